This is an optimization exercise on Yosys and OpenROAD, whose aim is small area, not a production implementation. The RTL was checked by simulation tests, not by an equivalence proof against the original design. Runs are listed by start time; runs that overlapped did not see each other's results, and the first one shown may already differ from the original design. Not every run is shown, and edits may drop behaviour that the tests do not exercise. Power is estimated from default activity; no workload was simulated.

<file path="flow/run.sh">
#!/bin/bash
# synth_recipe.tcl (not shown) runs the flow's synth.tcl, then flattens the netlist and writes it again
# the make line also repeats each setting of config.mk as NAME=value (left out here)
make -C /OpenROAD-flow-scripts/flow DESIGN_CONFIG=/design/flow/config.mk WORK_HOME=/design/flow/orfs CLKGATE_MAP_FILE= SYNTH_SCRIPT=/design/flow/synth_recipe.tcl finish
</file>
<file path="flow/config.mk">
export PLATFORM = sky130hd
export DESIGN_NAME = decode_stage
export DESIGN_NICKNAME = decode_stage
export VERILOG_FILES = /design/flow/design.v
export SDC_FILE = /design/flow/constraint.sdc
export NUM_CORES = 4
export LEC_CHECK = 0
export CAP_MARGIN = 20
export CORE_MARGIN = 2
export CORE_UTILIZATION = 40
export SLEW_MARGIN = 20
</file>
<file path="flow/constraint.sdc">
create_clock -name core_clock -period 5.0 [get_ports {clk}]
set_input_delay 1.0000 -clock core_clock [delete_from_list [all_inputs] [get_ports {clk}]]
set_output_delay 1.0000 -clock core_clock [all_outputs]
set_load 0.01 [all_outputs]
</file>
<file path="flow/design.v">
module decode_stage #(
   parameter int NREG = 32,
   parameter int XLEN = 32
) (
   input  logic            clk,
   input  logic            rst_n,
   input  logic            if_valid,
   input  logic [31:0]     if_instr,
   output logic            if_ready,
   input  logic            wb_en,
   input  logic [4:0]      wb_addr,
   input  logic [XLEN-1:0] wb_data,
   output logic            ex_valid,
   input  logic            ex_ready,
   output logic [5:0]      ex_opcode,
   output logic [5:0]      ex_func,
   output logic [XLEN-1:0] ex_opr1,
   output logic [XLEN-1:0] ex_opr2,
   output logic [4:0]      ex_rd,
   output logic            ex_illegal
);
   logic [5:0]  opcode;
   logic [4:0]  rs, rt, rd_f;
   logic [5:0]  func_f;
   logic [15:0] imm;
   assign opcode = if_instr[31:26];
   assign rs     = if_instr[25:21];
   assign rt     = if_instr[20:16];
   assign rd_f   = if_instr[15:11];
   assign imm    = if_instr[15:0];
   assign func_f = if_instr[5:0];
   logic [XLEN-1:0] regs_q [NREG];
   logic [XLEN-1:0] regs_d [NREG];
   logic [NREG-1:0] pend_q, pend_d;
   logic            ex_valid_q, ex_valid_d;
   logic [5:0]      ex_opcode_q, ex_opcode_d;
   logic [5:0]      ex_func_q, ex_func_d;
   logic [XLEN-1:0] ex_opr1_q, ex_opr1_d;
   logic [XLEN-1:0] ex_opr2_q, ex_opr2_d;
   logic [4:0]      ex_rd_q, ex_rd_d;
   logic            ex_illegal_q, ex_illegal_d;
   logic            is_r, legal;
   logic [4:0]      dest;
   logic            busy_rs, busy_rt, busy_dest, hazard;
   logic [XLEN-1:0] rd1, rd2, opr1, opr2, func_out;
   logic            out_free, dispatch;
   always_comb begin
      is_r  = (opcode == 6'd0);
      legal = (opcode <= 6'd4);
      dest  = is_r ? rd_f : (legal ? rt : 5'd0);
      busy_rs   = pend_q[rs]   && !(wb_en && (wb_addr == rs));
      busy_rt   = pend_q[rt]   && !(wb_en && (wb_addr == rt));
      busy_dest = pend_q[dest] && !(wb_en && (wb_addr == dest));
      hazard    = (legal && busy_rs) || (is_r && busy_rt) ||
                  ((dest != 5'd0) && busy_dest);
      rd1 = (rs == 5'd0) ? '0 : ((wb_en && (wb_addr == rs)) ? wb_data : regs_q[rs]);
      rd2 = (rt == 5'd0) ? '0 : ((wb_en && (wb_addr == rt)) ? wb_data : regs_q[rt]);
      opr1 = legal ? rd1 : '0;
      if (is_r)
         opr2 = rd2;
      else if (!legal)
         opr2 = '0;
      else if (opcode == 6'd4)
         opr2 = {{(XLEN-16){1'b0}}, imm};
      else
         opr2 = {{(XLEN-16){imm[15]}}, imm};
      func_out = is_r ? {{(XLEN-6){1'b0}}, func_f} : '0;
      out_free = !ex_valid_q || ex_ready;
      if_ready = out_free && !hazard;
      dispatch = if_valid && if_ready;
   end
   always_comb begin
      ex_valid_d   = ex_valid_q;
      ex_opcode_d  = ex_opcode_q;
      ex_func_d    = ex_func_q;
      ex_opr1_d    = ex_opr1_q;
      ex_opr2_d    = ex_opr2_q;
      ex_rd_d      = ex_rd_q;
      ex_illegal_d = ex_illegal_q;
      if (dispatch) begin
         ex_valid_d   = 1'b1;
         ex_opcode_d  = opcode;
         ex_func_d    = func_out[5:0];
         ex_opr1_d    = opr1;
         ex_opr2_d    = opr2;
         ex_rd_d      = dest;
         ex_illegal_d = !legal;
      end else if (out_free) begin
         ex_valid_d = 1'b0;
      end
   end
   always_comb begin
      pend_d = pend_q;
      if (wb_en)
         pend_d[wb_addr] = 1'b0;
      if (dispatch && (dest != 5'd0))
         pend_d[dest] = 1'b1;
      pend_d[0] = 1'b0;
   end
   assign regs_d[0] = '0;
   for (genvar gi = 1; gi < NREG; gi++) begin : g_rf
      assign regs_d[gi] = (wb_en && (wb_addr == 5'(gi))) ? wb_data : regs_q[gi];
   end
   for (genvar gi = 0; gi < NREG; gi++) begin : g_rf_q
      always_ff @(posedge clk or negedge rst_n) begin
         if (!rst_n)
            regs_q[gi] <= '0;
         else
            regs_q[gi] <= regs_d[gi];
      end
   end
   always_ff @(posedge clk or negedge rst_n) begin
      if (!rst_n) begin
         ex_valid_q   <= 1'b0;
         ex_opcode_q  <= '0;
         ex_func_q    <= '0;
         ex_opr1_q    <= '0;
         ex_opr2_q    <= '0;
         ex_rd_q      <= '0;
         ex_illegal_q <= 1'b0;
         pend_q       <= '0;
      end else begin
         ex_valid_q   <= ex_valid_d;
         ex_opcode_q  <= ex_opcode_d;
         ex_func_q    <= ex_func_d;
         ex_opr1_q    <= ex_opr1_d;
         ex_opr2_q    <= ex_opr2_d;
         ex_rd_q      <= ex_rd_d;
         ex_illegal_q <= ex_illegal_d;
         pend_q       <= pend_d;
      end
   end
   assign ex_valid   = ex_valid_q;
   assign ex_opcode  = ex_opcode_q;
   assign ex_func    = ex_func_q;
   assign ex_opr1    = ex_opr1_q;
   assign ex_opr2    = ex_opr2_q;
   assign ex_rd      = ex_rd_q;
   assign ex_illegal = ex_illegal_q;
endmodule
</file>
==> results of run 1 <==
[synth_stat cells, types with 9 or more instances]
cell      instances  area share [%]
a21oi_1          97            0.88
a221o_1          11            0.20
a221oi_1         34            0.54
a222oi_1         55             1.0
a22o_1           30            0.48
a22oi_1         783              11
and3_1           10            0.11
and4_1           10            0.16
buf_1            78            0.53
buf_2            24            0.22
clkbuf_1        336             2.3
dfrtp_1        1106              50
inv_1            21            0.14
mux2_2         1069              22
mux2i_1          17            0.31
mux4_2           17            0.69
nand2_1         283             1.9
nand2b_1         10            0.11
nand3_1          85            0.77
nand3b_1         13            0.18
nand4_1          83            0.94
nor2_1          103            0.70
nor2b_1           9            0.10
nor3_1           43            0.39
nor4_1           47            0.53
o21ai_0         152             1.4
o31ai_1          32            0.44
or3_1            39            0.44
xnor2_1          11            0.17
xor2_1           11            0.17
[flip-flops by register name (all words and copies together), names as in the netlist]
register and cells:
ex_func_q 6, ex_illegal_q 1, ex_opcode_q 6, ex_opr1_q 32
ex_opr2_q 32, ex_rd_q 5, ex_valid_q 1, pend_q 31
regs_q 992
[cell families (layout without fill, tap and decap cells)]
logic type | count (synthesis) | in the layout | synth area share (%)
AOI/OAI and AO/OA | 1241 | 1241 | 16.27
DFF | 1106 | 1106 | 50.21
muxes | 1103 | 1103 | 22.84
and+or+nand+nor | 759 | 759 | 6.733
buffers and inverters | 474 | 818 | 3.432
xor gates and xnor gates | 22 | 22 | 0.3496
adders and majority gates | 7 | 7 | 0.1589
other | 0 | 6 | 0
[worst paths after layout]
check                        startpoint             end  slack, ns  cells past startpoint
setup / recovery           if_instr[29]        if_ready       0.34                     16
max in group asynchronous         rst_n  regs_q[11][16]       3.47                      2
hold reg to reg            ex_opr1_q[4]    ex_opr1_q[4]       0.50                      1
min in group core_clock    ex_opr1_q[4]    ex_opr1_q[4]       0.50                      1
setup reg to reg              pend_q[4]      pend_q[12]       1.60                      9
hold / removal                    rst_n    regs_q[5][5]       0.21                      1
[through the flow]
stage          cell area, um^2  utilization [%]
2_1_floorplan            55120                -
3_3_place_gp             61740            45.01
3_5_place_dp             61790            45.05
4_1_cts                  66040            48.15
5_1_grt                  66100            48.20
6_report                 66120            48.21
[worst reg2reg max path, delay by kind of cell, from the launching register on]
kind	cells	cell delay (ns)
compound gates	3	0.75
buf+inv	2	0.54
flops	1	0.52
mux	2	0.96
simple gates	2	0.53
[final cells by class]
cell class              count  share of cell area [%]
multi-input cells        3132                   39.79
well taps                1794                   3.395
flip-flops and latches   1106                   41.86
clock inverters            52                  0.9557
repair buffers            572                   8.480
diodes                      6                 0.02271
clock buffers             172                   5.373
inverters                  22                  0.1249
[timing repair]
action | in CTS | in global routing
setup endpoints to repair | 1 | 1
pin swaps | 2 | 2
setup buffers | 2 | 0
resized for setup | 12 | 11
[per-layer routing]
metal,global-route usage [%],routed length [um],vias to the layer above
met5,0.6175,232,-
met4,22.98,20440,8
met3,14.93,40040,1333
met2,53.14,111500,4453
met1,48.81,101500,24960
li1,-,-,18580
[power by group through the flow]
stage / combinational, uW / sequential [uW] / clock (uW)
after floorplan: 2080 / 11600 / 0
after global placement: 3160 / 12100 / 0
after detailed placement: 3250 / 12100 / 0
after CTS: 3260 / 12000 / 9540
after global routing: 3520 / 12200 / 9870
final: 3320 / 12100 / 9500
==> flow_summary.yaml, run 1 <==
yosys:
  yosysWarnings: 3
  ys_ff_latch: 1106
  synth_seq_area_share_pct: 50.21
  syn_area_per_cell_um2: 11.70
  synthCells: 4712
  ys.flop_type: "dfrtp_1"
  syn_area_mm2: 0.05512
  synth_edf_count: 0
  synth_cell_types: 65
  synthArstFlopShare_pct: 100.0
setup_path:
  path_buf_inv: 7
  cpMostUsedCell: "inv_1"
  slowest_stage: "clkdlybuf4s50_1"
  worstPathCellList: "clkdlybuf4s50_1 > buf_4 > nor3_4 > buf_6 > nand2_1 > nor2_2 > inv_1 > ha_1 > nor2b_1 > ha_1 > inv_1 > o41ai_4 > a221oi_4 > nand2b_4 > inv_1 > dlymetal6s2s_1"
  start_kind: "input port"
  max_stage_delay_ns: 0.43
  worstSetupPathType: "in -> out"
  crit_arrival_ns: 3.66
  crit_path_max_fanout: 5
  cpLargestDelayFamily: "buffers and inverters"
  critPathCaptureType: "primary output"
  worstPathRequired_ns: 4.00
route:
  drt-pass1-iter-count: 9
  vias: 49340
  initialDrtViolationCount: 8973
  wirelength_um: 273700
  viasPerCell: 7.196
  wl_per_cell_um: 39.93
  ant_nets: 0
  drcViolationCount: 0
floorplanning:
  die_h_um: 375.2
  die-area_mm2: 0.1408
  floorplan.rows: 136
  die_x_um: 375.2
  io_pins: 158
  start_util_pct: 40.19
  core_area_mm2: 0.1372
cells_and_area:
  nFillCells: 12430
  finalNonFillerCells: 6856
  final_common_cell: "dfrtp_1"
  mostFrequentLayoutCells: "1106 x dfrtp_1, 1069 x mux2_2, 783 x a22oi_1"
  synthToLayoutAreaGrowth_pct: 19.95
  fin_nets: 5036
  multi_input_area_mm2: 0.02631
  layout.area.seq_mm2: 0.02768
  drive_gt1_share_pct: 36.51
pwr:
  switchingPower_uw: 7166
  p_clk_share_pct: 38.1
  p_per_area_mw_per_mm2: 377.3
  pwr-share-seq_pct: 48.6
  ir_worst_vdd_uv: 290.4
  leakagePower_uw: 0.02870
  finalPower_uw: 24950
  intPower_uw: 17780
  swShare_pct: 28.73
  combPwrFrac_pct: 13.3
timing:
  layout_min_cycle_time_ns: 4.657
  finalCritPeriodShare_pct: 93.15
  fin_skew_ns: 0.05901
  holdWs_ns: 0.2129
  final-hold-violation-count: 0
  setup_viol: 0
  setup_tns_ns: 0
  max-slew-margin-rel_pct: 11.88
  worst_pin_slew_ns: 1.319
  final_max_slew_viol_count: 0
  max_freq_ghz: 0.2147
  timing.final.ws_setup_ns: 0.3428
  rsz0062_at_grt: "no"
place:
  dp.cells: 6622
  hpwl_um: 166000
  io_buffers: 157
  place_congestion: 0.9559
  place_ws_ns: -0.1392
hold_path:
  hold_path_class: "in -> async"
global_route:
  antenna_found_initial: 8
  grt_pass1_vias: 47350
  grt_pass1_wl_um: 376600
  grt_usage_pct: 37.85
  grt-ovfl-total: 0
  grt_max_degree: 139
job:
  maxCapViolations: 0
run_status:
  status: "no timing/DRC/antenna violations"
cts:
  cts_buffer_depth: 3
  numClockSinks: 1106
  cts_buffers: 121
  clk_latency_ns: 0.78
  h-tree-depth: 3
  cts_hold_buf: 0
  path_clk_slew_ns: 0.06
  tritoncts: "done"
  root_buffer: "clkbuf_16"
==> run 2, diff against run 1 <==
==> flow/design.v (replaced) <==
module decode_stage #(
   parameter int NREG = 32,
   parameter int XLEN = 32
) (
   input  logic            clk,
   input  logic            rst_n,
   input  logic            if_valid,
   input  logic [31:0]     if_instr,
   output logic            if_ready,
   input  logic            wb_en,
   input  logic [4:0]      wb_addr,
   input  logic [XLEN-1:0] wb_data,
   output logic            ex_valid,
   input  logic            ex_ready,
   output logic [5:0]      ex_opcode,
   output logic [5:0]      ex_func,
   output logic [XLEN-1:0] ex_opr1,
   output logic [XLEN-1:0] ex_opr2,
   output logic [4:0]      ex_rd,
   output logic            ex_illegal
);
   logic [5:0]  opcode;
   logic [4:0]  rs, rt, rd_f;
   logic [5:0]  func_f;
   logic [15:0] imm;
   assign opcode = if_instr[31:26];
   assign rs     = if_instr[25:21];
   assign rt     = if_instr[20:16];
   assign rd_f   = if_instr[15:11];
   assign imm    = if_instr[15:0];
   assign func_f = if_instr[5:0];
   logic [XLEN-1:0] regs_q [1:NREG-1];
   logic [NREG-1:0] vld_q;
   logic [NREG-1:0] pend_q, pend_d;
   logic            ex_valid_q;
   logic [5:0]      ex_opcode_q;
   logic [5:0]      ex_func_q;
   logic [XLEN-1:0] ex_opr1_q;
   logic [XLEN-1:0] ex_opr2_q;
   logic [4:0]      ex_rd_q;
   logic            is_r, legal, is_zx;
   logic [4:0]      dest;
   logic [NREG-1:0] we, busy, rs_oh, rt_oh, dest_oh, sel1, sel2;
   logic            byp1, byp2, hazard;
   logic [XLEN-1:0] opr1, opr2, imm_ext;
   logic            out_free, dispatch;
   assign we[0]      = 1'b0;
   assign dest_oh[0] = 1'b0;
   assign rs_oh[0]   = (rs == 5'd0);
   assign rt_oh[0]   = (rt == 5'd0);
   for (genvar gi = 1; gi < NREG; gi++) begin : g_dec
      assign we[gi]      = wb_en && (wb_addr == gi);
      assign rs_oh[gi]   = (rs == gi);
      assign rt_oh[gi]   = (rt == gi);
      assign dest_oh[gi] = (dest == gi);
   end
   assign busy = pend_q & ~we;
   always_comb begin
      is_r  = (opcode == 6'd0);
      legal = (opcode <= 6'd4);
      is_zx = (opcode == 6'd4);
      dest  = is_r ? rd_f : (legal ? rt : 5'd0);
      hazard = (legal && |(busy & rs_oh)) || (is_r && |(busy & rt_oh)) ||
               |(busy & dest_oh);
      byp1 = legal && |(we & rs_oh);
      byp2 = is_r  && |(we & rt_oh);
      sel1 = (legal ? rs_oh : '0) & vld_q & ~we;
      sel2 = (is_r  ? rt_oh : '0) & vld_q & ~we;
      imm_ext = {{(XLEN-16){imm[15] && !is_zx}}, imm};
      opr1 = byp1 ? wb_data : '0;
      opr2 = byp2 ? wb_data : '0;
      if (legal && !is_r)
         opr2 = imm_ext;
      for (int i = 1; i < NREG; i++) begin
         opr1 = opr1 | (sel1[i] ? regs_q[i] : '0);
         opr2 = opr2 | (sel2[i] ? regs_q[i] : '0);
      end
      out_free = !ex_valid_q || ex_ready;
      if_ready = out_free && !hazard;
      dispatch = if_valid && if_ready;
   end
   assign pend_d = (pend_q & ~we) | (dispatch ? dest_oh : '0);
   for (genvar gi = 1; gi < NREG; gi++) begin : g_rf
      always_ff @(posedge clk) begin
         if (we[gi])
            regs_q[gi] <= wb_data;
      end
   end
   always_ff @(posedge clk or negedge rst_n) begin
      if (!rst_n) begin
         vld_q  <= '0;
         pend_q <= '0;
      end else begin
         vld_q  <= vld_q | we;
         pend_q <= pend_d;
      end
   end
   always_ff @(posedge clk or negedge rst_n) begin
      if (!rst_n)
         ex_valid_q <= 1'b0;
      else if (out_free)
         ex_valid_q <= dispatch;
   end
   always_ff @(posedge clk) begin
      if (out_free) begin
         ex_opcode_q <= opcode;
         ex_func_q   <= is_r ? func_f : 6'd0;
         ex_opr1_q   <= opr1;
         ex_opr2_q   <= opr2;
         ex_rd_q     <= dest;
      end
   end
   assign ex_valid   = ex_valid_q;
   assign ex_opcode  = ex_opcode_q;
   assign ex_func    = ex_func_q;
   assign ex_opr1    = ex_opr1_q;
   assign ex_opr2    = ex_opr2_q;
   assign ex_rd      = ex_rd_q;
   assign ex_illegal = (ex_opcode_q > 6'd4);
endmodule
==> flow_summary.yaml, run 2 <==
yosys:
  synthCells: 3460
  syn_area_per_cell_um2: 14.15
  synth.most_common_cell: "edfxtp_1"
  ys_ff_latch: 1136
  synth_area_leaders: "edfxtp_1 66%, a22oi_1 10%, dfrtp_1 3.2%"
  synth_cell_types: 81
  syn_area_mm2: 0.04895
  synthTopCellsByCount: "1073 x edfxtp_1, 674 x a22oi_1, 181 x clkbuf_1"
  synthArstFlopShare_pct: 5.546
  synth_top_cell_area_share_pct: 65.83
  synth_edf_count: 1073
  synth_seq_area_share_pct: 69.05
  yosysWarnings: 2
  ys.flop_type: "edfxtp_1"
  post-synth-top-area-cell: "edfxtp_1"
cts:
  cts_buffer_depth: 3
  tritoncts: "done"
  cts_hold_buf: 0
  numClockSinks: 1136
  root_buffer: "clkbuf_16"
  cts_buffers: 118
  post_cts_buffers: 0
  path_clk_slew_ns: 0.06
  h-tree-depth: 3
  clk_latency_ns: 0.79
setup_path:
  cpLargestDelayFamily: "simple AND/OR/NAND/NOR gates"
  path_buf_inv: 2
  max_stage_delay_ns: 0.56
  r2r_start: "vld_q[3]"
  crit_path_max_fanout: 6
  critPathCaptureType: "primary output"
  worstPathRequired_ns: 4.00
  crit_arrival_ns: 3.89
  worstPathCellList: "clkdlybuf4s50_1 > nor2b_1 > nand2_1 > o22ai_1 > a211oi_1 > a21oi_1 > or4_4 > a221o_1 > nor2_2 > clkdlybuf4s15_2"
  r2r_slack_ns: 1.91
  start_kind: "input port"
  reg2regPathDepth: 9
  slowest_stage: "or4_4"
  worstSetupPathType: "in -> out"
  reg2reg_to: "ex_opr1_q[18]"
route:
  wl_per_cell_um: 44.44
  viasPerCell: 7.587
  initialDrtViolationCount: 10730
  vias: 43450
  wirelength_um: 254500
  drt-pass1-iter-count: 11
  drcViolationCount: 0
  ant_nets: 0
hold_path:
  hold_path_class: "in -> async"
global_route:
  gr-usage-met3_pct: 16.32
  grt_use_met1_pct: 50.57
  grt_max_degree: 52
  grt_pass1_wl_um: 339700
  antenna_found_initial: 9
  gr-usage-met2_pct: 55.53
  grt_usage_pct: 39.35
  grt-ovfl-total: 0
  busiest_layer: "met2"
  grt_pass1_vias: 40530
cells_and_area:
  biggestRegsByFlops: "regs_q: 992 flops, ex_opr1_q: 32 flops, ex_opr2_q: 32 flops"
  fin_util_pct: 49.88
  largest-register: "regs_q"
  synthToLayoutAreaGrowth_pct: 23.86
  mostFrequentLayoutCells: "1073 x edfxtp_1, 674 x a22oi_1, 452 x buf_4"
  largest_reg_flops: 992
  nFillCells: 10320
  fin_nets: 4061
  fin_area_mm2: 0.06063
  final_common_cell: "edfxtp_1"
  layout.area.seq_mm2: 0.03380
  finalNonFillerCells: 5727
  drive_gt1_share_pct: 20.50
  multi_input_area_mm2: 0.01465
place:
  dp.cells: 5492
  hpwl_um: 148600
  post_dp_cell_area_mm2: 0.05654
  io_buffers: 157
  place_congestion: 0.9772
floorplanning:
  die-area_mm2: 0.1252
  core_area_mm2: 0.1216
  io_pins: 158
  start_util_pct: 40.27
  floorplan.rows: 128
  die_x_um: 353.8
  die_h_um: 353.8
timing:
  max-slew-margin-rel_pct: 11.57
  fin_skew_ns: 0.05370
  finalCritPeriodShare_pct: 97.82
  holdWs_ns: 0.3679
  max_freq_ghz: 0.2045
  layout_min_cycle_time_ns: 4.891
  rsz0062_at_grt: "no"
  setup_viol: 0
  final_max_slew_viol_count: 0
  worst_pin_slew_ns: 1.322
  final-hold-violation-count: 0
pwr:
  switchingPower_uw: 4837
  ir_worst_vdd_uv: 301.6
  combPwrFrac_pct: 5.7
  swShare_pct: 22.72
  pwr-share-seq_pct: 50.7
  intPower_uw: 16450
  leakagePower_uw: 0.02043
  p_clk_share_pct: 43.6
  p_per_area_mw_per_mm2: 351.1
job:
  maxCapViolations: 0
run_status:
  status: "no timing/DRC/antenna violations"
-- run 2: kinds of logic (layout without fill, tap and decap cells) --
group                  after synthesis  count (layout)  share of synthesized area (%)
other                                0              15                              0
AO/OA/AOI/OAI                     1264            1264                          19.83
multiplexers                         5               5                         0.1304
flip-flops                        1136            1136                          69.05
buffers and inverters              286             913                          2.347
AND/OR/NAND/NOR                    769             769                          8.645
-- run 2: final cells by class --
cell class / count / share of cell area (%)
Sequential cell: 1136 / 55.75
Multi-Input combinational cell: 2038 / 24.16
Timing Repair Buffer: 661 / 9.848
Clock buffer: 134 / 5.005
Tap cell: 1625 / 3.354
Clock inverter: 86 / 1.622
Inverter: 32 / 0.1981
Antenna cell: 15 / 0.06191
-- run 2: worst max-delay path by stage --
stage	start	endpoint	cells after the start
finish	if_instr[18]	if_ready	10
global route	if_instr[28]	if_ready	12
CTS	wb_addr[3]	if_ready	11
detailed placement	wb_addr[4]	if_ready	12
global placement	wb_addr[4]	if_ready	12
floorplan	wb_addr[4]	if_ready	9
-- run 2: stage by stage --
stage	worst slack, ns	power (uW)	setup TNS, ns
after floorplan	0.1064	11300	0
after global placement	-0.6308	12150	-2.053
after detailed placement	-0.6649	12150	-0.6649
after CTS	0.0007176	21220	0
after global routing	0.006672	21690	0
final	0.1092	21290	0
-- run 2: power groups by stage --
stage               combinational [uW]  sequential, uW  clock, uW
floorplan                          335           11000          0
global placement                  1170           11000          0
finish                            1220           10800       9280
detailed placement                1180           11000          0
CTS                               1190           10800       9250
global route                      1260           10800       9620
-- run 2: routing by layer --
layer	share of wire, %	wire length [um]
met4	7.8	19880
met2	40	103000
met5	0.069	175
met1	35	87920
met3	17	43550
-- run 2: what timing repair did --
action / in CTS / in global routing
gates resized for setup: 19 / 8
setup endpoints to repair: 1 / 1
gates cloned: 0 / 0
pin swaps: 1 / 3
==> run 3, diff against run 2 <==
--- a/flow/design.v
+++ b/flow/design.v
@@ -31,4 +31,5 @@
    assign func_f = if_instr[5:0];
    logic [XLEN-1:0] regs_q [1:NREG-1];
+   logic [XLEN-1:0] regs_d [1:NREG-1];
    logic [NREG-1:0] vld_q;
    logic [NREG-1:0] pend_q, pend_d;
@@ -36,12 +37,12 @@
    logic [5:0]      ex_opcode_q;
    logic [5:0]      ex_func_q;
-   logic [XLEN-1:0] ex_opr1_q;
-   logic [XLEN-1:0] ex_opr2_q;
+   logic [XLEN-1:0] ex_opr1_q, ex_opr1_d;
+   logic [XLEN-1:0] ex_opr2_q, ex_opr2_d;
    logic [4:0]      ex_rd_q;
-   logic            is_r, legal, is_zx;
+   logic            is_r, legal, is_i, is_sx;
    logic [4:0]      dest;
-   logic [NREG-1:0] we, busy, rs_oh, rt_oh, dest_oh, sel1, sel2;
-   logic            byp1, byp2, hazard;
-   logic [XLEN-1:0] opr1, opr2, imm_ext;
+   logic [NREG-1:0] we, nwe, rs_oh, rt_oh, dest_oh, sel1, sel2;
+   logic            busy_rs, busy_rt, busy_rd, hazard;
+   logic            byp1, byp2, imm_sel, sx_sel, hold;
    logic            out_free, dispatch;
    assign we[0]      = 1'b0;
@@ -55,35 +56,58 @@
       assign dest_oh[gi] = (dest == gi);
    end
-   assign busy = pend_q & ~we;
+   assign nwe = ~we;
    always_comb begin
       is_r  = (opcode == 6'd0);
       legal = (opcode <= 6'd4);
-      is_zx = (opcode == 6'd4);
+      is_i  = legal && !is_r;
+      is_sx = is_i && (opcode != 6'd4);
       dest  = is_r ? rd_f : (legal ? rt : 5'd0);
-      hazard = (legal && |(busy & rs_oh)) || (is_r && |(busy & rt_oh)) ||
-               |(busy & dest_oh);
-      byp1 = legal && |(we & rs_oh);
-      byp2 = is_r  && |(we & rt_oh);
-      sel1 = (legal ? rs_oh : '0) & vld_q & ~we;
-      sel2 = (is_r  ? rt_oh : '0) & vld_q & ~we;
-      imm_ext = {{(XLEN-16){imm[15] && !is_zx}}, imm};
-      opr1 = byp1 ? wb_data : '0;
-      opr2 = byp2 ? wb_data : '0;
-      if (legal && !is_r)
-         opr2 = imm_ext;
-      for (int i = 1; i < NREG; i++) begin
-         opr1 = opr1 | (sel1[i] ? regs_q[i] : '0);
-         opr2 = opr2 | (sel2[i] ? regs_q[i] : '0);
-      end
+      busy_rs = pend_q[rs]   && !(wb_en && (wb_addr == rs));
+      busy_rt = pend_q[rt]   && !(wb_en && (wb_addr == rt));
+      busy_rd = pend_q[rd_f] && !(wb_en && (wb_addr == rd_f));
+      hazard  = (legal && (busy_rs || busy_rt)) || (is_r && busy_rd);
       out_free = !ex_valid_q || ex_ready;
       if_ready = out_free && !hazard;
       dispatch = if_valid && if_ready;
+      hold    = !out_free;
+      byp1    = out_free && legal && |(we & rs_oh);
+      byp2    = out_free && is_r  && |(we & rt_oh);
+      imm_sel = out_free && is_i;
+      sx_sel  = out_free && is_sx;
+      sel1    = (out_free && legal ? rs_oh : '0) & vld_q & nwe;
+      sel2    = (out_free && is_r  ? rt_oh : '0) & vld_q & nwe;
    end
-   assign pend_d = (pend_q & ~we) | (dispatch ? dest_oh : '0);
+   for (genvar b = 0; b < XLEN; b++) begin : g_rd
+      logic [32:0] s1, d1, s2, d2;
+      for (genvar gi = 1; gi < NREG; gi++) begin : g_e
+         assign s1[gi-1] = sel1[gi];
+         assign d1[gi-1] = regs_q[gi][b];
+         assign s2[gi-1] = sel2[gi];
+         assign d2[gi-1] = regs_q[gi][b];
+      end
+      assign s1[31] = byp1;  assign d1[31] = wb_data[b];
+      assign s1[32] = hold;  assign d1[32] = ex_opr1_q[b];
+      assign s2[31] = byp2;  assign d2[31] = wb_data[b];
+      assign s2[32] = hold;  assign d2[32] = ex_opr2_q[b];
+      ds_aor33 u_rd1 (.s(s1), .d(d1), .x(1'b0), .y(ex_opr1_d[b]));
+      logic x2;
+      if (b < 16) begin : g_lo
+         assign x2 = imm_sel && imm[b];
+      end else begin : g_hi
+         assign x2 = sx_sel && imm[15];
+      end
+      ds_aor33 u_rd2 (.s(s2), .d(d2), .x(x2), .y(ex_opr2_d[b]));
+   end
+   always_comb begin
+      pend_d    = (pend_q & ~we) | (dispatch ? dest_oh : '0);
+      pend_d[0] = 1'b0;
+   end
    for (genvar gi = 1; gi < NREG; gi++) begin : g_rf
-      always_ff @(posedge clk) begin
-         if (we[gi])
-            regs_q[gi] <= wb_data;
+      for (genvar b = 0; b < XLEN; b++) begin : g_b
+         ds_ao22 u_w (.a0(we[gi]), .b0(wb_data[b]), .a1(nwe[gi]), .b1(regs_q[gi][b]),
+                      .y(regs_d[gi][b]));
       end
+      always_ff @(posedge clk)
+         regs_q[gi] <= regs_d[gi];
    end
    always_ff @(posedge clk or negedge rst_n) begin
@@ -103,9 +127,11 @@
    end
    always_ff @(posedge clk) begin
+      ex_opr1_q <= ex_opr1_d;
+      ex_opr2_q <= ex_opr2_d;
+   end
+   always_ff @(posedge clk) begin
       if (out_free) begin
          ex_opcode_q <= opcode;
          ex_func_q   <= is_r ? func_f : 6'd0;
-         ex_opr1_q   <= opr1;
-         ex_opr2_q   <= opr2;
          ex_rd_q     <= dest;
       end
@@ -119,2 +145,50 @@
    assign ex_illegal = (ex_opcode_q > 6'd4);
 endmodule
+module ds_aor33 (
+   input  logic [32:0] s,
+   input  logic [32:0] d,
+   input  logic        x,
+   output logic        y
+);
+   logic [10:0] n;
+   logic [3:0]  t;
+   for (genvar k = 0; k < 11; k++) begin : g_k
+      ds_aoi222 u_a (.a0(s[3*k]), .b0(d[3*k]), .a1(s[3*k+1]), .b1(d[3*k+1]),
+                     .a2(s[3*k+2]), .b2(d[3*k+2]), .y(n[k]));
+   end
+   ds_nand4 u_n0 (.a(n[0]), .b(n[1]), .c(n[2]),  .d(n[3]), .y(t[0]));
+   ds_nand4 u_n1 (.a(n[4]), .b(n[5]), .c(n[6]),  .d(n[7]), .y(t[1]));
+   ds_nand3 u_n2 (.a(n[8]), .b(n[9]), .c(n[10]),           .y(t[2]));
+   assign t[3] = x;
+   ds_or4 u_o (.a(t[0]), .b(t[1]), .c(t[2]), .d(t[3]), .y(y));
+endmodule
+module ds_aoi222 (
+   input  logic a0, b0, a1, b1, a2, b2,
+   output logic y
+);
+   assign y = ~((a0 & b0) | (a1 & b1) | (a2 & b2));
+endmodule
+module ds_ao22 (
+   input  logic a0, b0, a1, b1,
+   output logic y
+);
+   assign y = (a0 & b0) | (a1 & b1);
+endmodule
+module ds_nand4 (
+   input  logic a, b, c, d,
+   output logic y
+);
+   assign y = ~(a & b & c & d);
+endmodule
+module ds_nand3 (
+   input  logic a, b, c,
+   output logic y
+);
+   assign y = ~(a & b & c);
+endmodule
+module ds_or4 (
+   input  logic a, b, c, d,
+   output logic y
+);
+   assign y = a | b | c | d;
+endmodule
==> flow/flow/run.sh (new file) <==
#!/bin/bash
# Own layout flow: the standard ORFS flow (standard.sh: unchanged synthesis,
# floorplan, power grid, placement, CTS and routing) with two changes:
# - the buffer placed on every input and output port is sky130_fd_sc_hd__buf_2
#   instead of the default delay-cell buffer;
# - CTS clusters up to 40 sinks within 60 um per leaf buffer and inserts no
#   dummy loads (clock skew balancing otherwise as the standard flow does).
# make's full output goes to flow_make.log in the work folder; each ORFS step
# also keeps its own log under orfs/logs/.
set -euo pipefail
bash standard.sh \
   "BUFFER_PORTS_ARGS=-buffer_cell sky130_fd_sc_hd__buf_2" \
   "CTS_ARGS=-sink_clustering_enable -repair_clock_nets -dont_use_dummy_load -sink_clustering_size 40 -sink_clustering_max_diameter 60" \
   finish > flow_make.log 2>&1
==> flow/standard.sh (new file) <==
#!/bin/bash
# synth_recipe.tcl (not shown) runs the flow's synth.tcl, then flattens the netlist and writes it again
# the make line also repeats each setting of config.mk as NAME=value (left out here)
make -C /OpenROAD-flow-scripts/flow DESIGN_CONFIG=/design/flow/config.mk WORK_HOME=/design/flow/orfs CLKGATE_MAP_FILE= SYNTH_SCRIPT=/design/flow/synth_recipe.tcl "${@:-finish}"
--- a/flow/config.mk
+++ b/flow/config.mk
@@ -8,4 +8,6 @@
 export CAP_MARGIN = 20
 export CORE_MARGIN = 2
-export CORE_UTILIZATION = 40
+export CORE_UTILIZATION = 50
 export SLEW_MARGIN = 20
+export SYNTH_HIERARCHICAL = 1
+export SYNTH_MINIMUM_KEEP_SIZE = 0
removed: flow/run.sh
==> flow_summary.yaml, run 3 <==
run_status:
  status: "no timing/DRC/antenna violations"
cts:
  cts_buffer_depth: 3
  root_buffer: "clkbuf_16"
  tritoncts: "done"
  h-tree-depth: 3
  cts_buffers: 85
  cts_resized: 0
  path_clk_slew_ns: 0.06
  cts_hold_buf: 0
  post_cts_buffers: 0
  numClockSinks: 1136
  clk_latency_ns: 0.70
floorplanning:
  die-area_mm2: 0.09161
  die_x_um: 302.7
  core_area_mm2: 0.08837
  floorplan.rows: 109
  start_util_pct: 50.47
  die_h_um: 302.7
  io_pins: 158
timing:
  final-hold-violation-count: 0
  worst_pin_slew_ns: 1.114
  max_freq_ghz: 0.2324
  final_max_slew_viol_count: 0
  finalCritPeriodShare_pct: 86.06
  layout_min_cycle_time_ns: 4.303
  rsz0062_at_grt: "no"
  setup_tns_ns: 0
  fin_skew_ns: 0.06796
  max-slew-margin-rel_pct: 25.67
  setup_viol: 0
cells_and_area:
  nFillCells: 7349
  fin_util_pct: 57.55
  synthToLayoutAreaGrowth_pct: 14.03
  layout.area.seq_mm2: 0.02323
  final_common_cell: "dfxtp_1"
  largest-register: "regs_q"
  largest_reg_flops: 992
  multi_input_area_mm2: 0.02133
  biggestRegsByFlops: "regs_q: 992 flops, ex_opr1_q: 32 flops, ex_opr2_q: 32 flops"
  drive_gt1_share_pct: 13.54
  fin_nets: 4197
  mostFrequentLayoutCells: "1056 x dfxtp_1, 992 x a22o_1, 704 x a222oi_1"
route:
  ant_nets: 0
  viasPerCell: 8.521
  drt-pass1-iter-count: 13
  initialDrtViolationCount: 11100
  vias: 45090
  wirelength_um: 215600
  drcViolationCount: 0
  wl_per_cell_um: 40.76
global_route:
  antenna_found_initial: 6
  grt_pass1_wl_um: 304500
  grt-ovfl-total: 0
  grt_pass1_vias: 42930
  grt_usage_pct: 45.07
  grt_max_degree: 65
pwr:
  leakagePower_uw: 0.02055
  p_per_area_mw_per_mm2: 404.7
  ir_worst_vdd_uv: 412.3
setup_path:
  crit_path_max_fanout: 22
  slowest_stage: "mux4_1"
  critPathCaptureType: "primary output"
  crit_arrival_ns: 3.30
  worstSetupPathType: "in -> out"
  max_stage_delay_ns: 0.66
  cpMostUsedCell: "buf_2"
  worstPathRequired_ns: 4.00
  worstPathCellList: "buf_2 > mux4_1 > mux4_2 > o2111ai_2 > o211ai_4 > nor2_1 > buf_2"
  start_kind: "input port"
hold_path:
  hold_path_class: "reg -> reg"
yosys:
  synth_cell_types: 67
  synth_top_cell_area_share_pct: 47.40
  synth_seq_area_share_pct: 52.08
  syn_area_mm2: 0.04460
  synth.most_common_cell: "dfxtp_1"
  yosysWarnings: 10
  ys.flop_type: "dfxtp_1"
  synth_area_leaders: "dfxtp_1 47%, a22o_1 19%, a222oi_1 16%"
  synthCells: 3746
  synth_edf_count: 17
  synthTopCellsByCount: "1056 x dfxtp_1, 992 x a22o_1, 704 x a222oi_1"
  ys_ff_latch: 1136
  syn_area_per_cell_um2: 11.91
  synthArstFlopShare_pct: 5.546
  post-synth-top-area-cell: "dfxtp_1"
job:
  maxCapViolations: 0
place:
  place_congestion: 1.002
  io_buffers: 157
  hpwl_um: 129400
==> run 3: cell count changes in the layout (fill, tap and decap cells not counted), moves of 139 or more <==
| cell | previous run | this run |
|---|---|---|
| a22o_1 | 135 | 992 |
| dfxtp_1 | 0 | 1056 |
| edfxtp_1 | 1073 | 17 |
| clkdlybuf4s50_1 | 145 | 0 |
| a22oi_1 | 674 | 1 |
| buf_4 | 452 | 153 |
| buf_2 | 5 | 157 |
| a222oi_1 | 32 | 704 |
| a221oi_1 | 140 | 1 |
==> run 3: path summary, 6_finish.rpt <==
| kind | start | to | slack, ns | depth (start not counted) |
|---|---|---|---|---|
| worst min-delay path | vld_q[4] | vld_q[4] | 0.47 | 1 |
| min in group asynchronous | rst_n | vld_q[4] | 0.50 | 2 |
| max in group asynchronous | rst_n | pend_q[3] | 3.82 | 2 |
| worst max register to register | ex_valid_q | ex_opr1_q[4] | 1.21 | 9 |
| worst min register to register | vld_q[4] | vld_q[4] | 0.47 | 1 |
| worst max-delay path | if_instr[21] | if_ready | 0.70 | 7 |
==> run 3: modules after synthesis, one instance, submodules excluded, excerpt <==
module        flip-flops and latches  cells  times used  cell area, um^2
ds_ao22                            0      1         992            8.758
ds_nand4                           0      1         128            6.256
ds_aoi222                          0      1         704            10.01
ds_or4                             0      1          64            7.507
ds_nand3                           0      1          64            5.005
decode_stage                    1136   1794           1            27270
==> run 3: logic make-up after synthesis <==
group	Yosys count	share of synthesized area (%)
AOI/OAI and AO/OA	1801	36.97
DFF	1136	52.08
and+or+nand+nor	632	7.857
buffers and inverters	128	1.433
muxes	33	1.361
xor gates and xnor gates	15	0.2946
other	1	0.008408
==> run 3: critical path, delay by kind of cell <==
| kind | cells | cell delay [ns] |
|---|---|---|
| buffers and inverters | 2 | 0.67 |
| muxes | 2 | 1.15 |
| AOI/OAI and AO/OA | 2 | 0.34 |
| and+or+nand+nor | 1 | 0.13 |
==> run 3: stage by stage <==
step	setup WS [ns]	cell area, um^2	cells	hold WS [ns]	total power (uW)
floorplan	0.06480	44760	3777	0.4346	13410
global placement	0.5177	48720	5201	0.4482	14190
CTS	0.7325	50850	5286	0.4640	20450
global route	0.6602	50850	5286	0.4869	21230
detailed placement	0.4488	48720	5201	0.4520	14390
finish	0.6969	50860	5291	0.4686	20580
==> run 3: final cells by class <==
type,count,area share [%]
sequential,1136,45.67
multi-input combinational,2513,41.93
timing repair buffer,340,4.984
clock buffer,85,4.182
tap,1165,2.866
inverter,47,0.3469
antenna,5,0.02460
==> run 3: per-layer routing <==
layer,global-route usage [%],vias to the layer above,wire length [um]
met5,0,-,0
met4,33.02,0,18790
met3,13.30,922,33070
met2,63.32,4603,87190
met1,58.71,21900,76600
li1,-,17670,-
==> run 3: where the power goes <==
part	internal (uW)	leakage, uW	switching, uW	total, uW
Sequential	10800	0.00976	1400	12200
Clock	3000	0.00105	3220	6220
Combinational	1220	0.00975	966	2190
Total	15000	0.0206	5590	20600
==> run 4, diff against run 3 <==
==> flow/run.sh (new file) <==
#!/bin/bash
# synth_recipe.tcl (not shown) runs the flow's synth.tcl, then flattens the netlist and writes it again
# the make line also repeats each setting of config.mk as NAME=value (left out here)
make -C /OpenROAD-flow-scripts/flow DESIGN_CONFIG=/design/flow/config.mk WORK_HOME=/design/flow/orfs CLKGATE_MAP_FILE= SYNTH_SCRIPT=/design/flow/synth_recipe.tcl finish
--- a/flow/config.mk
+++ b/flow/config.mk
@@ -9,4 +9,6 @@
 export CORE_MARGIN = 2
 export CORE_UTILIZATION = 50
+export CTS_CLUSTER_DIAMETER = 60
+export CTS_CLUSTER_SIZE = 30
 export SLEW_MARGIN = 20
 export SYNTH_HIERARCHICAL = 1
removed: flow/flow/run.sh
removed: flow/standard.sh
==> flow_summary.yaml, run 4 <==
setup_path:
  worstPathRequired_ns: 4.00
  crit_arrival_ns: 3.86
  start_kind: "input port"
  worstSetupPathType: "in -> out"
  critPathCaptureType: "primary output"
  crit_path_max_fanout: 5
cts:
  cts_buffer_depth: 3
  post_cts_buffers: 0
  cts_hold_buf: 0
  cts_buffers: 87
  h-tree-depth: 3
  numClockSinks: 1136
  tritoncts: "done"
  root_buffer: "clkbuf_16"
  cts_resized: 0
  path_clk_slew_ns: 0.08
  clk_latency_ns: 0.72
yosys:
  synth_top_cell_area_share_pct: 47.40
  synth_cell_types: 67
  post-synth-top-area-cell: "dfxtp_1"
  syn_area_per_cell_um2: 11.91
  synthCells: 3746
  synth_edf_count: 17
  ys.flop_type: "dfxtp_1"
  synthArstFlopShare_pct: 5.546
  syn_area_mm2: 0.04460
  yosysWarnings: 10
  synthTopCellsByCount: "1056 x dfxtp_1, 992 x a22o_1, 704 x a222oi_1"
  synth.most_common_cell: "dfxtp_1"
  synth_seq_area_share_pct: 52.08
  synth_area_leaders: "dfxtp_1 47%, a22o_1 19%, a222oi_1 16%"
  ys_ff_latch: 1136
timing:
  final-hold-violation-count: 0
  setup_viol: 0
  setup_tns_ns: 0
  timing.final.ws_setup_ns: 0.1403
  rsz0062_at_grt: "no"
  max_freq_ghz: 0.2058
  fin_skew_ns: 0.04086
  final_max_slew_viol_count: 0
  layout_min_cycle_time_ns: 4.860
  finalCritPeriodShare_pct: 97.19
  max-slew-margin-rel_pct: 12.13
  worst_pin_slew_ns: 1.311
global_route:
  grt_max_degree: 65
  grt_pass1_wl_um: 308100
  grt_pass1_vias: 44410
  antenna_found_initial: 5
  grt_usage_pct: 45.59
  grt-ovfl-total: 0
job:
  maxCapViolations: 0
floorplanning:
  die-area_mm2: 0.09161
  die_x_um: 302.7
  floorplan.rows: 109
  die_h_um: 302.7
  io_pins: 158
  core_area_mm2: 0.08837
  start_util_pct: 50.47
place:
  place_congestion: 1.018
  place_ws_ns: 0.1616
  io_buffers: 157
  dp.cells: 5280
  hpwl_um: 132100
  post_dp_cell_area_mm2: 0.05031
cells_and_area:
  largest-register: "regs_q"
  biggestRegsByFlops: "regs_q: 992 flops, ex_opr1_q: 32 flops, ex_opr2_q: 32 flops"
  mostFrequentLayoutCells: "1056 x dfxtp_1, 992 x a22o_1, 704 x a222oi_1"
  finalNonFillerCells: 5446
  drive_gt1_share_pct: 13.02
  fin_nets: 4279
  fin_area_mm2: 0.05352
  largest_reg_flops: 992
  final_common_cell: "dfxtp_1"
  synthToLayoutAreaGrowth_pct: 20.00
route:
  drt-pass1-iter-count: 14
  vias: 45760
  drcViolationCount: 0
  viasPerCell: 8.403
  initialDrtViolationCount: 10420
  wl_per_cell_um: 39.99
  ant_nets: 0
  wirelength_um: 217800
hold_path:
  hold_path_class: "in -> async"
run_status:
  status: "no timing/DRC/antenna violations"
pwr:
  ir_worst_vdd_uv: 407.0
  leakagePower_uw: 0.02143
  p_per_area_mw_per_mm2: 416.2
run 4: worst max-delay path, cell delays in order:
cell	delay (ns)
clkdlybuf4s50_1	0.68
mux4_1	0.63
mux4_2	0.49
o2111ai_2	0.23
o211ai_4	0.12
nor2_1	0.14
clkdlybuf4s50_1	0.58
run 4: logic make-up after synthesis:
kind of cell	Yosys count	share of synthesized area, %
xor+xnor	15	0.2946
simple gates	632	7.857
mux	33	1.361
buf+inv	128	1.433
compound gates	1801	36.97
other cells	1	0.008408
flops	1136	52.08
run 4: Yosys stat by module (local to each module, per instance), a selection:
module / flops+latches / times used
decode_stage: 1136 / 1
ds_aoi222: 0 / 704
ds_ao22: 0 / 992
ds_or4: 0 / 64
ds_nand4: 0 / 128
ds_nand3: 0 / 64
run 4: stage by stage:
step	hold WS [ns]	power, uW	utilization, %
global placement	0.4494	14260	56.92
floorplan	0.4346	13410	-
detailed placement	0.4522	14500	56.92
finish	0.1754	22280	60.56
CTS	0.1600	22160	60.53
global route	0.1827	22960	60.56
run 4: worst paths after layout:
path                         startpoint             to  slack [ns]  depth (start not counted)
max                        if_instr[21]       if_ready        0.14                          7
min                               rst_n       vld_q[9]        0.18                          1
max reg2reg                  ex_valid_q  ex_opr1_q[30]        1.36                          8
min reg2reg                    vld_q[7]       vld_q[7]        0.47                          1
max in group asynchronous         rst_n      vld_q[17]        3.76                          2
min in group core_clock        vld_q[7]       vld_q[7]        0.47                          1
run 4: where the power goes:
group | switching [uW] | total [uW] | internal (uW)
logic | 990 | 2310 | 1320
registers | 1390 | 12200 | 10800
clock network | 4080 | 7810 | 3730
run 4: cell type report:
class | count | area, um^2
fill | 7131 | 34850
clock buffer | 94 | 2286
antenna | 2 | 5.005
tap | 1165 | 1458
timing repair buffer | 420 | 4136
sequential | 1136 | 23230
multi-input combinational | 2513 | 21330
inverter | 47 | 176.4
clock inverter | 69 | 903.4
run 4: metal layers:
metal	up-vias	track usage, %	share of wire (%)
li1	17930	-	-
met1	22270	57.31	35
met5	-	0.4141	0.023
met3	996	15.37	16
met4	6	34.64	8.8
met2	4556	64.43	41
==> run 5, diff against run 4 <==
--- a/flow/design.v
+++ b/flow/design.v
@@ -32,5 +32,5 @@
    logic [XLEN-1:0] regs_q [1:NREG-1];
    logic [XLEN-1:0] regs_d [1:NREG-1];
-   logic [NREG-1:0] vld_q;
+   logic            clr_q;
    logic [NREG-1:0] pend_q, pend_d;
    logic            ex_valid_q;
@@ -42,5 +42,5 @@
    logic            is_r, legal, is_i, is_sx;
    logic [4:0]      dest;
-   logic [NREG-1:0] we, nwe, rs_oh, rt_oh, dest_oh, sel1, sel2;
+   logic [NREG-1:0] we, hold_rf, rs_oh, rt_oh, dest_oh, sel1, sel2;
    logic            busy_rs, busy_rt, busy_rd, hazard;
    logic            byp1, byp2, imm_sel, sx_sel, hold;
@@ -56,5 +56,5 @@
       assign dest_oh[gi] = (dest == gi);
    end
-   assign nwe = ~we;
+   assign hold_rf = ~we & {NREG{~clr_q}};
    always_comb begin
       is_r  = (opcode == 6'd0);
@@ -63,7 +63,7 @@
       is_sx = is_i && (opcode != 6'd4);
       dest  = is_r ? rd_f : (legal ? rt : 5'd0);
-      busy_rs = pend_q[rs]   && !(wb_en && (wb_addr == rs));
-      busy_rt = pend_q[rt]   && !(wb_en && (wb_addr == rt));
-      busy_rd = pend_q[rd_f] && !(wb_en && (wb_addr == rd_f));
+      busy_rs = pend_q[rs]   && !clr_q && !(wb_en && (wb_addr == rs));
+      busy_rt = pend_q[rt]   && !clr_q && !(wb_en && (wb_addr == rt));
+      busy_rd = pend_q[rd_f] && !clr_q && !(wb_en && (wb_addr == rd_f));
       hazard  = (legal && (busy_rs || busy_rt)) || (is_r && busy_rd);
       out_free = !ex_valid_q || ex_ready;
@@ -75,6 +75,6 @@
       imm_sel = out_free && is_i;
       sx_sel  = out_free && is_sx;
-      sel1    = (out_free && legal ? rs_oh : '0) & vld_q & nwe;
-      sel2    = (out_free && is_r  ? rt_oh : '0) & vld_q & nwe;
+      sel1    = (out_free && legal ? rs_oh : '0) & hold_rf;
+      sel2    = (out_free && is_r  ? rt_oh : '0) & hold_rf;
    end
    for (genvar b = 0; b < XLEN; b++) begin : g_rd
@@ -100,10 +100,10 @@
    end
    always_comb begin
-      pend_d    = (pend_q & ~we) | (dispatch ? dest_oh : '0);
+      pend_d    = (pend_q & hold_rf) | (dispatch ? dest_oh : '0);
       pend_d[0] = 1'b0;
    end
    for (genvar gi = 1; gi < NREG; gi++) begin : g_rf
       for (genvar b = 0; b < XLEN; b++) begin : g_b
-         ds_ao22 u_w (.a0(we[gi]), .b0(wb_data[b]), .a1(nwe[gi]), .b1(regs_q[gi][b]),
+         ds_ao22 u_w (.a0(we[gi]), .b0(wb_data[b]), .a1(hold_rf[gi]), .b1(regs_q[gi][b]),
                       .y(regs_d[gi][b]));
       end
@@ -111,12 +111,11 @@
          regs_q[gi] <= regs_d[gi];
    end
+   always_ff @(posedge clk)
+      pend_q <= pend_d;
    always_ff @(posedge clk or negedge rst_n) begin
-      if (!rst_n) begin
-         vld_q  <= '0;
-         pend_q <= '0;
-      end else begin
-         vld_q  <= vld_q | we;
-         pend_q <= pend_d;
-      end
+      if (!rst_n)
+         clr_q <= 1'b1;
+      else
+         clr_q <= 1'b0;
    end
    always_ff @(posedge clk or negedge rst_n) begin
==> flow/flow/run.sh (new file) <==
#!/bin/bash
# Own layout flow: the standard ORFS flow (standard.sh: unchanged synthesis,
# floorplan, power grid, placement, CTS and routing) with two changes:
# - the buffer placed on every input and output port is sky130_fd_sc_hd__buf_2
#   instead of the default delay-cell buffer;
# - CTS clusters up to 20 sinks within 40 um per clkbuf_8 buffer and inserts
#   no dummy loads (clock skew balancing otherwise as the standard flow does).
# make's full output goes to flow_make.log in the work folder; each ORFS step
# also keeps its own log under orfs/logs/.
set -euo pipefail
bash standard.sh \
   "BUFFER_PORTS_ARGS=-buffer_cell sky130_fd_sc_hd__buf_2" \
   "CTS_ARGS=-sink_clustering_enable -repair_clock_nets -dont_use_dummy_load -sink_clustering_size 20 -sink_clustering_max_diameter 40 -buf_list sky130_fd_sc_hd__clkbuf_8" \
   finish > flow_make.log 2>&1
==> flow/standard.sh (new file) <==
#!/bin/bash
# synth_recipe.tcl (not shown) runs the flow's synth.tcl, then flattens the netlist and writes it again
# the make line also repeats each setting of config.mk as NAME=value (left out here)
make -C /OpenROAD-flow-scripts/flow DESIGN_CONFIG=/design/flow/config.mk WORK_HOME=/design/flow/orfs CLKGATE_MAP_FILE= SYNTH_SCRIPT=/design/flow/synth_recipe.tcl "${@:-finish}"
--- a/flow/config.mk
+++ b/flow/config.mk
@@ -8,7 +8,5 @@
 export CAP_MARGIN = 20
 export CORE_MARGIN = 2
-export CORE_UTILIZATION = 50
-export CTS_CLUSTER_DIAMETER = 60
-export CTS_CLUSTER_SIZE = 30
+export CORE_UTILIZATION = 60
 export SLEW_MARGIN = 20
 export SYNTH_HIERARCHICAL = 1
removed: flow/run.sh
==> flow_summary.yaml, run 5 <==
global_route:
  grt_usage_pct: 51.29
  grt_pass1_vias: 44040
  gr-usage-met3_pct: 18.77
  grt-ovfl-total: 0
  grt_pass1_wl_um: 287200
  grt_max_degree: 66
  busiest_layer: "met2"
  grt_use_met1_pct: 62.97
  gr-usage-met2_pct: 71.43
  antenna_found_initial: 8
setup_path:
  reg2regPathDepth: 6
  r2r_start: "clr_q"
  worstPathRequired_ns: 4.00
  crit_arrival_ns: 3.26
  critPathCaptureType: "primary output"
  start_kind: "input port"
  worstSetupPathType: "in -> out"
  r2r_slack_ns: 1.23
  crit_path_max_fanout: 18
  crit_start: "if_instr[22]"
  reg2reg_to: "ex_opr1_q[14]"
yosys:
  yosysWarnings: 10
  syn_area_mm2: 0.04343
  ys_ff_latch: 1106
  synthTopCellsByCount: "1087 x dfxtp_1, 992 x a22o_1, 704 x a222oi_1"
  synth_seq_area_share_pct: 51.40
  synth_area_leaders: "dfxtp_1 50%, a22o_1 20%, a222oi_1 16%"
  synth_cell_types: 66
  synthCells: 3667
  synthArstFlopShare_pct: 0.1808
  synth.most_common_cell: "dfxtp_1"
  syn_area_per_cell_um2: 11.84
  ys.flop_type: "dfxtp_1"
  post-synth-top-area-cell: "dfxtp_1"
  synth_edf_count: 17
  synth_top_cell_area_share_pct: 50.11
cts:
  cts_buffer_depth: 3
  cts_buffers: 133
  h-tree-depth: 4
  root_buffer: "clkbuf_8"
  clk_latency_ns: 0.83
  numClockSinks: 1106
  tritoncts: "done"
  path_clk_slew_ns: 0.05
timing:
  final_max_slew_viol_count: 0
  layout_min_cycle_time_ns: 4.259
  rsz0062_at_grt: "no"
  finalCritPeriodShare_pct: 85.19
  fin_skew_ns: 0.1089
  setup_viol: 0
  timing.final.ws_setup_ns: 0.7407
  max-slew-margin-rel_pct: 24.37
  worst_pin_slew_ns: 1.131
  final-hold-violation-count: 0
  max_freq_ghz: 0.2348
job:
  maxCapViolations: 0
floorplanning:
  die_x_um: 273.0
  start_util_pct: 60.65
  io_pins: 158
  floorplan.rows: 98
  die_h_um: 273.0
  die-area_mm2: 0.07455
  core_area_mm2: 0.07161
route:
  wirelength_um: 200400
  drt-pass1-iter-count: 14
  initialDrtViolationCount: 12270
  ant_nets: 0
  drcViolationCount: 0
  vias: 45420
  wl_per_cell_um: 39.92
  viasPerCell: 9.046
hold_path:
  holdPathEnd: "ex_opcode_q[4]"
  min_from: "if_instr[30]"
  hold_depth: 1
  hold_path_class: "in -> reg"
pwr:
  swShare_pct: 25.66
  ir_worst_vdd_uv: 241.3
  p_clk_share_pct: 34.8
  pwr-share-seq_pct: 58.4
  switchingPower_uw: 4006
  p_per_area_mw_per_mm2: 316.5
  combPwrFrac_pct: 6.8
  leakagePower_uw: 0.01774
  intPower_uw: 11610
cells_and_area:
  fin_nets: 4140
  drive_gt1_share_pct: 15.26
  largest_reg_flops: 992
  final_common_cell: "dfxtp_1"
  largest-register: "regs_q"
  synthToLayoutAreaGrowth_pct: 13.59
  fin_area_mm2: 0.04933
  biggestRegsByFlops: "regs_q: 992 flops, ex_opr1_q: 32 flops, ex_opr2_q: 32 flops"
  mostFrequentLayoutCells: "1087 x dfxtp_1, 992 x a22o_1, 704 x a222oi_1"
place:
  place_ws_ns: 0.6155
  post_dp_cell_area_mm2: 0.04732
  place_congestion: 1.015
  io_buffers: 157
  hpwl_um: 117700
run_status:
  status: "no timing/DRC/antenna violations"
## run 5: changes by cell type after synthesis, moves of 18 or more
cell and change:
nand2_1 -67, dfrtp_1 -62, nor2_1 +58, nor4_1 +58, nor3_1 -44, dfxtp_1 +31
o31ai_1 -30, inv_1 -28, nand2b_1 -23, clkbuf_1 +18, o21ai_0 +18
## run 5: modules after synthesis (local to each module, per instance), a selection
module	copies in the design	flops+latches	area, um^2
decode_stage	1	1106	26090
ds_ao22	992	0	8.758
ds_nand3	64	0	5.005
ds_aoi222	704	0	10.01
ds_nand4	128	0	6.256
ds_or4	64	0	7.507
## run 5: power by group through the flow
stage	clock [uW]	combinational [uW]	sequential, uW
final	5440	1060	9110
after global routing	5710	1070	9120
after CTS	5370	983	9100
after detailed placement	0	981	9300
after global placement	0	957	9290
after floorplan	0	445	9260
## run 5: repair_timing
item / in CTS / in global routing
hold buffers: 1 / 0
resized for setup: 0 / 0
hold endpoints to repair: 1 / 0
setup buffers: 0 / 0
## run 5: layout make-up
cell class / count / area, um^2
flip-flops and latches: 1106 / 22330
fillers: 5347 / 22280
multi-input cells: 2486 / 21730
repair buffers: 320 / 2165
clock buffers: 133 / 1831
well taps: 950 / 1189
inverters: 19 / 75.07
diodes: 7 / 17.52
## run 5: cell families after synthesis
| group | count (synthesis) | synth area share, % |
|---|---|---|
| AO/OA/AOI/OAI | 1801 | 37.84 |
| XOR/XNOR | 15 | 0.3025 |
| buffers and inverters | 107 | 1.247 |
| flip-flops | 1106 | 51.40 |
| multiplexers | 33 | 1.368 |
| other | 1 | 0.008635 |
| AND/OR/NAND/NOR | 604 | 7.839 |
## run 5: metal layers
metal / vias to the layer above / part of all wire [%]
met5: - / 0.030
met4: 6 / 10
met3: 1293 / 18
met2: 5131 / 40
met1: 21450 / 32
li1: 17540 / -
## run 5: how the worst max path moves through the flow
stage                         endpoint  slack (ns)  depth (start not counted)
after floorplan           ex_opr1_q[4]       -0.20                          8
after global placement    ex_opr1_q[8]        0.71                          8
after detailed placement  ex_opr1_q[8]        0.62                          8
after CTS                     if_ready        0.75                          8
after global routing          if_ready        0.63                          8
final                         if_ready        0.74                          8
## run 5: stage by stage
step	power (uW)	setup TNS (ns)	util, %	cells	hold slack [ns]
after global placement	10250	0	66.08	4873	0.4677
after floorplan	9703	-6.128	-	3699	0.4465
final	15610	0	68.89	5021	0.4812
after global routing	15900	0	68.87	5015	0.4821
after CTS	15460	0	68.65	5007	0.4519
after detailed placement	10280	0	66.08	4873	0.4769
## run 5: critical path: stages
cell     delay, ns
buf_2         0.43
mux4_2        0.57
mux2i_1       0.29
o22ai_1       0.17
o21ai_0       0.30
nand2_1       0.21
nor2_1        0.13
buf_2         0.15
==> run 6, diff against run 5 <==
==> flow/flow/run.sh (replaced) <==
#!/bin/bash
# Own layout flow: the standard ORFS flow (standard.sh: unchanged synthesis,
# floorplan, power grid, placement, CTS and routing) with two changes:
# - the buffer placed on every input and output port is sky130_fd_sc_hd__buf_2
#   instead of the default delay-cell buffer;
# - CTS clusters up to 15 sinks within 60 um per clkbuf_8 buffer and inserts
#   no dummy loads (clock skew balancing otherwise as the standard flow does).
# make's full output goes to flow_make.log in the work folder; each ORFS step
# also keeps its own log under orfs/logs/.
set -euo pipefail
bash standard.sh \
   "BUFFER_PORTS_ARGS=-buffer_cell sky130_fd_sc_hd__buf_2" \
   "CTS_ARGS=-sink_clustering_enable -repair_clock_nets -dont_use_dummy_load -sink_clustering_size 15 -sink_clustering_max_diameter 60 -buf_list sky130_fd_sc_hd__clkbuf_8" \
   finish > flow_make.log 2>&1
==> flow_summary.yaml, run 6 <==
run_status:
  status: "no timing/DRC/antenna violations"
timing:
  holdWs_ns: 0.05894
  setup_viol: 0
  final-hold-violation-count: 0
  max-slew-margin-rel_pct: 25.29
  layout_min_cycle_time_ns: 4.293
  max_freq_ghz: 0.2330
  rsz0062_at_grt: "no"
  worst_pin_slew_ns: 1.117
  final_max_slew_viol_count: 0
  finalCritPeriodShare_pct: 85.85
  fin_skew_ns: 0.1002
job:
  maxCapViolations: 0
cells_and_area:
  biggestRegsByFlops: "regs_q: 992 flops, ex_opr1_q: 32 flops, ex_opr2_q: 32 flops"
  synthToLayoutAreaGrowth_pct: 12.19
  largest-register: "regs_q"
  mostFrequentLayoutCells: "1087 x dfxtp_1, 992 x a22o_1, 704 x a222oi_1"
  drive_gt1_share_pct: 14.31
  fin_nets: 4094
  fin_area_mm2: 0.04872
  final_common_cell: "dfxtp_1"
  largest_reg_flops: 992
yosys:
  syn_area_per_cell_um2: 11.84
  synthCells: 3667
  post-synth-top-area-cell: "dfxtp_1"
  synth_edf_count: 17
  yosysWarnings: 10
  synth_top_cell_area_share_pct: 50.11
  synth_area_leaders: "dfxtp_1 50%, a22o_1 20%, a222oi_1 16%"
  synth_seq_area_share_pct: 51.40
  synthTopCellsByCount: "1087 x dfxtp_1, 992 x a22o_1, 704 x a222oi_1"
  ys.flop_type: "dfxtp_1"
  synth_cell_types: 66
  syn_area_mm2: 0.04343
  ys_ff_latch: 1106
  synth.most_common_cell: "dfxtp_1"
  synthArstFlopShare_pct: 0.1808
route:
  viasPerCell: 9.075
  initialDrtViolationCount: 12610
  vias: 45140
  wl_per_cell_um: 40.13
  drt-pass1-iter-count: 15
  wirelength_um: 199600
  drcViolationCount: 0
  ant_nets: 0
setup_path:
  worstPathRequired_ns: 4.00
  start_kind: "input port"
  critPathCaptureType: "primary output"
  worstSetupPathType: "in -> out"
  crit_arrival_ns: 3.29
  crit_path_max_fanout: 18
place:
  place_congestion: 1.015
  hpwl_um: 117700
  io_buffers: 157
  post_dp_cell_area_mm2: 0.04732
floorplanning:
  io_pins: 158
  start_util_pct: 60.65
  die_h_um: 273.0
  die_x_um: 273.0
  die-area_mm2: 0.07455
  core_area_mm2: 0.07161
  floorplan.rows: 98
global_route:
  grt_pass1_vias: 43430
  grt-ovfl-total: 0
  grt_pass1_wl_um: 285900
  grt_usage_pct: 50.97
  grt_max_degree: 66
  antenna_found_initial: 8
cts:
  cts_hold_buf: 0
  clk_latency_ns: 0.75
  tritoncts: "done"
  numClockSinks: 1106
  cts_buffers: 88
  path_clk_slew_ns: 0.06
  post_cts_buffers: 0
  root_buffer: "clkbuf_8"
  h-tree-depth: 3
  cts_resized: 0
  cts_buffer_depth: 3
hold_path:
  hold_path_class: "in -> async"
pwr:
  ir_worst_vdd_uv: 279.7
  leakagePower_uw: 0.01742
  p_per_area_mw_per_mm2: 300.4
-- run 6: cell counts after synthesis --
No cell type changed its count.
-- run 6: critical path: stages --
cell,delay (ns)
buf_2,0.44
mux4_2,0.56
mux2i_1,0.30
o22ai_1,0.17
o21ai_0,0.30
nand2_1,0.23
nor2_1,0.13
buf_2,0.15
-- run 6: stage by stage --
stage               setup WS, ns  cells  setup TNS (ns)  util, %  power, uW
CTS                       0.7531   4961               0    67.77      14480
finish                    0.7074   4974               0    68.04      14640
global route              0.6276   4969               0    68.02      14920
detailed placement        0.6155   4873               0    66.08      10280
floorplan                -0.1964   3699          -6.128        -       9703
global placement          0.7102   4873               0    66.08      10250
-- run 6: layout make-up --
class	count	area [um^2]
flip-flops and latches	1106	22330
clock buffers	88	1211
well taps	950	1189
fillers	5414	22890
repair buffers	319	2177
inverters	19	75.07
multi-input cells	2486	21730
diodes	6	15.01
-- run 6: worst paths after layout --
kind | start | end | slack (ns) | depth (start not counted)
hold reg to reg | pend_q[11] | pend_q[11] | 0.50 | 2
setup / recovery | if_instr[22] | if_ready | 0.71 | 8
max in group asynchronous | rst_n | clr_q | 4.75 | 1
min in group core_clock | pend_q[11] | pend_q[11] | 0.50 | 2
hold / removal | rst_n | ex_valid_q | 0.06 | 1
setup reg to reg | clr_q | ex_opr1_q[14] | 1.27 | 6
-- run 6: cell families after synthesis --
group           count (synthesis)  synth area share (%)
mux                            33                 1.368
buf+inv                       107                 1.247
xor+xnor                       15                0.3025
compound gates               1801                 37.84
simple gates                  604                 7.839
other cells                     1              0.008635
flops                        1106                 51.40
-- run 6: modules after synthesis, one instance, submodules excluded, excerpt --
module	cells	copies in the design	cell area [um^2]
ds_ao22	1	992	8.758
ds_or4	1	64	7.507
ds_nand4	1	128	6.256
ds_nand3	1	64	5.005
decode_stage	1715	1	26090
ds_aoi222	1	704	10.01
-- run 6: layer usage --
layer / wire, um / GRT usage [%] / part of all wire (%) / vias to the layer above
li1: - / - / - / 17450
met1: 64510 / 63.40 / 32 / 21340
met2: 79710 / 71.53 / 40 / 5126
met3: 35540 / 18.48 / 18 / 1209
met4: 19790 / 39.72 / 9.9 / 8
met5: 55 / 0 / 0.028 / -
-- run 6: where the power goes --
group	leakage (uW)	internal [uW]	switching, uW	total [uW]
sequential	0.00899	8970	137	9110
clock	0.000633	1570	2890	4470
combinational	0.00780	276	787	1060
==> run 7, diff against run 6 <==
==> flow/run.sh (new file) <==
#!/bin/bash
# synth_recipe.tcl (not shown) runs the flow's synth.tcl, then flattens the netlist and writes it again
# the make line also repeats each setting of config.mk as NAME=value (left out here)
make -C /OpenROAD-flow-scripts/flow DESIGN_CONFIG=/design/flow/config.mk WORK_HOME=/design/flow/orfs CLKGATE_MAP_FILE= SYNTH_SCRIPT=/design/flow/synth_recipe.tcl finish
--- a/flow/config.mk
+++ b/flow/config.mk
@@ -8,5 +8,7 @@
 export CAP_MARGIN = 20
 export CORE_MARGIN = 2
-export CORE_UTILIZATION = 60
+export CORE_UTILIZATION = 50
+export CTS_CLUSTER_DIAMETER = 60
+export CTS_CLUSTER_SIZE = 30
 export SLEW_MARGIN = 20
 export SYNTH_HIERARCHICAL = 1
removed: flow/flow/run.sh
removed: flow/standard.sh
==> flow_summary.yaml, run 7 <==
run_status:
  status: "no timing/DRC/antenna violations"
yosys:
  synthTopCellsByCount: "1087 x dfxtp_1, 992 x a22o_1, 704 x a222oi_1"
  post-synth-top-area-cell: "dfxtp_1"
  synth_edf_count: 17
  syn_area_per_cell_um2: 11.84
  synthCells: 3667
  synthArstFlopShare_pct: 0.1808
  yosysWarnings: 10
  syn_area_mm2: 0.04343
  ys_ff_latch: 1106
  synth.most_common_cell: "dfxtp_1"
  ys.flop_type: "dfxtp_1"
  synth_top_cell_area_share_pct: 50.11
  synth_cell_types: 66
  synth_seq_area_share_pct: 51.40
  synth_area_leaders: "dfxtp_1 50%, a22o_1 20%, a222oi_1 16%"
cells_and_area:
  fin_nets: 4178
  mostFrequentLayoutCells: "1087 x dfxtp_1, 992 x a22o_1, 704 x a222oi_1"
  final_common_cell: "dfxtp_1"
  largest_reg_flops: 992
  multi_input_area_mm2: 0.02174
  finalNonFillerCells: 5339
  fin_util_pct: 61.15
  layout.area.seq_mm2: 0.02233
  nFillCells: 6926
  biggestRegsByFlops: "regs_q: 992 flops, ex_opr1_q: 32 flops, ex_opr2_q: 32 flops"
  drive_gt1_share_pct: 13.79
  synthToLayoutAreaGrowth_pct: 21.77
  fin_area_mm2: 0.05288
  largest-register: "regs_q"
route:
  drcViolationCount: 0
  initialDrtViolationCount: 10460
  vias: 45260
  wirelength_um: 214400
  ant_nets: 0
  wl_per_cell_um: 40.16
  viasPerCell: 8.476
  drt-pass1-iter-count: 13
setup_path:
  crit_arrival_ns: 3.76
  worstPathRequired_ns: 4.00
  critPathCaptureType: "primary output"
  r2r_start: "clr_q"
  worstSetupPathType: "in -> out"
  crit_path_max_fanout: 7
  reg2regPathDepth: 6
  start_kind: "input port"
  r2r_slack_ns: 0.84
  reg2reg_to: "ex_opr2_q[4]"
cts:
  cts_hold_buf: 0
  cts_buffer_depth: 3
  path_clk_slew_ns: 0.09
  h-tree-depth: 3
  tritoncts: "done"
  cts_buffers: 87
  post_cts_buffers: 0
  numClockSinks: 1106
  clk_latency_ns: 0.71
  root_buffer: "clkbuf_16"
  cts_resized: 0
floorplanning:
  start_util_pct: 50.22
  die_h_um: 298.7
  floorplan.rows: 108
  die_x_um: 298.7
  io_pins: 158
  die-area_mm2: 0.08923
  core_area_mm2: 0.08648
pwr:
  leakagePower_uw: 0.01883
  p_per_area_mw_per_mm2: 343.6
  ir_worst_vdd_uv: 330.7
timing:
  worst_pin_slew_ns: 1.256
  final_max_slew_viol_count: 0
  holdWs_ns: 0.4996
  max-slew-margin-rel_pct: 16.04
  finalCritPeriodShare_pct: 95.28
  layout_min_cycle_time_ns: 4.764
  fin_skew_ns: 0.05616
  max_freq_ghz: 0.2099
  setup_viol: 0
  final-hold-violation-count: 0
  timing.final.ws_setup_ns: 0.2359
  rsz0062_at_grt: "no"
hold_path:
  min_from: "regs_q[14][31]"
  hold_path_class: "reg -> reg"
  holdPathEnd: "regs_q[14][31]"
  hold_depth: 1
global_route:
  grt_usage_pct: 45.66
  grt_max_degree: 66
  grt-ovfl-total: 0
  grt_pass1_wl_um: 304600
  antenna_found_initial: 10
  grt_pass1_vias: 43250
place:
  place_congestion: 1.092
  dp.cells: 5163
  hpwl_um: 132600
  io_buffers: 157
  place_ws_ns: 0.1535
  post_dp_cell_area_mm2: 0.04944
job:
  maxCapViolations: 0
-- run 7: how the worst max path moves through the flow --
stage,from,end,depth (start not counted)
floorplan,ex_ready,ex_opr1_q[4],8
detailed placement,wb_addr[0],ex_opr2_q[27],8
finish,if_instr[11],if_ready,10
CTS,if_instr[22],if_ready,8
global placement,wb_addr[2],ex_opr2_q[18],12
global route,if_instr[22],if_ready,8
-- run 7: report_power, final --
group          internal (uW)  leakage, uW  switching (uW)  total [uW]
Clock                   3700      0.00157            4150        7850
Combinational            387      0.00827             813        1200
Sequential              8970      0.00899             149        9120
Total                  13100       0.0188            5110       18200
-- run 7: critical path, stage by stage --
cell and delay [ns]:
clkdlybuf4s50_1 0.58, buf_4 0.22, mux2_2 0.34, a221o_1 0.36, a31oi_1 0.23, a2111oi_2 0.14
nor2_1 0.11, nand2_1 0.07, nor2_1 0.14, clkdlybuf4s50_1 0.57
-- run 7: final cells by class --
type	instances	share of cell area, %
antenna	7	0.03312
clock buffer	93	4.259
clock inverter	69	1.879
inverter	19	0.1420
multi-input combinational	2486	41.11
sequential	1106	42.22
tap	1155	2.733
timing repair buffer	404	7.623
-- run 7: stage by stage --
step,total power (uW),setup TNS (ns)
4_1_cts,18080,0
2_1_floorplan,9703,-6.128
5_1_grt,18530,0
3_5_place_dp,10440,0
6_report,18170,0
3_3_place_gp,10400,0
-- run 7: layer usage --
metal	vias to the layer above	GRT usage, %	part of all wire, %
met3	1023	12.42	15
met2	4676	65.82	41
met4	4	34.33	9.4
li1	17730	-	-
met5	-	0	0.013
met1	21830	58.36	34
-- run 7: logic make-up after synthesis --
logic type | count (synthesis) | share of synthesized area [%]
other | 1 | 0.008635
AOI/OAI and AO/OA | 1801 | 37.84
buffers and inverters | 107 | 1.247
xor gates and xnor gates | 15 | 0.3025
DFF | 1106 | 51.40
and+or+nand+nor | 604 | 7.839
muxes | 33 | 1.368
-- run 7: modules after synthesis (local to each module, per instance), a selection --
module / cell area (um^2) / flops+latches / times used
ds_ao22: 8.758 / 0 / 992
ds_nand4: 6.256 / 0 / 128
ds_nand3: 5.005 / 0 / 64
decode_stage: 26090 / 1106 / 1
ds_aoi222: 10.01 / 0 / 704
ds_or4: 7.507 / 0 / 64

afterwards: timing with drivers on the ports:
The results above use ideal ports. As a check the final layouts listed here were re-extracted and re-timed, cells and wires unchanged.
Step 1: set_driving_cell puts a clkbuf_16 on clk and a buf_2 on each other input, an assumption about the parent block.
Step 2 times the ports against the registers' clock, not the clock port: input delays grow and output delays shrink by t, the midpoint of the rising clock arrivals with the driver on.
a / b / c = ideal ports / drivers / drivers and shift; a / b = the first two.
| run | t, ns | setup WS [ns] | worst register clock-pin slew, ns |
|---|---|---|---|
| run 1 | 0.829 | 0.343 / 0.318 / -0.250 | 0.07 / 0.07 |
| run 2 | 0.841 | 0.109 / 0.087 / -0.239 | 0.07 / 0.07 |
| run 3 | 0.740 | 0.697 / 0.673 / 0.326 | 0.10 / 0.10 |
| run 4 | 0.773 | 0.140 / 0.116 / 0.051 | 0.11 / 0.11 |
| run 5 | 0.845 | 0.741 / 0.717 / 0.381 | 0.10 / 0.10 |
| run 6 | 0.781 | 0.707 / 0.684 / 0.498 | 0.10 / 0.10 |
| run 7 | 0.756 | 0.236 / 0.211 / -0.110 | 0.11 / 0.11 |
Met with ideal ports but missed after step 2: setup timing in run 1, run 2 and run 7. The setup slack of run 1, which loses most, moves by -0.025 ns with the drivers and by -0.593 ns with both steps.
